Background: an optimization exercise with open tools, aiming at small area. Do not read the settings as production practice.
In this exercise RTL edits were held to simulation tests only and were not proved equivalent to the original.
The runs stand in the order in which they began. Some may have run side by side, so a run need not build on the results above it, and the first need not be the original design.
Not every run is shown, and edits may drop behaviour that the tests do not exercise.

<file path="design.v">
package aesKeyPkg;
  typedef logic [32-1:0] keyWordT;
  typedef logic [4*32-1:0] roundKeyT;
  typedef logic [3:0] roundIdxT;
  typedef logic [7:0] byteT;
endpackage
module aesSbox (
  input  aesKeyPkg::byteT inByte,
  output aesKeyPkg::byteT outByte
);
  logic U0, U1, U2, U3, U4, U5, U6, U7;
  assign {U0, U1, U2, U3, U4, U5, U6, U7} = inByte;
  logic T1, T2, T3, T4, T5, T6, T7, T8, T9, T10, T11, T12, T13, T14, T15, T16;
  logic T17, T18, T19, T20, T21, T22, T23, T24, T25, T26, T27;
  assign T1  = U0 ^ U3;
  assign T2  = U0 ^ U5;
  assign T3  = U0 ^ U6;
  assign T4  = U3 ^ U5;
  assign T5  = U4 ^ U6;
  assign T6  = T1 ^ T5;
  assign T7  = U1 ^ U2;
  assign T8  = U7 ^ T6;
  assign T9  = U7 ^ T7;
  assign T10 = T6 ^ T7;
  assign T11 = U1 ^ U5;
  assign T12 = U2 ^ U5;
  assign T13 = T3 ^ T4;
  assign T14 = T6 ^ T11;
  assign T15 = T5 ^ T11;
  assign T16 = T5 ^ T12;
  assign T17 = T9 ^ T16;
  assign T18 = U3 ^ U7;
  assign T19 = T7 ^ T18;
  assign T20 = T1 ^ T19;
  assign T21 = U6 ^ U7;
  assign T22 = T7 ^ T21;
  assign T23 = T2 ^ T22;
  assign T24 = T2 ^ T10;
  assign T25 = T20 ^ T17;
  assign T26 = T3 ^ T16;
  assign T27 = T1 ^ T12;
  logic M1, M2, M3, M4, M5, M6, M7, M8, M9, M10, M11, M12, M13, M14, M15, M16;
  logic M17, M18, M19, M20, M21, M22, M23, M24, M25, M26, M27, M28, M29, M30;
  logic M31, M32, M33, M34, M35, M36, M37, M38, M39, M40, M41, M42, M43, M44, M45;
  logic M46, M47, M48, M49, M50, M51, M52, M53, M54, M55, M56, M57, M58, M59;
  logic M60, M61, M62, M63;
  assign M1  = T13 & T6;
  assign M2  = T23 & T8;
  assign M3  = T14 ^ M1;
  assign M4  = T19 & U7;
  assign M5  = M4 ^ M1;
  assign M6  = T3 & T16;
  assign M7  = T22 & T9;
  assign M8  = T26 ^ M6;
  assign M9  = T20 & T17;
  assign M10 = M9 ^ M6;
  assign M11 = T1 & T15;
  assign M12 = T4 & T27;
  assign M13 = M12 ^ M11;
  assign M14 = T2 & T10;
  assign M15 = M14 ^ M11;
  assign M16 = M3 ^ M2;
  assign M17 = M5 ^ T24;
  assign M18 = M8 ^ M7;
  assign M19 = M10 ^ M15;
  assign M20 = M16 ^ M13;
  assign M21 = M17 ^ M15;
  assign M22 = M18 ^ M13;
  assign M23 = M19 ^ T25;
  assign M24 = M22 ^ M23;
  assign M25 = M22 & M20;
  assign M26 = M21 ^ M25;
  assign M27 = M20 ^ M21;
  assign M28 = M23 ^ M25;
  assign M29 = M28 & M27;
  assign M30 = M26 & M24;
  assign M31 = M20 & M23;
  assign M32 = M27 & M31;
  assign M33 = M27 ^ M25;
  assign M34 = M21 & M22;
  assign M35 = M24 & M34;
  assign M36 = M24 ^ M25;
  assign M37 = M21 ^ M29;
  assign M38 = M32 ^ M33;
  assign M39 = M23 ^ M30;
  assign M40 = M35 ^ M36;
  assign M41 = M38 ^ M40;
  assign M42 = M37 ^ M39;
  assign M43 = M37 ^ M38;
  assign M44 = M39 ^ M40;
  assign M45 = M42 ^ M41;
  assign M46 = M44 & T6;
  assign M47 = M40 & T8;
  assign M48 = M39 & U7;
  assign M49 = M43 & T16;
  assign M50 = M38 & T9;
  assign M51 = M37 & T17;
  assign M52 = M42 & T15;
  assign M53 = M45 & T27;
  assign M54 = M41 & T10;
  assign M55 = M44 & T13;
  assign M56 = M40 & T23;
  assign M57 = M39 & T19;
  assign M58 = M43 & T3;
  assign M59 = M38 & T22;
  assign M60 = M37 & T20;
  assign M61 = M42 & T1;
  assign M62 = M45 & T4;
  assign M63 = M41 & T2;
  logic L0, L1, L2, L3, L4, L5, L6, L7, L8, L9, L10, L11, L12, L13, L14, L15;
  logic L16, L17, L18, L19, L20, L21, L22, L23, L24, L25, L26, L27, L28, L29;
  assign L0  = M61 ^ M62;
  assign L1  = M50 ^ M56;
  assign L2  = M46 ^ M48;
  assign L3  = M47 ^ M55;
  assign L4  = M54 ^ M58;
  assign L5  = M49 ^ M61;
  assign L6  = M62 ^ L5;
  assign L7  = M46 ^ L3;
  assign L8  = M51 ^ M59;
  assign L9  = M52 ^ M53;
  assign L10 = M53 ^ L4;
  assign L11 = M60 ^ L2;
  assign L12 = M48 ^ M51;
  assign L13 = M50 ^ L0;
  assign L14 = M52 ^ M61;
  assign L15 = M55 ^ L1;
  assign L16 = M56 ^ L0;
  assign L17 = M57 ^ L1;
  assign L18 = M58 ^ L8;
  assign L19 = M63 ^ L4;
  assign L20 = L0 ^ L1;
  assign L21 = L1 ^ L7;
  assign L22 = L3 ^ L12;
  assign L23 = L18 ^ L2;
  assign L24 = L15 ^ L9;
  assign L25 = L6 ^ L10;
  assign L26 = L7 ^ L9;
  assign L27 = L8 ^ L10;
  assign L28 = L11 ^ L14;
  assign L29 = L11 ^ L17;
  assign outByte[7] = L6 ^ L24;
  assign outByte[6] = ~(L16 ^ L26);
  assign outByte[5] = ~(L19 ^ L28);
  assign outByte[4] = L6 ^ L21;
  assign outByte[3] = L20 ^ L22;
  assign outByte[2] = L25 ^ L29;
  assign outByte[1] = ~(L13 ^ L27);
  assign outByte[0] = ~(L6 ^ L23);
endmodule
module keyRoundStep (
  input  aesKeyPkg::keyWordT lastWord,   
  input  aesKeyPkg::keyWordT backWord,   
  input  aesKeyPkg::byteT    rcon,
  output aesKeyPkg::keyWordT newWord     
);
  aesKeyPkg::keyWordT rotWord;
  aesKeyPkg::keyWordT subWord;
  assign rotWord = {lastWord[23:0], lastWord[31:24]};  
  genvar g;
  for (g = 0; g < 32 / 8; g++) begin : gSub
    aesSbox sbox (
      .inByte (rotWord[8*g +: 8]),
      .outByte(subWord[8*g +: 8])
    );
  end
  assign newWord = backWord ^ subWord ^ {rcon, 24'h000000};
endmodule
module keySequencer (
  input  logic                CLK,
  input  logic                CLR,
  input  logic                start,
  output logic                accept,
  output logic                busy,
  output logic [3:0]          phase,
  output aesKeyPkg::byteT     rcon,
  output logic                done
);
  logic [3:0] phaseNext;
  assign accept    = start & ~busy;  
  assign phaseNext = (phase == 4'd13) ? 4'd0 : phase + 4'd1;
  always_ff @(posedge CLK or posedge CLR) begin
    if (CLR) begin
      busy <= 1'b0;
      done <= 1'b0;
    end else if (accept) begin
      busy <= 1'b1;
      done <= 1'b0;
    end else if (busy && phase == 4'd9) begin
      busy <= 1'b0;
      done <= 1'b1;  
    end
  end
  always_ff @(posedge CLK) begin
    phase <= accept ? 4'd0 : phaseNext;
  end
  logic [9:0] ph;
  for (genvar i = 0; i < 10; i++) begin : gPh
    assign ph[i] = (phase == 4'(i));
  end
  assign rcon[0] = ph[0] | ph[8];
  assign rcon[1] = ph[1] | ph[8] | ph[9];
  assign rcon[2] = ph[2] | ph[9];
  assign rcon[3] = ph[3] | ph[8];
  assign rcon[4] = ph[4] | ph[8] | ph[9];
  assign rcon[5] = ph[5] | ph[9];
  assign rcon[6] = ph[6];
  assign rcon[7] = ph[7];
endmodule
module roundKeyStore (
  input  logic                CLK,
  input  logic                accept,
  input  logic                busy,
  input  logic [3:0]          phase,
  input  aesKeyPkg::roundKeyT cipherKey,
  input  aesKeyPkg::keyWordT  newWord,
  output aesKeyPkg::keyWordT  lastWord,
  output aesKeyPkg::keyWordT  backWord,
  input  aesKeyPkg::roundIdxT rdRound,
  output aesKeyPkg::roundKeyT rdKey
);
  localparam int N = 14;
  aesKeyPkg::keyWordT ring [0:N-1];
  aesKeyPkg::keyWordT w0, w1, w2, w3;
  aesKeyPkg::keyWordT ld [0:3];
  assign {w0, w1, w2, w3} = cipherKey;
  assign ld[0] = w0 ^ w1 ^ ld[2];   
  assign ld[1] = w1 ^ w3;           
  assign ld[2] = w2 ^ w3;           
  assign ld[3] = w3;                
  always_ff @(posedge CLK) begin
    for (int p = 0; p < N - 4; p++) begin
      ring[p] <= ring[p+1];
    end
    for (int p = N - 4; p < N - 1; p++) begin
      ring[p] <= accept ? ld[p-(N-4)] : ring[p+1];
    end
    ring[N-1] <= accept ? ld[3] : (busy ? newWord : ring[0]);
  end
  assign lastWord = ring[N-1];
  assign backWord = ring[N-4];
  logic [5:0]   pos;
  logic [N/2-1:0] selHi;
  logic           selLo;
  always_comb begin
    pos = 6'(rdRound) + 6'd24 - 6'(phase);
    if (pos >= 6'd28) pos = pos - 6'd28;
    if (pos >= 6'd14) pos = pos - 6'd14;
    for (int q = 0; q < N / 2; q++) begin
      selHi[q] = (rdRound <= aesKeyPkg::roundIdxT'(10)) && (pos[4:1] == 4'(q));
    end
    selLo = pos[0];
  end
  aesKeyPkg::keyWordT win [0:4];
  aesKeyPkg::keyWordT tapA, tapB, tapC, tapD;
  always_comb begin
    for (int k = 0; k < 5; k++) begin
      win[k] = '0;
      for (int q = 0; q < N / 2; q++) begin
        win[k] = win[k] | ({32{selHi[q]}} & ring[(2*q+k)%N]);
      end
    end
  end
  assign tapD = selLo ? win[1] : win[0];
  assign tapC = selLo ? win[2] : win[1];
  assign tapB = selLo ? win[3] : win[2];
  assign tapA = selLo ? win[4] : win[3];
  assign rdKey = {tapA ^ tapB ^ tapC ^ tapD, tapA ^ tapC, tapA ^ tapB, tapA};
endmodule
module keyExpand (
  input  logic                CLK,
  input  logic                CLR,
  input  logic                start,
  input  aesKeyPkg::roundKeyT cipherKey,
  input  aesKeyPkg::roundIdxT rdRound,
  output aesKeyPkg::roundKeyT roundKey,
  output logic                done
);
  logic               accept;
  logic               busy;
  logic [3:0]         phase;
  aesKeyPkg::byteT    rcon;
  aesKeyPkg::keyWordT lastWord;
  aesKeyPkg::keyWordT backWord;
  aesKeyPkg::keyWordT newWord;
  keySequencer sequencer (
    .CLK   (CLK),
    .CLR   (CLR),
    .start (start),
    .accept(accept),
    .busy  (busy),
    .phase (phase),
    .rcon  (rcon),
    .done  (done)
  );
  keyRoundStep roundStep (
    .lastWord(lastWord),
    .backWord(backWord),
    .rcon    (rcon),
    .newWord (newWord)
  );
  roundKeyStore keyStore (
    .CLK      (CLK),
    .accept   (accept),
    .busy     (busy),
    .phase    (phase),
    .cipherKey(cipherKey),
    .newWord  (newWord),
    .lastWord (lastWord),
    .backWord (backWord),
    .rdRound  (rdRound),
    .rdKey    (roundKey)
  );
endmodule
</file>
<file path="run.sh">
#!/bin/bash
# synth_recipe.tcl (not shown) runs the flow's synth.tcl, then flattens the netlist and writes it again
# the make line also repeats each setting of config.mk as NAME=value (left out here)
make -C /OpenROAD-flow-scripts/flow DESIGN_CONFIG=/design/flow/config.mk WORK_HOME=/design/flow/orfs CLKGATE_MAP_FILE= SYNTH_SCRIPT=/design/flow/synth_recipe.tcl finish
</file>
<file path="config.mk">
export PLATFORM = sky130hd
export DESIGN_NAME = keyExpand
export DESIGN_NICKNAME = keyExpand
export VERILOG_FILES = /design/flow/design.v
export SDC_FILE = /design/flow/constraint.sdc
export NUM_CORES = 4
export LEC_CHECK = 0
export CAP_MARGIN = 20
export CORE_MARGIN = 2
export CORE_UTILIZATION = 40
export SLEW_MARGIN = 20
</file>
<file path="constraint.sdc">
create_clock -name core_clock -period 24.0 [get_ports {CLK}]
set_input_delay 4.8000 -clock core_clock [delete_from_list [all_inputs] [get_ports {CLK}]]
set_output_delay 4.8000 -clock core_clock [all_outputs]
set_load 0.01 [all_outputs]
</file>
==> impl_metrics.ini, run 1 <==
[route]
antenna_left = 0
drc = 0
drt_iter0_markers = 3935
wl_per_cell_um = 26.6
wl_um = 134000
firstDrtPassIters = 7
num_vias = 31405
viasPerCell = 6.24

[logic_synthesis]
synthCells = 3834
synth-main-ff-cell = dfxtp_1
netlist_area_um2 = 31200
synth_warnings = 5
seq_area_frac_synth = 0.291
avgSynthCellArea_um2 = 8.15
synthArstFlopShare = 0.00441
ys_ff_latch = 454
synth_cell_types = 114
synth_nets = 3991
synth_edf_count = 0

[global_route]
grt_first_pass_wirelength_um = 197000
first_global_vias = 29697
grt_usage = 0.321
grt_max_degree = 108
grt_antenna_before_repair = 2
overflow = 0

[clock_tree]
cts_buffers = 52
cts_setup_buffers = 0
clock_latency_ns = 0.62
cts_buffer_depth = 3
cts_resized = 0
cts_tree = built
cts_sinks = 454
htree_levels = 2
hold_buffers = 0
root_buffer = clkbuf_16
clk_pin_slew_worst_paths_ns = 0.06

[timing]
slew_headroom = 0.239
rsz0062_at_grt = false
fin_crit_sh = 0.746
fin_ws_ns = 6.09
fmax_ghz = 0.0558
clock_skew_ns = 0.0229
tns_ns = 0
hold_viol = 0
tightest_slew_ns = 1.14
hold_ws_ns = 0.349
period_needed_ns = 17.91
setup_viol = 0
slew_violations = 0

[final_layout]
layout.nets = 4107
stdcell_count = 5034
syn2layout_area_growth_pct = 17.0
multi_input_area_um2 = 21000
seqCellArea_um2 = 9100
layout-drive-gt1-share = 0.0749
layout_common_cells = 587 x nand2_1, 452 x dfxtp_1, 419 x xnor2_1
final_common_cell = nand2_1
fill_cells = 7637

[critical_path]
crit_required_ns = 19.20
arrival_ns = 13.11
crit_fanout = 46
path_class = input pin to output port
cp_slowest_stage_delay_ns = 0.84
startpoint_type = input pin
path_cells = clkdlybuf4s50_1 > ha_1 > ha_1 > fa_1 > ha_1 > a21oi_1 > o21ai_1 > ha_1 > buf_4 > nand3_1 > o211ai_4 > buf_4 > buf_4 > nor2_2 > buf_4 > a32o_1 > a211oi_1 > nor3_1 > a211oi_1 > xnor2_1 > clkdlybuf4s50_1
crit_path_top_delay_cell = fa_1
endpoint_kind = output port

[place]
dp_slack_ns = 6.37
placed_cells = 4936
gp_congestion = 0.967
dpl.hpwl_um = 92300
numPortBuffers = 263

[hold_path]
hold_path_class = flop to flop

[die]
start_util = 0.404
die_y_um = 284
core_um2 = 77300
rows = 102
dieArea_um2 = 80400
pin_count = 264
die_w_um = 284

[run_status]
status = timing/DRC/antenna clean

[flow_run]
maxCapViolCount = 0
==> registers in the layout, summed over array words and instances (netlist names) <==
name and flops:
sequencer.busy 1, sequencer.done 1, sequencer.phase 4, keyStore.ring 448
==> per-layer routing <==
metal,global-route usage,routed length [um]
met1,0.406,51900
met2,0.501,58300
met3,0.0784,15000
met4,0.180,8820
met5,0,24
==> worst paths after layout <==
path	start	end	slack, ns	depth (start not counted)
hold reg to reg	keyStore.ring[3][31]$_DFF_P_	keyStore.ring[2][31]$_DFF_P_	0.35	0
min in group asynchronous	CLR	sequencer.done$_DFFE_PP0P_	4.39	2
hold / removal	keyStore.ring[3][31]$_DFF_P_	keyStore.ring[2][31]$_DFF_P_	0.35	0
setup reg to reg	keyStore.ring[13][17]$_DFF_P_	keyStore.ring[13][26]$_DFF_P_	17.78	14
setup / recovery	rdRound[1]	roundKey[119]	6.09	21
max in group asynchronous	CLR	sequencer.busy$_DFFE_PP0P_	19.48	2
==> cells in the mapped netlist (23+ instances only) <==
master,n,share of area
nand2_1,590,0.071
dfxtp_1,452,0.29
xnor2_1,420,0.12
a21oi_1,299,0.048
nor2_1,221,0.027
o21ai_0,213,0.034
clkbuf_1,159,0.019
mux2i_1,123,0.039
xor2_1,119,0.033
a211oi_1,94,0.023
a22oi_1,92,0.022
nand3_1,86,0.014
nor3_1,78,0.012
a221oi_1,74,0.021
buf_2,70,0.011
o22ai_1,67,0.013
inv_1,45,0.0054
nor2b_1,43,0.0086
a211o_1,37,0.010
a221o_1,33,0.011
buf_1,31,0.0037
xnor3_1,23,0.017
==> worst max-delay path: cells and delay by family <==
| family | cells | cell delay (ns) |
|---|---|---|
| AO/OA/AOI/OAI | 6 | 2.22 |
| XOR/XNOR | 1 | 0.15 |
| adder cells (fa/ha/maj) | 5 | 2.19 |
| buffers and inverters | 6 | 3.01 |
| AND/OR/NAND/NOR | 3 | 0.63 |
==> metrics by stage <==
| stage | util | cell area (um^2) |
|---|---|---|
| global placement | 0.449 | 34700 |
| detailed placement | 0.449 | 34700 |
| CTS | 0.473 | 36600 |
| global route | 0.473 | 36600 |
| floorplan | - | 31300 |
| finish | 0.473 | 36600 |
==> cell families after synthesis <==
group | share of synthesized area
AOI/OAI and AO/OA | 0.263
xor gates and xnor gates | 0.188
adders and majority gates | 0.0103
buffers and inverters | 0.0436
DFF | 0.291
muxes | 0.0441
and+or+nand+nor | 0.159
==> layout make-up <==
class                   instances  share of cell area
inverters                      46             0.00479
flip-flops and latches        454               0.249
multi-input cells            3058               0.573
clock inverters                25             0.00941
well taps                    1040              0.0356
repair buffers                338              0.0873
diodes                          1           0.0000684
clock buffers                  72              0.0410
Power of run 1 is not shown: default switching activity piles up to over one toggle a cycle in this logic, so the estimate is an artifact.
==> run 2, diff against run 1 <==
==> flow/run.sh (new file) <==
#!/bin/bash
# The standard layout, with one change: synthesis maps the logic with an
# area-oriented ABC script (flow/abc_area.script) in place of ORFS's speed script.
# Everything else, including the synthesis script and register mapping, is ORFS's own.
set -euo pipefail
WORK=$(pwd)
rm -rf "$WORK/scripts"
cp -r "$FLOW_HOME/scripts" "$WORK/scripts"
cp "$WORK/flow/abc_area.script" "$WORK/scripts/abc_speed.script"
bash standard.sh SCRIPTS_DIR="$WORK/scripts" > "$WORK/make_flow.log" 2>&1
==> flow/abc_area.script (new file) <==
&get -n; &st; &dc2; &dch; &nf -R 1000; &put
==> standard.sh (new file) <==
#!/bin/bash
# synth_recipe.tcl (not shown) runs the flow's synth.tcl, then flattens the netlist and writes it again
# the make line also repeats each setting of config.mk as NAME=value (left out here)
make -C /OpenROAD-flow-scripts/flow DESIGN_CONFIG=/design/flow/config.mk WORK_HOME=/design/flow/orfs CLKGATE_MAP_FILE= SYNTH_SCRIPT=/design/flow/synth_recipe.tcl "${@:-finish}"
removed: run.sh
==> run 2 against run 1 <==
Clock-buffer cell count is 8 lower. Still clean on timing, DRC and antenna. Largest cell class unchanged. Synthesized area decreased by 26%. Synthesized cell count is 36% lower. Critical endpoint is now roundKey[124]. Die area down 26%. Critical path depth increased by 3.
==> impl_metrics.ini, run 2 <==
[clock_tree]
cts_setup_buffers = 0
htree_levels = 2
root_buffer = clkbuf_16
cts_sinks = 454
cts_resized = 0
cts_buffers = 47
clk_pin_slew_worst_paths_ns = 0.06
hold_buffers = 0
cts_buffer_depth = 3
clock_latency_ns = 0.60
cts_tree = built

[critical_path]
crit_required_ns = 19.20
critPathTopFamily = buffers and inverters
crit_cells = 24
arrival_ns = 12.33
endpoint_kind = output port
path_buf_inv = 6
rr_worst_depth = 18
startpoint_type = input pin
crit_fanout = 61
crit_path_top_delay_cell = buf_4
cp_slowest_stage_delay_ns = 0.68
worst_path_most_repeated_cell = ha_1
path_class = input pin to output port
path_cells = clkdlybuf4s50_1 > ha_1 > ha_1 > fa_1 > xor2_1 > ha_1 > nand2_1 > o21ai_0 > nor2_1 > mux2i_1 > o211ai_1 > mux2_1 > clkinv_1 > nand2_1 > nor2_4 > buf_12 > buf_4 > buf_4 > a222oi_1 > and3_1 > o21ai_0 > xor2_1 > xnor2_1 > clkdlybuf4s50_1

[logic_synthesis]
avgSynthCellArea_um2 = 9.44
synthArstFlopShare = 0.00441
yosysMostFrequentCell = xnor2_1
synth_cell_types = 39
synth_xor_area_frac = 0.227
yosys.area.top_type = dfxtp_1
synth_top_area_share = 0.392
seq_area_frac_synth = 0.394
synth_adder_area_share = 0.0123
synth_warnings = 5
synth_nets = 2603
synthCells = 2446
synthMuxAreaShare = 0.00461
synthSimpleGateAreaFrac = 0.107
synth_common_cells = 453 x xnor2_1, 452 x dfxtp_1, 244 x a22oi_1, 223 x a21oi_1, 199 x nor2_1
ys_ff_latch = 454
synth_area_leaders = dfxtp_1 39%, xnor2_1 17%, a222oi_1 8.1%
netlist_area_um2 = 23100
synth-main-ff-cell = dfxtp_1
synth_edf_count = 0
synth_comb_area_leader = compound AO/OA/AOI/OAI gates
synth-compound-area-share = 0.247

[route]
firstDrtPassIters = 13
drt_iter0_markers = 3661
drc = 0
wl_um = 71200
num_vias = 21365
antenna_left = 0
wl_per_cell_um = 19.9
viasPerCell = 5.96

[die]
die_y_um = 244
dieArea_um2 = 59600
start_util = 0.402
pin_count = 264
core_um2 = 57400
die_w_um = 244
rows = 88

[timing]
slew_violations = 0
tns_ns = 0
rsz0062_at_grt = false
fin_ws_ns = 6.87
clock_skew_ns = 0.0274
fmax_ghz = 0.0584
period_needed_ns = 17.13
fin_crit_sh = 0.714
setup_viol = 0
hold_viol = 0
tightest_slew_ns = 1.19
slew_headroom = 0.210

[global_route]
grt_antenna_before_repair = 0
grt_max_degree = 103
grt_first_pass_wirelength_um = 111000
grtUsageMet1 = 0.299
use_met3 = 0.0372
overflow = 0
use_met2 = 0.381
top_usage_layer = met2
grt_usage = 0.228
first_global_vias = 20734

[final_layout]
largest_reg_flops = 448
stdcell_count = 3585
regMostFlops = keyStore.ring
reg_top3 = keyStore.ring: 448 flops, sequencer.phase: 4 flops
layout.nets = 2940
final_common_cell = xnor2_1
layout_common_cells = 453 x xnor2_1, 452 x dfxtp_1, 263 x clkdlybuf4s50_1
syn2layout_area_growth_pct = 24.1
diodes = 0
layout-drive-gt1-share = 0.0408

[run_status]
status = timing/DRC/antenna clean

[place]
placed_cells = 3496
dpl.hpwl_um = 48500
dp_slack_ns = 6.70
numPortBuffers = 263
gp_congestion = 0.889

[flow_run]
maxCapViolCount = 0

[hold_path]
whs_path_depth = 0
hold_path_class = flop to flop
==> run 2: stage by stage <==
stage,area (um^2),hold WS [ns],utilization
after floorplan,23100,0.350,-
after global placement,26900,0.354,0.469
after detailed placement,26900,0.358,0.470
after CTS,28600,0.353,0.498
after global routing,28600,0.361,0.499
final,28600,0.355,0.499
==> run 2: worst paths after layout <==
kind / from / to / slack, ns
max: rdRound[1] / roundKey[124] / 6.87
min: keyStore.ring[7][3]$_DFF_P_ / keyStore.ring[6][3]$_DFF_P_ / 0.35
max reg2reg: keyStore.ring[13][1]$_DFF_P_ / keyStore.ring[13][8]$_DFF_P_ / 18.71
min reg2reg: keyStore.ring[7][3]$_DFF_P_ / keyStore.ring[6][3]$_DFF_P_ / 0.35
max in group asynchronous: CLR / sequencer.busy$_DFFE_PP0P_ / 19.47
min in group asynchronous: CLR / sequencer.done$_DFFE_PP0P_ / 4.39
==> run 2: final cells by class <==
| cell class | instances | area (um^2) |
|---|---|---|
| clock buffers | 64 | 1340 |
| fillers | 5304 | 28700 |
| repair buffers | 288 | 2880 |
| well taps | 765 | 957 |
| inverters | 49 | 184 |
| multi-input cells | 1943 | 13900 |
| flip-flops and latches | 454 | 9100 |
| clock inverters | 22 | 297 |
==> run 2: layer usage <==
layer,up-vias,share of wire
li1,9982,-
met3,136,0.080
met1,10082,0.42
met5,-,0
met4,0,0.026
met2,1165,0.47
==> run 2: logic make-up (layout without fill, tap and decap cells) <==
kind of cell / count (synthesis) / count (layout)
AO/OA/AOI/OAI: 773 / 773
multiplexers: 10 / 10
AND/OR/NAND/NOR: 539 / 539
buffers and inverters: 49 / 423
flip-flops: 454 / 454
adder cells (fa/ha/maj): 22 / 22
XOR/XNOR: 599 / 599
Power of run 2 is left out for the same reason.
==> run 3, diff against run 2 <==
--- a/flow/run.sh
+++ b/flow/run.sh
@@ -9,2 +9,2 @@
 cp "$WORK/flow/abc_area.script" "$WORK/scripts/abc_speed.script"
-bash standard.sh SCRIPTS_DIR="$WORK/scripts" > "$WORK/make_flow.log" 2>&1
+bash standard.sh SCRIPTS_DIR="$WORK/scripts" finish > "$WORK/make_flow.log" 2>&1
==> run 3 against run 2 <==
Still clean on timing, DRC and antenna. Die area unchanged. First-iteration DRC count unchanged. Cell count is the same. Global-route usage unchanged. Cell area did not move. Utilization stayed put. Non-clock buffer count unchanged. Via count unchanged. Sequential cell count unchanged. Critical path depth unchanged. Sequential share of layout area unchanged. Synthesized cell count stayed put. Critical path type unchanged. Largest cell class unchanged.
==> impl_metrics.ini, run 3 <==
[logic_synthesis]
synth_adder_area_share = 0.0123
synth_xor_area_frac = 0.227
synth-main-ff-cell = dfxtp_1
ys_ff_latch = 454
synth-compound-area-share = 0.247
synth_edf_count = 0
synthMuxAreaShare = 0.00461
synth_cell_types = 39
synth_common_cells = 453 x xnor2_1, 452 x dfxtp_1, 244 x a22oi_1, 223 x a21oi_1, 199 x nor2_1
synth_warnings = 5
synth_comb_area_leader = compound AO/OA/AOI/OAI gates
seq_area_frac_synth = 0.394
synthArstFlopShare = 0.00441
synth_nets = 2603
synth_top_area_share = 0.392
synth_area_leaders = dfxtp_1 39%, xnor2_1 17%, a222oi_1 8.1%
avgSynthCellArea_um2 = 9.44
synthSimpleGateAreaFrac = 0.107
yosysMostFrequentCell = xnor2_1
netlist_area_um2 = 23100
synthCells = 2446
yosys.area.top_type = dfxtp_1

[final_layout]
reg_top3 = keyStore.ring: 448 flops, sequencer.phase: 4 flops
layout.nets = 2940
regMostFlops = keyStore.ring
largest_reg_flops = 448
fill_cells = 5304
final_common_cell = xnor2_1
syn2layout_area_growth_pct = 24.1
stdcell_count = 3585
layout_common_cells = 453 x xnor2_1, 452 x dfxtp_1, 263 x clkdlybuf4s50_1
layout-drive-gt1-share = 0.0408
final_util = 0.499
diodes = 0

[die]
rows = 88
pin_count = 264
core_um2 = 57400
dieArea_um2 = 59600
start_util = 0.402
die_w_um = 244
die_y_um = 244

[route]
num_vias = 21365
viasPerCell = 5.96
antenna_left = 0
wl_per_cell_um = 19.9
firstDrtPassIters = 13
wl_um = 71200
drc = 0
drt_iter0_markers = 3661

[timing]
clock_skew_ns = 0.0274
fin_crit_sh = 0.714
fmax_ghz = 0.0584
period_needed_ns = 17.13
rsz0062_at_grt = false
tns_ns = 0
hold_viol = 0
slew_headroom = 0.210
tightest_slew_ns = 1.19
setup_viol = 0
slew_violations = 0
fin_ws_ns = 6.87

[place]
dp_slack_ns = 6.70
numPortBuffers = 263
dpl.hpwl_um = 48500
gp_congestion = 0.889
placed_cells = 3496

[critical_path]
rrSetupSlack_ns = 18.71
crit_required_ns = 19.20
path_buf_inv = 6
arrival_ns = 12.33
critPathTopFamily = buffers and inverters
crit_path_top_delay_cell = buf_4
path_class = input pin to output port
worst_path_most_repeated_cell = ha_1
cp_slowest_stage_delay_ns = 0.68
path_cells = clkdlybuf4s50_1 > ha_1 > ha_1 > fa_1 > xor2_1 > ha_1 > nand2_1 > o21ai_0 > nor2_1 > mux2i_1 > o211ai_1 > mux2_1 > clkinv_1 > nand2_1 > nor2_4 > buf_12 > buf_4 > buf_4 > a222oi_1 > and3_1 > o21ai_0 > xor2_1 > xnor2_1 > clkdlybuf4s50_1
crit_fanout = 61
startpoint_type = input pin
endpoint_kind = output port

[global_route]
grt_antenna_before_repair = 0
grt_usage = 0.228
overflow = 0
first_global_vias = 20734
grt_first_pass_wirelength_um = 111000
grt_max_degree = 103

[clock_tree]
cts_tree = built
root_buffer = clkbuf_16
cts_setup_buffers = 0
hold_buffers = 0
cts_sinks = 454
cts_resized = 0
cts_buffers = 47
cts_buffer_depth = 3
clock_latency_ns = 0.60
htree_levels = 2
clk_pin_slew_worst_paths_ns = 0.06

[hold_path]
hold_path_class = flop to flop

[run_status]
status = timing/DRC/antenna clean

[flow_run]
maxCapViolCount = 0
run 3: cell counts in the layout (fill, tap and decap cells not counted):
No cell type changed its count.
run 3: cell families (layout without fill, tap and decap cells):
| kind of cell | Yosys count | in the layout |
|---|---|---|
| muxes | 10 | 10 |
| adders and majority gates | 22 | 22 |
| AOI/OAI and AO/OA | 773 | 773 |
| and+or+nand+nor | 539 | 539 |
| xor gates and xnor gates | 599 | 599 |
| buffers and inverters | 49 | 423 |
| DFF | 454 | 454 |
run 3: worst paths after layout:
| kind | startpoint | to | depth (start not counted) |
|---|---|---|---|
| worst max-delay path | rdRound[1] | roundKey[124] | 24 |
| worst min-delay path | keyStore.ring[7][3]$_DFF_P_ | keyStore.ring[6][3]$_DFF_P_ | 0 |
| worst max register to register | keyStore.ring[13][1]$_DFF_P_ | keyStore.ring[13][8]$_DFF_P_ | 18 |
| worst min register to register | keyStore.ring[7][3]$_DFF_P_ | keyStore.ring[6][3]$_DFF_P_ | 0 |
| max in group asynchronous | CLR | sequencer.busy$_DFFE_PP0P_ | 2 |
| min in group asynchronous | CLR | sequencer.done$_DFFE_PP0P_ | 2 |
run 3: per-stage QoR:
stage	area (um^2)	hold WS [ns]
2_1_floorplan	23100	0.350
3_3_place_gp	26900	0.354
3_5_place_dp	26900	0.358
4_1_cts	28600	0.353
5_1_grt	28600	0.361
6_report	28600	0.355
run 3: layout make-up:
type	instances	area [um^2]	area share
multi-input combinational	1943	13900	0.485
sequential	454	9100	0.318
timing repair buffer	288	2880	0.101
clock buffer	64	1340	0.0468
tap	765	957	0.0334
clock inverter	22	297	0.0104
inverter	49	184	0.00642
run 3: metal layers:
layer	part of all wire	routed length (um)	track usage
met2	0.47	33500	0.381
met1	0.42	30200	0.299
met3	0.080	5670	0.0372
met4	0.026	1840	0.0755
met5	0	0	0
Power of run 3 is left out for the same reason.
==> run 4, diff against run 3 <==
==> flow/run.sh (replaced) <==
#!/bin/bash
# The standard layout with these changes:
# - synthesis maps the logic with an area-oriented ABC script
#   (flow/abc_area.script) in place of ORFS's speed script; the synthesis
#   script itself and the register mapping are ORFS's own;
# - every port still gets a buffer, but the smallest one (buf_1);
# - clock tree synthesis uses no dummy loads, larger sink clusters and
#   clkbuf_8 buffers below the root.
set -euo pipefail
WORK=$(pwd)
rm -rf "$WORK/scripts"
cp -r "$FLOW_HOME/scripts" "$WORK/scripts"
cp "$WORK/flow/abc_area.script" "$WORK/scripts/abc_speed.script"
bash standard.sh SCRIPTS_DIR="$WORK/scripts" \
  BUFFER_PORTS_ARGS="-buffer_cell sky130_fd_sc_hd__buf_1" \
  CTS_ARGS="-sink_clustering_enable -repair_clock_nets -dont_use_dummy_load -sink_clustering_size 12 -sink_clustering_max_diameter 60 -buf_list sky130_fd_sc_hd__clkbuf_8 -root_buf sky130_fd_sc_hd__clkbuf_16" \
  finish \
  > "$WORK/make_flow.log" 2>&1
--- a/config.mk
+++ b/config.mk
@@ -9,3 +9,3 @@
 export CORE_MARGIN = 2
-export CORE_UTILIZATION = 40
+export CORE_UTILIZATION = 60
 export SLEW_MARGIN = 20
==> run 4 against run 3 <==
Critical path depth is 1 lower. Cell count is 8.3% lower. Via count is 0.70% lower. Synthesized cell count stayed put. First-iteration DRC count is 21% lower. Largest cell class unchanged.
==> impl_metrics.ini, run 4 <==
[die]
start_util = 0.611
dieArea_um2 = 40000
pin_count = 264
core_um2 = 37800
die_y_um = 200
rows = 71
die_w_um = 200

[logic_synthesis]
synth_edf_count = 0
synth_cell_types = 39
ys_ff_latch = 454
synthCells = 2446
avgSynthCellArea_um2 = 9.44
synth_area_leaders = dfxtp_1 39%, xnor2_1 17%, a222oi_1 8.1%
yosys.area.top_type = dfxtp_1
synth_warnings = 5
synth-main-ff-cell = dfxtp_1
seq_area_frac_synth = 0.394
netlist_area_um2 = 23100
synth_nets = 2603
synth_common_cells = 453 x xnor2_1, 452 x dfxtp_1, 244 x a22oi_1, 223 x a21oi_1, 199 x nor2_1
synth_top_area_share = 0.392
yosysMostFrequentCell = xnor2_1
synthArstFlopShare = 0.00441

[hold_path]
hold_path_class = flop to flop
worst_hold_startpoint = keyStore.ring[9][17]$_DFF_P_
whs_path_depth = 0
hold_end = keyStore.ring[8][17]$_DFF_P_

[critical_path]
arrival_ns = 11.30
r2r_start = keyStore.ring[13][1]$_DFF_P_
endpoint_kind = output port
timing.rr.end = keyStore.ring[13][8]$_DFF_P_
crit_fanout = 89
path_class = input pin to output port
startpoint_type = input pin
rr_worst_depth = 18
rrSetupSlack_ns = 18.46
crit_required_ns = 19.20

[final_layout]
layout.nets = 2934
final_common_cell = xnor2_1
reg_top3 = keyStore.ring: 448 flops, sequencer.phase: 4 flops
largest_reg_flops = 448
regMostFlops = keyStore.ring
diodes = 0
layout_common_cells = 453 x xnor2_1, 452 x dfxtp_1, 263 x buf_1
syn2layout_area_growth_pct = 11.1
layout-drive-gt1-share = 0.0277
stdcell_area_um2 = 25600

[clock_tree]
clk_pin_slew_worst_paths_ns = 0.08
cts_setup_buffers = 0
cts_sinks = 454
cts_tree = built
cts_buffers = 46
cts_buffer_depth = 3
htree_levels = 2
root_buffer = clkbuf_16
cts_resized = 0
hold_buffers = 0
clock_latency_ns = 0.55

[timing]
hold_viol = 0
clock_skew_ns = 0.0322
setup_viol = 0
fin_crit_sh = 0.671
period_needed_ns = 16.10
rsz0062_at_grt = false
tightest_slew_ns = 1.10
slew_headroom = 0.266
tns_ns = 0
slew_violations = 0
fmax_ghz = 0.0621

[route]
wl_um = 65300
num_vias = 21215
wl_met3_um = 5910
antenna_left = 0
met1Wirelength_um = 26500
wl_per_cell_um = 19.9
highest_layer = met4
wl_met2_um = 31000
drt_iter0_markers = 2892
viasPerCell = 6.46
firstDrtPassIters = 12
drc = 0

[global_route]
grt_antenna_before_repair = 0
first_global_vias = 20550
grt_usage = 0.316
grt_max_degree = 114
grt_first_pass_wirelength_um = 106000
overflow = 0

[place]
dpl.hpwl_um = 44100
numPortBuffers = 263
gp_congestion = 0.895
placed_area_um2 = 24900

[flow_run]
maxCapViolCount = 0

[run_status]
status = timing/DRC/antenna clean
run 4: cell counts after synthesis:
Identical to the previous run, type by type.
run 4: through the flow:
step                utilization  hold WS (ns)  setup slack, ns  instances
floorplan                     -         0.350             1.14       2446
global placement          0.660         0.354             8.34       3239
detailed placement        0.660         0.356             8.07       3239
CTS                       0.679         0.362             8.03       3285
global route              0.679         0.362             7.47       3286
finish                    0.679         0.352             7.90       3286
run 4: worst max-delay path by stage:
stage / cells after the start / from / end
CTS: 24 / rdRound[1] / roundKey[119]
global placement: 23 / rdRound[1] / roundKey[99]
global route: 23 / rdRound[1] / roundKey[96]
finish: 23 / rdRound[1] / roundKey[119]
floorplan: 15 / rdRound[0] / roundKey[101]
detailed placement: 24 / rdRound[1] / roundKey[119]
run 4: cell families (layout without fill, tap and decap cells):
| family | Yosys count | after routing | share of synthesized area |
|---|---|---|---|
| compound gates | 773 | 773 | 0.247 |
| xor+xnor | 599 | 599 | 0.227 |
| simple gates | 539 | 539 | 0.107 |
| flops | 454 | 454 | 0.394 |
| buf+inv | 49 | 378 | 0.00797 |
| fa+ha+maj | 22 | 22 | 0.0123 |
| mux | 10 | 10 | 0.00461 |
run 4: layer usage:
| layer | global-route usage | vias to the layer above |
|---|---|---|
| li1 | - | 9942 |
| met1 | 0.413 | 9931 |
| met2 | 0.531 | 1197 |
| met3 | 0.0431 | 145 |
| met4 | 0.121 | 0 |
| met5 | 0 | - |
run 4: cell type report:
class | count | area, um^2
well taps | 511 | 639
clock buffers | 46 | 689
fillers | 3159 | 12100
inverters | 49 | 184
flip-flops and latches | 454 | 9100
repair buffers | 283 | 1150
multi-input cells | 1943 | 13900
run 4: worst max-delay path: stages:
cell and delay, ns:
buf_1 0.09, ha_1 0.30, ha_1 0.22, fa_1 0.46, xor2_1 0.21, ha_1 0.23, nand2_1 0.09, o21ai_0 0.18
nor2_1 0.22, mux2i_1 0.40, o211ai_1 0.23, mux2_1 0.47, clkinv_1 0.12, nand2_1 0.13, nor2_4 0.10, buf_4 0.65
buf_4 0.95, a22oi_1 0.24, and3_1 0.27, a21oi_1 0.20, xnor2_1 0.13, xnor2_1 0.34, buf_1 0.20
Power of run 4 is left out for the same reason.
==> run 5, diff against run 4 <==
--- a/design.v
+++ b/design.v
@@ -241,29 +241,37 @@
   assign backWord = ring[N-4];
-  logic [5:0]   pos;
-  logic [N/2-1:0] selHi;
-  logic           selLo;
+  logic [5:0]     pA;
+  logic [5:0]     pB;
+  logic [N/2-1:0] selE;
+  logic [N/2-1:0] selO;
+  logic           aOdd;
+  logic           valid;
   always_comb begin
-    pos = 6'(rdRound) + 6'd24 - 6'(phase);
-    if (pos >= 6'd28) pos = pos - 6'd28;
-    if (pos >= 6'd14) pos = pos - 6'd14;
+    pA = 6'(rdRound) + 6'd27 - 6'(phase);
+    if (pA >= 6'd28) pA = pA - 6'd28;
+    if (pA >= 6'd14) pA = pA - 6'd14;
+    pB = (pA == 6'd0) ? 6'd13 : pA - 6'd1;
+    valid = (rdRound <= aesKeyPkg::roundIdxT'(10));
     for (int q = 0; q < N / 2; q++) begin
-      selHi[q] = (rdRound <= aesKeyPkg::roundIdxT'(10)) && (pos[4:1] == 4'(q));
+      selE[q] = valid && (pA[4:1] == 4'(q));
+      selO[q] = valid && (pB[4:1] == 4'(q));
     end
-    selLo = pos[0];
+    aOdd = pA[0];
   end
-  aesKeyPkg::keyWordT win [0:4];
-  aesKeyPkg::keyWordT tapA, tapB, tapC, tapD;
+  aesKeyPkg::keyWordT e1, e2, o1, o2;
   always_comb begin
-    for (int k = 0; k < 5; k++) begin
-      win[k] = '0;
-      for (int q = 0; q < N / 2; q++) begin
-        win[k] = win[k] | ({32{selHi[q]}} & ring[(2*q+k)%N]);
-      end
+    e1 = '0;
+    e2 = '0;
+    o1 = '0;
+    o2 = '0;
+    for (int q = 0; q < N / 2; q++) begin
+      e1 = e1 | ({32{selE[q]}} & ring[2*q]);
+      e2 = e2 | ({32{selE[q]}} & ring[(2*q+N-2)%N]);
+      o1 = o1 | ({32{selO[q]}} & ring[2*q+1]);
+      o2 = o2 | ({32{selO[q]}} & ring[(2*q+N-1)%N]);
     end
   end
-  assign tapD = selLo ? win[1] : win[0];
-  assign tapC = selLo ? win[2] : win[1];
-  assign tapB = selLo ? win[3] : win[2];
-  assign tapA = selLo ? win[4] : win[3];
-  assign rdKey = {tapA ^ tapB ^ tapC ^ tapD, tapA ^ tapC, tapA ^ tapB, tapA};
+  aesKeyPkg::keyWordT e12, o12;
+  assign e12 = e1 ^ e2;
+  assign o12 = o1 ^ o2;
+  assign rdKey = {e12 ^ o12, aOdd ? o12 : e12, e1 ^ o1, aOdd ? o1 : e1};
 endmodule
==> run 5 against run 4 <==
Cell area shrank 5.4%. Sequential share of layout area grew 2.0 points. Critical path depth grew 2. Utilization grew 0.25 points. Non-clock buffer count is the same. Synthesized area shrank 6.0%. Cell count shrank 7.3%. Worst setup slack lost 0.43 ns.
==> impl_metrics.ini, run 5 <==
[clock_tree]
cts_buffer_depth = 3
cts_buffers = 47
hold_buffers = 0
cts_sinks = 454
clock_latency_ns = 0.55
cts_resized = 0
cts_setup_buffers = 0
htree_levels = 2
cts_tree = built
clk_pin_slew_worst_paths_ns = 0.08
root_buffer = clkbuf_16

[final_layout]
diodes = 0
layout_common_cells = 452 x dfxtp_1, 423 x xnor2_1, 263 x buf_1
layout.nets = 2744
final_common_cell = dfxtp_1
largest_reg_flops = 448
reg_top3 = keyStore.ring: 448 flops, sequencer.phase: 4 flops
syn2layout_area_growth_pct = 11.8
fill_cells = 2954
layout-drive-gt1-share = 0.0329
regMostFlops = keyStore.ring

[route]
drc = 0
firstDrtPassIters = 9
drt_iter0_markers = 2907
antenna_left = 0
wl_um = 64800
wl_per_cell_um = 21.3
viasPerCell = 6.41
num_vias = 19536

[global_route]
grt_usage = 0.334
grt_antenna_before_repair = 0
grt_first_pass_wirelength_um = 102000
overflow = 0
first_global_vias = 19072
grt_max_degree = 102

[timing]
slew_headroom = 0.309
slew_violations = 0
fin_ws_ns = 7.47
rsz0062_at_grt = false
tightest_slew_ns = 1.04
hold_viol = 0
fmax_ghz = 0.0605
tns_ns = 0
setup_viol = 0
fin_crit_sh = 0.689
clock_skew_ns = 0.0488
period_needed_ns = 16.53

[logic_synthesis]
ys_ff_latch = 454
netlist_area_um2 = 21700
synth_edf_count = 0
synth-main-ff-cell = dfxtp_1
synthArstFlopShare = 0.00441
synth_common_cells = 452 x dfxtp_1, 423 x xnor2_1, 229 x nor2_1, 218 x a222oi_1, 172 x xor2_1
synth_warnings = 4
synthCells = 2255
synth_cell_types = 40
seq_area_frac_synth = 0.419
avgSynthCellArea_um2 = 9.62
synth_nets = 2412
synth_top_area_share = 0.417
yosysMostFrequentCell = dfxtp_1
yosys.area.top_type = dfxtp_1
synth_area_leaders = dfxtp_1 42%, xnor2_1 17%, a222oi_1 10%

[critical_path]
path_buf_inv = 5
path_class = input pin to output port
worst_path_most_repeated_cell = ha_1
endpoint_kind = output port
startpoint_type = input pin
cp_slowest_stage_delay_ns = 0.68
crit_required_ns = 19.20
critPathTopFamily = simple AND/OR/NAND/NOR gates
crit_fanout = 40
crit_path_top_delay_cell = a21oi_4
arrival_ns = 11.73

[die]
rows = 69
core_um2 = 35600
die_y_um = 194
start_util = 0.610
pin_count = 264
dieArea_um2 = 37700
die_w_um = 194

[place]
gp_congestion = 0.906
dpl.hpwl_um = 43800
numPortBuffers = 263
dp_slack_ns = 7.57

[flow_run]
maxCapViolCount = 0

[hold_path]
hold_path_class = flop to flop

[run_status]
status = timing/DRC/antenna clean
## run 5: cell count changes after synthesis, moves of 16 or more
cell,previous run,this run
xnor2_1,453,423
o21ai_0,32,16
a21oi_1,223,171
xor2_1,146,172
nand3_1,60,106
a22oi_1,244,118
nand2_1,134,150
nor2_1,199,229
and3_1,96,1
a22o_1,23,1
a222oi_1,187,218
## run 5: routing by layer
| metal | GRT usage | vias up | share of wire |
|---|---|---|---|
| li1 | - | 9023 | - |
| met1 | 0.466 | 9261 | 0.42 |
| met2 | 0.530 | 1149 | 0.45 |
| met3 | 0.0508 | 103 | 0.11 |
| met4 | 0.111 | 0 | 0.019 |
| met5 | 0 | - | 0 |
## run 5: logic make-up after synthesis
kind of cell             Yosys count  share of synthesized area
flip-flops                       454                      0.419
multiplexers                      18                    0.00899
XOR/XNOR                         596                      0.241
AO/OA/AOI/OAI                    569                      0.202
AND/OR/NAND/NOR                  542                      0.107
adder cells (fa/ha/maj)           22                     0.0130
buffers and inverters             54                    0.00934
## run 5: final timing paths
kind | startpoint | end | slack (ns) | cells after the start
max | rdRound[1] | roundKey[121] | 7.47 | 25
max reg2reg | keyStore.ring[13][15]$_DFF_P_ | keyStore.ring[13][18]$_DFF_P_ | 18.06 | 20
min | keyStore.ring[8][4]$_DFF_P_ | keyStore.ring[7][4]$_DFF_P_ | 0.33 | 0
max in group asynchronous | CLR | sequencer.busy$_DFFE_PP0P_ | 19.80 | 2
min reg2reg | keyStore.ring[8][4]$_DFF_P_ | keyStore.ring[7][4]$_DFF_P_ | 0.33 | 0
min in group asynchronous | CLR | sequencer.done$_DFFE_PP0P_ | 4.07 | 2
## run 5: final cells by class
cell class                      count  area (um^2)  area share
Multi-Input combinational cell   1747        12500       0.517
Sequential cell                   454         9100       0.375
Timing Repair Buffer              283         1140      0.0469
Clock buffer                       47          703      0.0290
Tap cell                          461          577      0.0238
Inverter                           54          203     0.00836
## run 5: through the flow
step | cells | hold WS, ns | utilization | area, um^2
6_report | 3046 | 0.333 | 0.682 | 24300
5_1_grt | 3046 | 0.324 | 0.682 | 24300
4_1_cts | 3046 | 0.332 | 0.682 | 24300
3_5_place_dp | 2999 | 0.358 | 0.662 | 23500
3_3_place_gp | 2999 | 0.353 | 0.662 | 23500
2_1_floorplan | 2255 | 0.350 | - | 21700
Power of run 5 is left out for the same reason.
==> run 6, diff against run 5 <==
--- a/design.v
+++ b/design.v
@@ -180,3 +180,3 @@
   assign accept    = start & ~busy;  
-  assign phaseNext = (phase == 4'd13) ? 4'd0 : phase + 4'd1;
+  assign phaseNext = (phase == 4'd0) ? 4'd13 : phase - 4'd1;
   always_ff @(posedge CLK or posedge CLR) begin
@@ -188,3 +188,3 @@
       done <= 1'b0;
-    end else if (busy && phase == 4'd9) begin
+    end else if (busy && phase == 4'd4) begin
       busy <= 1'b0;
@@ -194,3 +194,3 @@
   always_ff @(posedge CLK) begin
-    phase <= accept ? 4'd0 : phaseNext;
+    phase <= accept ? 4'd13 : phaseNext;
   end
@@ -198,3 +198,3 @@
   for (genvar i = 0; i < 10; i++) begin : gPh
-    assign ph[i] = (phase == 4'(i));
+    assign ph[i] = (phase == 4'(13 - i));
   end
@@ -241,4 +241,3 @@
   assign backWord = ring[N-4];
-  logic [5:0]     pA;
-  logic [5:0]     pB;
+  logic [4:0]     pA;
   logic [N/2-1:0] selE;
@@ -248,12 +247,12 @@
   always_comb begin
-    pA = 6'(rdRound) + 6'd27 - 6'(phase);
-    if (pA >= 6'd28) pA = pA - 6'd28;
-    if (pA >= 6'd14) pA = pA - 6'd14;
-    pB = (pA == 6'd0) ? 6'd13 : pA - 6'd1;
+    pA = 5'(rdRound) + 5'(phase);
+    if (pA >= 5'd14) pA = pA - 5'd14;
     valid = (rdRound <= aesKeyPkg::roundIdxT'(10));
+    aOdd  = pA[0];
     for (int q = 0; q < N / 2; q++) begin
-      selE[q] = valid && (pA[4:1] == 4'(q));
-      selO[q] = valid && (pB[4:1] == 4'(q));
+      selE[q] = valid && (pA[3:1] == 3'(q));
+    end
+    for (int q = 0; q < N / 2; q++) begin
+      selO[q] = aOdd ? selE[q] : selE[(q+1)%(N/2)];
     end
-    aOdd = pA[0];
   end
==> run 6 against run 5 <==
Utilization decreased by 0.40 points. First-iteration DRC count is 12% lower. Maximum frequency up 7.4%. Critical path depth shrank 6. Highest routed layer unchanged. Clock-buffer cell count is 1 lower. Cell count shrank 2.0%. Cell area shrank 0.83%. Global-route usage is essentially flat. Clock skew fell by 0.0079 ns. Die area decreased by 0.66%.
==> impl_metrics.ini, run 6 <==
[run_status]
status = timing/DRC/antenna clean

[logic_synthesis]
synthArstFlopShare = 0.00441
synth_top_area_share = 0.420
synth_area_leaders = dfxtp_1 42%, xnor2_1 17%, a222oi_1 11%
synth_warnings = 4
netlist_area_um2 = 21600
synth_nets = 2349
avgSynthCellArea_um2 = 9.82
synth_common_cells = 452 x dfxtp_1, 419 x xnor2_1, 227 x a222oi_1, 212 x nand2_1, 175 x xor2_1
synth-main-ff-cell = dfxtp_1
yosys.area.top_type = dfxtp_1
ys_ff_latch = 454
seq_area_frac_synth = 0.422
synthCells = 2196
synth_cell_types = 35
yosysMostFrequentCell = dfxtp_1
synth_edf_count = 0

[critical_path]
endpoint_kind = output port
path_buf_inv = 4
cp_slowest_stage_delay_ns = 0.77
critPathTopFamily = buffers and inverters
path_class = input pin to output port
path_cells = buf_1 > ha_4 > fa_1 > xor2_1 > ha_1 > o21ai_0 > nand2_1 > xnor2_1 > nand3_1 > nor2_4 > buf_4 > mux2_2 > buf_4 > a222oi_1 > and3_1 > xnor2_1 > nand2_1 > o21ai_0 > buf_1
arrival_ns = 10.59
crit_required_ns = 19.20
crit_path_top_delay_cell = buf_4
rrSetupSlack_ns = 18.05
startpoint_type = input pin
crit_fanout = 66

[clock_tree]
cts_sinks = 454
clk_pin_slew_worst_paths_ns = 0.08
clock_latency_ns = 0.56
cts_buffer_depth = 3
cts_resized = 0
root_buffer = clkbuf_16
cts_setup_buffers = 0
htree_levels = 2
cts_buffers = 46
cts_tree = built
hold_buffers = 0

[timing]
fmax_ghz = 0.0650
fin_ws_ns = 8.61
fin_crit_sh = 0.641
rsz0062_at_grt = false
hold_viol = 0
slew_violations = 0
clock_skew_ns = 0.0410
tightest_slew_ns = 1.11
slew_headroom = 0.263
setup_viol = 0
tns_ns = 0
hold_ws_ns = 0.333
period_needed_ns = 15.39

[die]
start_util = 0.607
dieArea_um2 = 37500
pin_count = 264
core_um2 = 35500
die_w_um = 194
rows = 69
die_y_um = 194

[global_route]
grt_antenna_before_repair = 0
grt_usage = 0.334
overflow = 0
first_global_vias = 18712
grt_first_pass_wirelength_um = 101000
grt_max_degree = 92

[place]
numPortBuffers = 263
dpl.hpwl_um = 42300
dp_slack_ns = 8.78
gp_congestion = 0.941
placed_cells = 2938

[route]
antenna_left = 0
drc = 0
viasPerCell = 6.41
num_vias = 19130
firstDrtPassIters = 10
wl_um = 64400
drt_iter0_markers = 2565
wl_per_cell_um = 21.6

[final_layout]
layout.nets = 2679
syn2layout_area_growth_pct = 11.6
diodes = 0
largest_reg_flops = 448
layout-drive-gt1-share = 0.0333
seqCellArea_um2 = 9100
reg_top3 = keyStore.ring: 448 flops, sequencer.phase: 4 flops
regMostFlops = keyStore.ring
layout_common_cells = 452 x dfxtp_1, 419 x xnor2_1, 263 x buf_1
final_common_cell = dfxtp_1
multi_input_area_um2 = 12400
stdcell_count = 2985
fill_cells = 2973

[flow_run]
maxCapViolCount = 0

[hold_path]
hold_path_class = flop to flop
==> run 6: worst paths after layout <==
| check | from | endpoint | depth (start not counted) |
|---|---|---|---|
| setup / recovery | rdRound[0] | roundKey[81] | 19 |
| hold / removal | keyStore.ring[1][5]$_DFF_P_ | keyStore.ring[0][5]$_DFF_P_ | 0 |
| setup reg to reg | keyStore.ring[13][1]$_DFF_P_ | keyStore.ring[13][10]$_DFF_P_ | 19 |
| hold reg to reg | keyStore.ring[1][5]$_DFF_P_ | keyStore.ring[0][5]$_DFF_P_ | 0 |
| max in group asynchronous | CLR | sequencer.busy$_DFFE_PP0P_ | 2 |
| min in group asynchronous | CLR | sequencer.busy$_DFFE_PP0P_ | 2 |
==> run 6: per-stage QoR <==
step,area (um^2),utilization
after floorplan,21600,-
after global placement,23300,0.658
after detailed placement,23300,0.658
after CTS,24000,0.677
after global routing,24100,0.678
final,24100,0.678
==> run 6: cells by family (layout without fill, tap and decap cells) <==
logic type	count (synthesis)	count (layout)	share of synthesized area
and+or+nand+nor	526	526	0.108
buffers and inverters	43	371	0.00749
muxes	45	45	0.0214
AOI/OAI and AO/OA	516	516	0.189
xor gates and xnor gates	594	594	0.241
adders and majority gates	18	18	0.0108
DFF	454	454	0.422
==> run 6: final cells by class <==
type,count,area share
well taps,461,0.0240
multi-input cells,1699,0.514
flip-flops and latches,454,0.378
inverters,43,0.00671
clock buffers,46,0.0287
repair buffers,282,0.0478
==> run 6: worst reg2reg max path, delay by kind of cell, from the launching register on <==
kind / cells / cell delay, ns
AOI/OAI and AO/OA: 3 / 0.68
xor gates and xnor gates: 11 / 3.39
adders and majority gates: 1 / 0.24
buffers and inverters: 1 / 0.11
DFF: 1 / 0.67
muxes: 1 / 0.33
and+or+nand+nor: 2 / 0.37
==> run 6: metal layers <==
metal | track usage | up-vias | share of wire | wire, um
met4 | 0.137 | 0 | 0.031 | 2010
met2 | 0.542 | 1112 | 0.46 | 29700
met3 | 0.0614 | 152 | 0.10 | 6670
met5 | 0 | - | 0 | 0
met1 | 0.438 | 9058 | 0.40 | 26100
li1 | - | 8808 | - | -
Power of run 6 is left out for the same reason.
==> run 7, diff against run 6 <==
--- a/flow/run.sh
+++ b/flow/run.sh
@@ -6,4 +6,6 @@
 # - every port still gets a buffer, but the smallest one (buf_1);
-# - clock tree synthesis uses no dummy loads, larger sink clusters and
-#   clkbuf_8 buffers below the root.
+# - Yosys's adder extraction is skipped (ADDER_MAP_FILE empty), so the few
+#   half adders it finds are left to ABC;
+# - clock tree synthesis uses no dummy loads and sink clusters of up to 24
+#   flip-flops.
 set -euo pipefail
@@ -15,3 +17,4 @@
   BUFFER_PORTS_ARGS="-buffer_cell sky130_fd_sc_hd__buf_1" \
-  CTS_ARGS="-sink_clustering_enable -repair_clock_nets -dont_use_dummy_load -sink_clustering_size 12 -sink_clustering_max_diameter 60 -buf_list sky130_fd_sc_hd__clkbuf_8 -root_buf sky130_fd_sc_hd__clkbuf_16" \
+  ADDER_MAP_FILE= \
+  CTS_ARGS="-sink_clustering_enable -repair_clock_nets -dont_use_dummy_load -sink_clustering_size 24 -sink_clustering_max_diameter 120 -buf_list sky130_fd_sc_hd__clkbuf_16 -root_buf sky130_fd_sc_hd__clkbuf_16" \
   finish \
==> run 7 against run 6 <==
Clock skew down 0.025 ns. Register-to-register slack better by 0.53 ns. Critical path depth up 1. Die area down 0.75%. Wire length down 4.3%. First-iteration DRC count up 8.8%. Synthesized area down 0.77%. Non-clock buffer count up 3. Critical endpoint is now roundKey[71]. Still clean on timing, DRC and antenna. Global-route usage down 1.0 points. Sequential share of layout area up 0.46 points.
==> impl_metrics.ini, run 7 <==
[run_status]
status = timing/DRC/antenna clean

[final_layout]
layout.nets = 2634
syn2layout_area_growth_pct = 11.1
reg_top3 = keyStore.ring: 448 flops, sequencer.phase: 4 flops
layout-drive-gt1-share = 0.0248
regMostFlops = keyStore.ring
fill_cells = 2901
layout_common_cells = 452 x dfxtp_1, 437 x xnor2_1, 263 x buf_1
largest_reg_flops = 448
final_common_cell = dfxtp_1
diodes = 0

[critical_path]
rrSetupSlack_ns = 18.58
arrival_ns = 10.36
startpoint_type = input pin
crit_required_ns = 19.20
rr_worst_depth = 19
timing.rr.end = keyStore.ring[13][10]$_DFF_P_
crit_start = rdRound[0]
path_class = input pin to output port
endpoint_kind = output port
r2r_start = keyStore.ring[13][1]$_DFF_P_
crit_fanout = 40

[logic_synthesis]
yosysMostFrequentCell = dfxtp_1
seq_area_frac_synth = 0.425
synthMuxAreaShare = 0.0196
synth_cell_types = 33
synthArstFlopShare = 0.00441
yosys.area.top_type = dfxtp_1
synth_warnings = 4
ys_ff_latch = 454
synth_edf_count = 0
synth_common_cells = 452 x dfxtp_1, 437 x xnor2_1, 223 x a222oi_1, 176 x nor2_1, 166 x nand2_1
synth_xor_area_frac = 0.246
avgSynthCellArea_um2 = 9.77
synth_area_leaders = dfxtp_1 42%, xnor2_1 18%, a222oi_1 10%
synth_top_area_share = 0.423
synth_comb_area_leader = XOR/XNOR gates
synth-main-ff-cell = dfxtp_1
synthSimpleGateAreaFrac = 0.107
synth_adder_area_share = 0.000936
synth-compound-area-share = 0.193
synth_nets = 2325
synthCells = 2190
netlist_area_um2 = 21400

[place]
numPortBuffers = 263
gp_congestion = 0.904
dpl.hpwl_um = 41400

[timing]
rsz0062_at_grt = false
tightest_slew_ns = 1.09
slew_headroom = 0.270
setup_viol = 0
slew_violations = 0
hold_viol = 0
clock_skew_ns = 0.0158
fmax_ghz = 0.0660
fin_crit_sh = 0.632
tns_ns = 0
period_needed_ns = 15.16

[clock_tree]
cts_setup_buffers = 0
cts_tree = built
clock_latency_ns = 0.55
cts_buffer_depth = 3
htree_levels = 1
cts_sinks = 454
cts_buffers = 22
cts_resized = 0
clk_pin_slew_worst_paths_ns = 0.10
root_buffer = clkbuf_16
hold_buffers = 0

[route]
wl_per_cell_um = 20.9
drc = 0
num_vias = 18746
drt_iter0_markers = 2792
antenna_left = 0
firstDrtPassIters = 8
viasPerCell = 6.34
wl_um = 61700

[global_route]
grt_usage = 0.324
grt_antenna_before_repair = 0
first_global_vias = 17746
overflow = 0
grt_first_pass_wirelength_um = 95100
grt_max_degree = 97

[die]
pin_count = 264
start_util = 0.606
core_um2 = 35300
die_y_um = 193
rows = 69
dieArea_um2 = 37200
die_w_um = 193

[hold_path]
worst_hold_startpoint = keyStore.ring[1][26]$_DFF_P_
whs_path_depth = 0
hold_end = keyStore.ring[0][26]$_DFF_P_
hold_path_class = flop to flop

[flow_run]
maxCapViolCount = 0
==> run 7: cell count changes after synthesis, sizes merged, moves of 11 or more <==
| cell | previous run | this run |
|---|---|---|
| nand2 | 212 | 166 |
| nor2 | 139 | 176 |
| a21oi | 76 | 103 |
| xnor2 | 419 | 437 |
| ha | 17 | 0 |
| o21ai | 73 | 58 |
| xor2 | 175 | 164 |
==> run 7: kinds of logic after synthesis <==
kind of cell | count (synthesis)
AO/OA/AOI/OAI | 529
AND/OR/NAND/NOR | 517
flip-flops | 454
XOR/XNOR | 601
adder cells (fa/ha/maj) | 2
buffers and inverters | 46
multiplexers | 41
==> run 7: layer usage <==
layer	global-route usage	routed length, um	vias to the layer above
met3	0.0407	6350	99
met2	0.532	28300	1003
met5	0	0	-
met4	0.0916	1300	0
li1	-	-	8750
met1	0.446	25700	8894
==> run 7: through the flow <==
step | std cells | area [um^2] | hold WS, ns | worst slack (ns) | utilization
after floorplan | 2190 | 21400 | 0.349 | 7.19 | -
after global placement | 2936 | 23200 | 0.354 | 9.16 | 0.657
after detailed placement | 2936 | 23200 | 0.357 | 8.99 | 0.657
after CTS | 2958 | 23800 | 0.365 | 8.99 | 0.673
after global routing | 2958 | 23800 | 0.374 | 8.44 | 0.673
final | 2958 | 23800 | 0.361 | 8.84 | 0.673
==> run 7: final cells by class <==
cell class              count  area (um^2)  area share
inverters                  46          173     0.00727
well taps                 461          577      0.0243
repair buffers            285         1150      0.0485
flip-flops and latches    454         9100       0.383
clock buffers              22          551      0.0232
multi-input cells        1690        12200       0.514
==> run 7: how the worst max path moves through the flow <==
stage,end,slack [ns],cells after the start
2_1_floorplan,roundKey[76],7.19,7
3_3_place_gp,roundKey[71],9.16,20
3_5_place_dp,roundKey[71],8.99,20
4_1_cts,roundKey[71],8.99,20
5_1_grt,roundKey[71],8.44,20
6_report,roundKey[71],8.84,20
==> run 7: worst max-delay path, cell delays in order <==
cell and delay [ns]:
buf_1 0.22, nand2_1 0.13, o21ai_0 0.34, maj3_1 0.29, maj3_1 0.25, nand2_1 0.09, or2_0 0.24, a21o_1 0.20
nand2b_1 0.26, nor2_4 0.14, buf_4 0.43, buf_4 0.45, mux2_2 0.63, buf_4 0.58, a222oi_1 0.17, and3_1 0.25
xnor2_1 0.43, nand2_1 0.09, o21ai_0 0.09, buf_1 0.17
Power of run 7 is left out for the same reason.
==> run 8, diff against run 7 <==
--- a/flow/run.sh
+++ b/flow/run.sh
@@ -8,3 +8,3 @@
 #   half adders it finds are left to ABC;
-# - clock tree synthesis uses no dummy loads and sink clusters of up to 24
+# - clock tree synthesis uses no dummy loads and sink clusters of up to 28
 #   flip-flops.
@@ -18,3 +18,3 @@
   ADDER_MAP_FILE= \
-  CTS_ARGS="-sink_clustering_enable -repair_clock_nets -dont_use_dummy_load -sink_clustering_size 24 -sink_clustering_max_diameter 120 -buf_list sky130_fd_sc_hd__clkbuf_16 -root_buf sky130_fd_sc_hd__clkbuf_16" \
+  CTS_ARGS="-sink_clustering_enable -repair_clock_nets -dont_use_dummy_load -sink_clustering_size 28 -sink_clustering_max_diameter 100 -buf_list sky130_fd_sc_hd__clkbuf_16 -root_buf sky130_fd_sc_hd__clkbuf_16" \
   finish \
==> flow/abc_area.script (replaced) <==
&get -n; &st; &dc2; &dch; &nf -R 1000 -C 32 -F 8 -A 4 -p -k; &put
--- a/config.mk
+++ b/config.mk
@@ -9,3 +9,3 @@
 export CORE_MARGIN = 2
-export CORE_UTILIZATION = 60
+export CORE_UTILIZATION = 70
 export SLEW_MARGIN = 20
==> run 8 against run 7 <==
Critical path depth decreased by 2. Critical endpoint is now roundKey[95]. Sequential cell count unchanged. Highest routed layer unchanged. Die area down 14%.
==> impl_metrics.ini, run 8 <==
[timing]
period_needed_ns = 15.41
fin_crit_sh = 0.642
hold_viol = 0
setup_viol = 0
tns_ns = 0
slew_violations = 0
clock_skew_ns = 0.0355
hold_ws_ns = 0.342
slew_headroom = 0.270
tightest_slew_ns = 1.09
rsz0062_at_grt = false
fmax_ghz = 0.0649

[run_status]
status = timing/DRC/antenna clean

[die]
start_util = 0.705
dieArea_um2 = 32000
rows = 64
pin_count = 264
die_y_um = 179
die_w_um = 179
core_um2 = 30300

[global_route]
top_usage_layer = met2
grt_first_pass_wirelength_um = 96300
grt_max_degree = 82
overflow = 0
use_met3 = 0.0755
grt_antenna_before_repair = 0
grt_usage = 0.380
first_global_vias = 18279
use_met2 = 0.606
grtUsageMet1 = 0.516

[logic_synthesis]
synth_warnings = 4
yosysMostFrequentCell = dfxtp_1
synth-main-ff-cell = dfxtp_1
avgSynthCellArea_um2 = 9.76
synthCells = 2194
synth_area_leaders = dfxtp_1 42%, xnor2_1 17%, a222oi_1 10%
synthArstFlopShare = 0.00441
synth_cell_types = 30
ys_ff_latch = 454
synth_top_area_share = 0.423
seq_area_frac_synth = 0.425
synth_common_cells = 452 x dfxtp_1, 423 x xnor2_1, 224 x a222oi_1, 179 x nor2_1, 178 x xor2_1
synth_edf_count = 0
yosys.area.top_type = dfxtp_1
netlist_area_um2 = 21400
synth_nets = 2329

[clock_tree]
cts_tree = built
hold_buffers = 0
cts_buffer_depth = 3
cts_sinks = 454
cts_buffers = 20
clk_pin_slew_worst_paths_ns = 0.11
clock_latency_ns = 0.55
root_buffer = clkbuf_16
cts_setup_buffers = 0
cts_resized = 0
htree_levels = 1

[final_layout]
regMostFlops = keyStore.ring
layout.nets = 2634
final_common_cell = dfxtp_1
layout-drive-gt1-share = 0.0232
layout_common_cells = 452 x dfxtp_1, 423 x xnor2_1, 263 x buf_1
largest_reg_flops = 448
syn2layout_area_growth_pct = 10.4
reg_top3 = keyStore.ring: 448 flops, sequencer.phase: 4 flops
diodes = 0

[place]
numPortBuffers = 263
gp_congestion = 0.944
dpl.hpwl_um = 41600

[critical_path]
endpoint_kind = output port
critPathTopFamily = simple AND/OR/NAND/NOR gates
crit_required_ns = 19.20
cp_slowest_stage_delay_ns = 0.88
arrival_ns = 10.61
path_cells = buf_1 > nand2_1 > o21ai_0 > maj3_1 > xnor2_1 > nor3b_1 > nand2b_1 > o21ai_0 > nor2_4 > buf_4 > mux2_2 > buf_4 > a22oi_1 > and3_1 > xnor2_1 > nand2_1 > o21ai_0 > buf_1
path_buf_inv = 4
path_class = input pin to output port
startpoint_type = input pin
worst_path_most_repeated_cell = o21ai_0
crit_path_top_delay_cell = mux2_2
crit_fanout = 38

[route]
num_vias = 19336
firstDrtPassIters = 13
drc = 0
drt_iter0_markers = 3493
antenna_left = 0
wl_um = 63000
wl_per_cell_um = 21.8
viasPerCell = 6.68

[hold_path]
hold_path_class = flop to flop

[flow_run]
maxCapViolCount = 0
run 8: kinds of logic after synthesis:
| kind of cell | after synthesis | share of synthesized area |
|---|---|---|
| compound gates | 523 | 0.191 |
| xor+xnor | 601 | 0.246 |
| fa+ha+maj | 2 | 0.000935 |
| buf+inv | 40 | 0.00701 |
| flops | 454 | 0.425 |
| mux | 41 | 0.0196 |
| simple gates | 533 | 0.110 |
run 8: worst reg2reg max path, delay by kind of cell (launching register included):
family | cells | cell delay, ns
buf+inv | 2 | 0.22
mux | 1 | 0.32
flops | 1 | 0.59
simple gates | 5 | 0.88
compound gates | 2 | 0.40
xor+xnor | 10 | 2.89
run 8: final timing paths:
| check | start | end | slack, ns | depth (start not counted) |
|---|---|---|---|---|
| max in group asynchronous | CLR | sequencer.busy$_DFFE_PP0P_ | 19.79 | 2 |
| worst max register to register | keyStore.ring[13][1]$_DFF_P_ | keyStore.ring[13][10]$_DFF_P_ | 18.60 | 20 |
| worst min register to register | keyStore.ring[9][24]$_DFF_P_ | keyStore.ring[8][24]$_DFF_P_ | 0.34 | 0 |
| worst max-delay path | rdRound[0] | roundKey[95] | 8.59 | 18 |
| min in group asynchronous | CLR | sequencer.done$_DFFE_PP0P_ | 4.07 | 2 |
| worst min-delay path | keyStore.ring[9][24]$_DFF_P_ | keyStore.ring[8][24]$_DFF_P_ | 0.34 | 0 |
run 8: area by class of cell:
| type | instances | area, um^2 |
|---|---|---|
| Tap cell | 396 | 495 |
| Fill cell | 2205 | 6720 |
| Inverter | 40 | 150 |
| Sequential cell | 454 | 9100 |
| Multi-Input combinational cell | 1700 | 12200 |
| Timing Repair Buffer | 283 | 1140 |
| Clock buffer | 20 | 500 |
run 8: through the flow:
step	setup slack, ns	std cells	instance area (um^2)	utilization
after floorplan	7.11	2194	21400	-
after global placement	9.05	2873	23100	0.762
after detailed placement	8.76	2873	23100	0.762
after CTS	8.75	2893	23600	0.778
after global routing	8.25	2893	23600	0.778
final	8.59	2893	23600	0.778
run 8: routing by layer:
metal	wire (um)	up-vias
li1	-	8770
met1	24700	9002
met2	28700	1374
met3	7770	190
met4	1750	0
met5	0	-
Power of run 8 is left out for the same reason.
==> run 9, diff against run 8 <==
--- a/config.mk
+++ b/config.mk
@@ -9,3 +9,3 @@
 export CORE_MARGIN = 2
-export CORE_UTILIZATION = 70
+export CORE_UTILIZATION = 80
 export SLEW_MARGIN = 20
==> run 9 against run 8 <==
Still clean on timing, DRC and antenna. Critical path depth stayed put. Sequential share of layout area is 0.088 points higher. Cell count fell by 2.1%. Clock skew grew 0.030 ns. Largest cell class unchanged.
==> impl_metrics.ini, run 9 <==
[run_status]
status = timing/DRC/antenna clean

[place]
numPortBuffers = 263
gp_congestion = 0.999
dpl.hpwl_um = 45600

[route]
num_vias = 20982
antenna_left = 0
wl_um = 71300
wl_per_cell_um = 25.2
viasPerCell = 7.41
firstDrtPassIters = 14
drc = 0
drt_iter0_markers = 4845

[logic_synthesis]
ys_ff_latch = 454
seq_area_frac_synth = 0.425
synth_area_leaders = dfxtp_1 42%, xnor2_1 17%, a222oi_1 10%
yosysMostFrequentCell = dfxtp_1
synthCells = 2194
synth_common_cells = 452 x dfxtp_1, 423 x xnor2_1, 224 x a222oi_1, 179 x nor2_1, 178 x xor2_1
yosys.area.top_type = dfxtp_1
synth_top_area_share = 0.423
avgSynthCellArea_um2 = 9.76
synth_nets = 2329
synth-main-ff-cell = dfxtp_1
synthArstFlopShare = 0.00441
netlist_area_um2 = 21400
synth_edf_count = 0
synth_warnings = 4
synth_cell_types = 30

[critical_path]
startpoint_type = input pin
crit_start = rdRound[0]
r2r_start = keyStore.ring[13][5]$_DFF_P_
rrSetupSlack_ns = 18.49
endpoint_kind = output port
rr_worst_depth = 19
path_class = input pin to output port
arrival_ns = 10.85
crit_path_end = roundKey[95]
timing.rr.end = keyStore.ring[13][12]$_DFF_P_
crit_required_ns = 19.20
crit_fanout = 42

[timing]
rsz0062_at_grt = false
setup_viol = 0
fmax_ghz = 0.0639
tns_ns = 0
period_needed_ns = 15.65
clock_skew_ns = 0.0652
hold_viol = 0
fin_crit_sh = 0.652
slew_violations = 0
tightest_slew_ns = 1.03
slew_headroom = 0.313

[final_layout]
layout_common_cells = 452 x dfxtp_1, 423 x xnor2_1, 263 x buf_1
reg_top3 = keyStore.ring: 448 flops, sequencer.phase: 4 flops
layout.nets = 2635
layout-drive-gt1-share = 0.0236
final_common_cell = dfxtp_1
largest_reg_flops = 448
syn2layout_area_growth_pct = 10.1
regMostFlops = keyStore.ring
diodes = 0

[clock_tree]
cts_buffer_depth = 3
cts_buffers = 20
clock_latency_ns = 0.55
hold_buffers = 0
cts_sinks = 454
clk_pin_slew_worst_paths_ns = 0.11
cts_resized = 0
root_buffer = clkbuf_16
cts_setup_buffers = 0
htree_levels = 1
cts_tree = built

[die]
die_y_um = 168
pin_count = 264
rows = 59
die_w_um = 168
core_um2 = 26100
start_util = 0.819
dieArea_um2 = 28100

[global_route]
grt_max_degree = 75
grt_antenna_before_repair = 0
grt_usage = 0.491
overflow = 0
grt_first_pass_wirelength_um = 110000
first_global_vias = 21194

[hold_path]
worst_hold_startpoint = keyStore.ring[2][28]$_DFF_P_
hold_path_class = flop to flop

[flow_run]
maxCapViolCount = 0
-- run 9: logic make-up after synthesis --
| family | after synthesis | share of synthesized area |
|---|---|---|
| AO/OA/AOI/OAI | 523 | 0.191 |
| XOR/XNOR | 601 | 0.246 |
| adder cells (fa/ha/maj) | 2 | 0.000935 |
| buffers and inverters | 40 | 0.00701 |
| flip-flops | 454 | 0.425 |
| multiplexers | 41 | 0.0196 |
| AND/OR/NAND/NOR | 533 | 0.110 |
-- run 9: stage by stage --
| stage | area (um^2) | instances | setup WS, ns | hold slack (ns) | util |
|---|---|---|---|---|---|
| after floorplan | 21400 | 2194 | 7.11 | 0.349 | - |
| after global placement | 23000 | 2812 | 9.15 | 0.353 | 0.882 |
| after detailed placement | 23100 | 2813 | 8.85 | 0.359 | 0.883 |
| after CTS | 23600 | 2833 | 8.77 | 0.304 | 0.902 |
| after global routing | 23600 | 2833 | 8.27 | 0.304 | 0.902 |
| final | 23600 | 2833 | 8.35 | 0.306 | 0.902 |
-- run 9: critical path, stage by stage --
cell	delay, ns
buf_1	0.17
nand2_1	0.14
o21ai_0	0.20
maj3_1	0.43
maj3_1	0.39
nand2_1	0.12
xor2_1	0.21
nand4_1	0.29
nor2_4	0.73
buf_4	0.67
mux2_2	0.73
buf_4	0.60
a222oi_1	0.16
and3_1	0.24
xnor2_1	0.51
nand2_1	0.09
o21ai_0	0.12
buf_1	0.20
-- run 9: routing by layer --
metal  up-vias  global-route usage  share of wire
met1      9521               0.577           0.32
met2      2071               0.785           0.44
met5         -                   0              0
met3       636               0.138           0.16
met4         0               0.330          0.081
li1       8754                   -              -
-- run 9: final cells by class --
cell class,instances,area [um^2]
clock buffer,20,500
fill,1175,2560
inverter,40,150
multi-input combinational,1700,12200
sequential,454,9100
tap,335,419
timing repair buffer,284,1160
-- run 9: worst min-delay path by stage --
stage | to | slack, ns | depth (start not counted)
global route | keyStore.ring[1][28]$_DFF_P_ | 0.30 | 0
floorplan | keyStore.ring[0][1]$_DFF_P_ | 0.35 | 0
detailed placement | keyStore.ring[6][22]$_DFF_P_ | 0.36 | 0
CTS | keyStore.ring[1][28]$_DFF_P_ | 0.30 | 0
finish | keyStore.ring[1][28]$_DFF_P_ | 0.31 | 0
global placement | keyStore.ring[7][16]$_DFF_P_ | 0.35 | 0
Power of run 9 is left out for the same reason.

## port drivers added, routing unchanged
How much do the figures lean on ideal ports? The routed layouts below were timed once more, with nothing changed but the port constraints.
Step 1 sets driving cells, clkbuf_16 on the clock port and buf_2 on the other inputs (assumed; they add their load-dependent delay and slew).
Step 2 adds t to the input delays and takes it off the output delays; t is the mean of the earliest and latest rising clock arrival at the registers after step 1. Input paths then give back, and output paths get back, about the clock's delay inside the block.
Three values: no drivers, after step 1, after step 2; two values: the first two.
run	t (ns)	setup slack, ns	worst setup path at the end	worst slew at a driven data input, ns
run 1	0.676	6.088 / 6.062 / 6.062	input to output	0.08
run 2	0.640	6.869 / 6.846 / 6.846	input to output	0.05
run 3	0.640	6.869 / 6.846 / 6.846	input to output	0.05
run 4	0.589	7.902 / 7.881 / 7.881	input to output	0.06
run 5	0.579	7.473 / 7.451 / 7.451	input to output	0.04
run 6	0.585	8.611 / 8.591 / 8.591	input to output	0.05
run 7	0.597	8.839 / 8.818 / 8.818	input to output	0.06
run 8	0.593	8.594 / 8.570 / 8.570	input to output	0.04
run 9	0.572	8.348 / 8.328 / 8.328	input to output	0.05
After both steps every run listed still meets setup and hold. For run 1, which loses most, drivers alone change the setup slack by -0.026 ns; drivers and shift together by -0.026 ns.
